Context: an optimization exercise on an open-source flow, tuned for small area. The choices shown serve that exercise and are no tape-out recipe.
At most, simulation tests tie the RTL to the original design; equivalence was not proved.
The runs stand in the order in which they began. Some may have run side by side, so a run need not build on the results above it, and the first need not be the original design.
Some runs may be left out. An edit can pass the tests and still lose a function that they never use.
No functional check of the RTL was part of run 1.
No activity file was given, so power comes from the tool's default toggle rates. The flow treats the clock pin as an ideal source, which a real chip does not have.

**flow/config.mk**
```make
export PLATFORM = sky130hd
export DESIGN_NAME = fpu_lite
export DESIGN_NICKNAME = fpu_lite
export VERILOG_FILES = /design/flow/design.v
export SDC_FILE = /design/flow/constraint.sdc
export NUM_CORES = 4
export LEC_CHECK = 0
export CAP_MARGIN = 20
export CORE_MARGIN = 2
export CORE_UTILIZATION = 60
export SLEW_MARGIN = 20
export SYNTH_HIERARCHICAL = 1
export SYNTH_MINIMUM_KEEP_SIZE = 0
```
**flow/constraint.sdc**
```tcl
create_clock -name core_clock -period 4.5 [get_ports {clk_i}]
set_input_delay 0.9000 -clock core_clock [delete_from_list [all_inputs] [get_ports {clk_i}]]
set_output_delay 0.9000 -clock core_clock [all_outputs]
set_load 0.01 [all_outputs]
```
**flow/design.v**
```verilog
`timescale 1ns/10ps
module fpu_lite (
  input  logic        clk_i,
  input  logic        reset_i,
  input  logic        issue_valid_i,
  output logic        issue_ready_o,
  input  logic [31:0] issue_instr_i,
  input  logic [31:0] issue_int_op_i,
  output logic        issue_accept_o,
  output logic        result_valid_o,
  input  logic        result_ready_i,
  output logic [31:0] result_data_o,
  output logic [4:0]  result_rd_o,
  output logic        result_we_o
);
  logic p_q;
  always_ff @(posedge clk_i) p_q <= ~(p_q | reset_i);
  logic [4:0] rd, rs1, rs2;
  logic [2:0] f3;
  logic [4:0] f7hi;
  assign rd   = issue_instr_i[11:7];
  assign f3   = issue_instr_i[14:12];
  assign rs1  = issue_instr_i[19:15];
  assign rs2  = issue_instr_i[24:20];
  assign f7hi = issue_instr_i[31:27];
  logic base_ok, dec_sgnj, dec_mvxw, dec_mvwx;
  assign base_ok  = (issue_instr_i[6:0] == 7'b1010011) && (issue_instr_i[26:25] == 2'b00);
  assign dec_sgnj = (f7hi == 5'b00100) && (f3[2] == 1'b0) && (f3[1:0] != 2'b11);
  assign dec_mvxw = (f7hi == 5'b11100) && (f3 == 3'b000) && (rs2 == 5'b0);
  assign dec_mvwx = (f7hi == 5'b11110) && (f3 == 3'b000) && (rs2 == 5'b0);
  assign issue_accept_o = base_ok && (dec_sgnj || dec_mvxw || dec_mvwx);
  logic is_wx, is_xw, is_sgnj;
  assign is_wx   = issue_instr_i[28];
  assign is_xw   = issue_instr_i[31] & ~issue_instr_i[28];
  assign is_sgnj = ~issue_instr_i[31];
  logic       ex_valid_q, ex_xw_q;
  logic [4:0] ex_rd_q;
  logic       res_valid_q, res_xw_q;
  logic [4:0] res_rd_q;
  logic       wr_q;               
  logic advance, fire, fire_fp;
  assign advance = ~res_valid_q | result_ready_i;
  assign fire    = issue_valid_i & issue_accept_o & advance;
  assign fire_fp = fire & ~is_xw;
  assign issue_ready_o = advance;
  always_ff @(posedge clk_i) begin
    if (reset_i) begin
      ex_valid_q    <= 1'b0;
      res_valid_q   <= 1'b0;
    end else if (advance) begin
      ex_valid_q    <= issue_valid_i & issue_accept_o;
      res_valid_q   <= ex_valid_q;
    end
  end
  always_ff @(posedge clk_i) begin
    if (advance) begin
      ex_xw_q  <= is_xw;
      ex_rd_q  <= rd;
      res_xw_q <= ex_xw_q;
      res_rd_q <= ex_rd_q;
    end
  end
  always_ff @(posedge clk_i) begin
    wr_q <= fire_fp & ~reset_i;
  end
  logic [31:0][31:0] rf_q;
  logic [31:0]       row_sel, row_nsel;
  logic [31:0]       col;
  logic [31:0]       ex_q;
  logic [3:0] pa_lo;
  logic [7:0] pa_hi;
  for (genvar i = 0; i < 4; i++) begin : gen_pre_lo
    assign pa_lo[i] = reset_i | (wr_q & (ex_rd_q[1:0] == i));
  end
  for (genvar i = 0; i < 8; i++) begin : gen_pre_hi
    assign pa_hi[i] = reset_i | (ex_rd_q[4:2] == i);
  end
  for (genvar k = 0; k < 32; k++) begin : gen_row
    assign row_sel[k]  = pa_lo[k % 4] & pa_hi[k / 4];
    assign row_nsel[k] = ~row_sel[k];
  end
  assign col = ex_q | {32{reset_i}};
  logic [31:0][31:0] rf_d;
  for (genvar k = 0; k < 32; k++) begin : gen_rf_row
    for (genvar j = 0; j < 32; j++) begin : gen_rf_bit
      fpu_lite_oai22 i_cell (.a0(row_nsel[k]), .a1(col[j]), .b0(rf_q[k][j]), .b1(row_sel[k]), .y(rf_d[k][j]));
    end
  end
  always_ff @(posedge clk_i) rf_q <= rf_d;
  logic fwd1, fwd2, en1;
  assign fwd1 = wr_q & (ex_rd_q == rs1);
  assign fwd2 = wr_q & (ex_rd_q == rs2);
  assign en1  = ~fwd1 & ~is_wx;
  logic [31:0] sel1;
  for (genvar k = 0; k < 32; k++) begin : gen_sel1
    assign sel1[k] = en1 & (rs1 == k);
  end
  logic fsel1;
  assign fsel1 = fwd1 & ~is_wx;
  logic [31:0] ip;
  assign ip = issue_int_op_i ^ {32{p_q}};
  logic [31:0] raw1;
  for (genvar j = 0; j < 32; j++) begin : gen_rd_bit
    logic [11:0] g;
    logic [2:0]  n;
    for (genvar m = 0; m < 10; m++) begin : gen_g
      fpu_lite_aoi222 i_g (.a0(sel1[3*m]), .b0(rf_q[3*m][j]), .a1(sel1[3*m+1]), .b1(rf_q[3*m+1][j]),
                           .a2(sel1[3*m+2]), .b2(rf_q[3*m+2][j]), .y(g[m]));
    end
    fpu_lite_aoi22 i_g10 (.a0(sel1[30]), .b0(rf_q[30][j]), .a1(sel1[31]), .b1(rf_q[31][j]), .y(g[10]));
    fpu_lite_aoi22 i_g11 (.a0(fsel1), .b0(ex_q[j]), .a1(is_wx), .b1(ip[j]), .y(g[11]));
    fpu_lite_nand4 i_n0 (.a(g[0]), .b(g[1]), .c(g[2]),  .d(g[3]),  .y(n[0]));
    fpu_lite_nand4 i_n1 (.a(g[4]), .b(g[5]), .c(g[6]),  .d(g[7]),  .y(n[1]));
    fpu_lite_nand4 i_n2 (.a(g[8]), .b(g[9]), .c(g[10]), .d(g[11]), .y(n[2]));
    fpu_lite_or3   i_o  (.a(n[0]), .b(n[1]), .c(n[2]), .y(raw1[j]));
  end
  logic [31:0] sgn_col;
  always_comb begin
    for (int k = 0; k < 32; k++) sgn_col[k] = rf_q[k][31];
  end
  logic raw2;
  assign raw2 = fwd2 ? ex_q[31] : sgn_col[rs2];
  logic [31:0] cl;
  assign cl[30:0] = raw1[30:0];
  assign cl[31]   = is_sgnj ? (f3[1] ? (raw1[31] ^ raw2 ^ p_q) : (raw2 ^ f3[0])) : raw1[31];
  logic hold, load;
  assign hold = res_valid_q & ~result_ready_i;
  assign load = ~hold;
  logic [31:0] res_q, ex_d, res_d;
  for (genvar j = 0; j < 32; j++) begin : gen_pipe_bit
    fpu_lite_oai22 i_ex  (.a0(hold), .a1(cl[j]),   .b0(ex_q[j]),  .b1(load), .y(ex_d[j]));
    fpu_lite_oai22 i_res (.a0(hold), .a1(ex_q[j]), .b0(res_q[j]), .b1(load), .y(res_d[j]));
  end
  always_ff @(posedge clk_i) begin
    ex_q  <= ex_d;
    res_q <= res_d;
  end
  assign result_valid_o = res_valid_q;
  assign result_data_o  = res_q ^ {32{p_q}};
  assign result_rd_o    = res_rd_q;
  assign result_we_o    = res_xw_q;
endmodule
module fpu_lite_oai22 (input logic a0, a1, b0, b1, output logic y);
  assign y = ~((a0 | a1) & (b0 | b1));
endmodule
module fpu_lite_aoi222 (input logic a0, b0, a1, b1, a2, b2, output logic y);
  assign y = ~((a0 & b0) | (a1 & b1) | (a2 & b2));
endmodule
module fpu_lite_aoi22 (input logic a0, b0, a1, b1, output logic y);
  assign y = ~((a0 & b0) | (a1 & b1));
endmodule
module fpu_lite_nand4 (input logic a, b, c, d, output logic y);
  assign y = ~(a & b & c & d);
endmodule
module fpu_lite_or3 (input logic a, b, c, output logic y);
  assign y = a | b | c;
endmodule
```
**flow/run.sh**
```bash
#!/bin/bash
# synth_recipe.tcl (not shown) runs the flow's synth.tcl, then flattens the netlist and writes it again
# the make line also repeats each setting of config.mk as NAME=value (left out here)
make -C /OpenROAD-flow-scripts/flow DESIGN_CONFIG=/design/flow/config.mk WORK_HOME=/design/flow/orfs CLKGATE_MAP_FILE= SYNTH_SCRIPT=/design/flow/synth_recipe.tcl finish
```
==> results by group, run 1 <==
Finish
  • Final #Nets: roughly 3,500
  • Layout cell share with drive strength beyond 1: 0.131
  • Most frequent cells in the layout: 1,091 x dfxtp_1, 1,088 x o22ai_1, 320 x a222oi_1
  • Commonest non-fill, non-tap cell in the layout: dfxtp_1
  • Post-route cell area: 42,700 um^2
  • Layout overhead on the synthesized area: 18.9%
  • Finished Layout Cells: 4,247

Hold path
  • HP Class: flop to flop

Worst setup path
  • CP Launch Type: flop
  • Endpoint class of the critical path: flop
  • Slowest cell on the critical path: nor3b_1
  • Most common cell on crit path: or3_1
  • Buf+Inv Stages, Crit Path: 0
  • Crit Path Class: flop to flop
  • Max incr delay on CP: 0.92 ns
  • Cell Chain, Critical Path: xor2_1 -> nor4_1 -> and3_1 -> nor3b_1 -> nand2_1 -> nor2_2 -> a222oi_1 -> nand4_1 -> or3_1 -> nor4b_1 -> or3_1 -> o22ai_1
  • Crit path max fanout: 9
  • Worst Path Required: 5.09 ns
  • CP top delay family: simple AND/OR/NAND/NOR gates
  • CP arrival: 4.97 ns

STA
  • Slew margin rel.: 0.219
  • Least-Margin Pin Slew: between 1 and 1.5 ns
  • Setup TNS: 0 ns
  • Max frequency: 228 MHz
  • Layout Skew: 0.0245 ns
  • Fin crit share: 0.973
  • Fin. Hold Viols: 0
  • Slew Viols, Final: 0
  • Final Setup Violations: 0
  • Unrepaired setup endpoints after global routing: false
  • Tmin final: ~4.4 ns

Placement
  • DP Wirelength: about 85,000 um
  • GPL Wtd Cong: approximately 0.97
  • Placed insts: 4,050
  • Dpl cell area: 39,300 um^2
  • Port Buffer Count: 108

Floorplan
  • FP Rows: 89
  • Initial core utilization: 0.607
  • Die height: 249 um
  • Core area: 59,100 um^2
  • Die width: 249 um
  • Ports: about 110
  • Die ar.: 61,800 um^2

Power and ir drop
  • P per Cell Area: 585 nW/um^2
  • Leakage: 15.8 nW
  • VDD IR max: 0.441 mV

Synth
  • Post-synthesis cell type count: 41
  • YS warnings: 7
  • Post-Syn Area per Cell: ~12 um^2
  • Synth Flop Type: dfxtp_1
  • Number of synthesized flops with an enable pin: 12
  • Synth Instances: 3,039
  • Post-Syn Area: about 36,000 um^2
  • Register bit total from synthesis: 1,104
  • Async set-reset flop share out of synthesis: 0
  • Sequential cell area fraction in the yosys report: 0.619

Drt
  • DR iter-0 viols: 6,001
  • Total wire length: 145,000 um
  • Vias per Instance: 8.05
  • Post-route ant nets: 0
  • DR WL/cell: 34.1 um
  • DRC violations left: 0
  • Initial DRT Pass Iterations: 28
  • Via count: about 34,000

CTS
  • Clk latency of the worst-skew pair: 0.69 ns
  • Setup bufs post-CTS: 0
  • CTS H-tree lvls: 3
  • CTS root buffer: clkbuf_16
  • Clock buffer depth: 3
  • CTS Sinks: 1,104
  • CTS clk-pin slew, worst paths: 0.06 ns
  • TritonCTS buffer count: between 100 and 150
  • Resize count post-CTS: 0
  • CTS tree: built
  • CTS hold repair buffers: 0

GRT
  • Largest net degree at the start of global routing: 78
  • Vias in the first global route: 33,000
  • Total congestion overflow: 0
  • Initial antenna violation count: 9
  • Global-route wire length before repair: 211,000 um
  • GR Util All Layers: 0.450

Run
  • Max_cap viols: 0

Outcome
  • Status: no timing/DRC/antenna violations
[sequential cells by signal (all words and copies together), names as in the netlist]
name / flops
ex_rd_q: 5
res_rd_q: 5
p_q: 1
ex_xw_q: 1
wr_q: 1
ex_q: 32
res_valid_q: 1
res_xw_q: 1
res_q: 32
rf_q: 1024
ex_valid_q: 1
[power breakdown]
group          switching, mW  internal (mW)  total (mW)  leakage (nW)
registers               1.27           11.8        13.0          9.33
clock network           3.79           4.92        8.71          1.69
logic                   1.96           1.26        3.21          4.81
[per-module statistics from Yosys (local to each module, per instance)]
module           area, um^2  times used  flip-flops and latches
fpu_lite              24300           1                    1104
fpu_lite_or3           6.26          32                       0
fpu_lite_oai22         6.26        1088                       0
fpu_lite_aoi222        10.0         320                       0
fpu_lite_aoi22         12.5          64                       0
fpu_lite_nand4         6.26          96                       0
[cells by family (layout without fill, tap and decap cells)]
group                  after synthesis  after routing  synth area share
buffers and inverters               59            488           0.00697
flip-flops                        1104           1104             0.619
other                                0              6                 0
AO/OA/AOI/OAI                     1484           1484             0.304
multiplexers                        20             20           0.00666
AND/OR/NAND/NOR                    296            296            0.0453
XOR/XNOR                            76             76            0.0185
[cell type report]
class / count / area (um^2)
Antenna cell: 6 / 15.0
Tap cell: 773 / 967
Multi-Input combinational cell: 1876 / 13500
Inverter: 34 / 128
Clock buffer: 159 / 3100
Fill cell: 4141 / 16400
Timing Repair Buffer: 263 / 2420
Clock inverter: 32 / 297
Sequential cell: 1104 / 22200
[synthesized netlist by cell type, types with 10 or more instances]
| library cell | number | area [um^2] |
|---|---|---|
| nor2b_1 | 11 | 68.8 |
| nand4_1 | 96 | 601 |
| xor2_1 | 72 | 631 |
| a22oi_2 | 64 | 801 |
| or3_1 | 33 | 206 |
| nor2_1 | 43 | 161 |
| mux2i_1 | 16 | 160 |
| or2_2 | 29 | 181 |
| clkbuf_1 | 16 | 60.1 |
| dfxtp_1 | 1092 | 21900 |
| inv_1 | 33 | 124 |
| o22ai_1 | 1088 | 6810 |
| edfxtp_1 | 12 | 360 |
| nand2_1 | 46 | 173 |
| a222oi_1 | 320 | 3200 |
| or2_1 | 10 | 62.6 |
[through the flow]
| step | worst slack, ns | utilization | power (mW) | hold slack (ns) |
|---|---|---|---|---|
| after floorplan | 0.184 | - | 14.6 | 0.400 |
| after global placement | -0.184 | 0.664 | 15.9 | 0.417 |
| after detailed placement | -0.171 | 0.664 | 16.2 | 0.426 |
| after CTS | 0.468 | 0.722 | 24.7 | 0.434 |
| after global routing | 0.229 | 0.722 | 25.6 | 0.445 |
| final | 0.121 | 0.722 | 25.0 | 0.434 |
[path summary, 6_finish.rpt]
check,from,endpoint,slack (ns),depth (start not counted)
worst max-delay path,ex_rd_q[2],ex_q[31],0.12,12
worst min-delay path,rf_q[128],rf_q[128],0.43,1
worst max register to register,ex_rd_q[2],ex_q[31],0.12,12
worst min register to register,rf_q[128],rf_q[128],0.43,1
[metal layers]
layer,wire length (um),part of all wire,vias to the layer above,track usage
li1,-,-,13900,-
met1,51300,0.35,16500,0.574
met2,60600,0.42,3061,0.657
met3,22900,0.16,673,0.157
met4,9980,0.069,2,0.273
met5,12,0.000083,-,0
==> run 2, diff against run 1 <==
--- a/flow/design.v
+++ b/flow/design.v
@@ -37,7 +37,6 @@
   logic [4:0] ex_rd_q;
   logic       res_valid_q, res_xw_q;
   logic [4:0] res_rd_q;
-  logic       wr_q;               
   logic advance, fire, fire_fp;
   assign advance = ~res_valid_q | result_ready_i;
   assign fire    = issue_valid_i & issue_accept_o & advance;
@@ -60,58 +59,51 @@
       res_rd_q <= ex_rd_q;
     end
   end
-  always_ff @(posedge clk_i) begin
-    wr_q <= fire_fp & ~reset_i;
+  logic [31:0][31:0] rf_q;
+  logic [31:0]       ex_q;
+  logic [1:0][31:0] rsel_h, rnsel_h;
+  logic [1:0][31:0] col_h;
+  logic [31:0]      cl;
+  for (genvar h = 0; h < 2; h++) begin : gen_half
+    fpu_lite_rowdec i_rowdec (.a(rd), .we(fire_fp), .rst(reset_i), .sel(rsel_h[h]), .nsel(rnsel_h[h]));
+    for (genvar j = 0; j < 32; j++) begin : gen_col
+      fpu_lite_or2 i_col (.a(cl[j]), .b(reset_i), .y(col_h[h][j]));
+    end
   end
-  logic [31:0][31:0] rf_q;
-  logic [31:0]       row_sel, row_nsel;
-  logic [31:0]       col;
-  logic [31:0]       ex_q;
-  logic [3:0] pa_lo;
-  logic [7:0] pa_hi;
-  for (genvar i = 0; i < 4; i++) begin : gen_pre_lo
-    assign pa_lo[i] = reset_i | (wr_q & (ex_rd_q[1:0] == i));
-  end
-  for (genvar i = 0; i < 8; i++) begin : gen_pre_hi
-    assign pa_hi[i] = reset_i | (ex_rd_q[4:2] == i);
-  end
-  for (genvar k = 0; k < 32; k++) begin : gen_row
-    assign row_sel[k]  = pa_lo[k % 4] & pa_hi[k / 4];
-    assign row_nsel[k] = ~row_sel[k];
-  end
-  assign col = ex_q | {32{reset_i}};
   logic [31:0][31:0] rf_d;
   for (genvar k = 0; k < 32; k++) begin : gen_rf_row
     for (genvar j = 0; j < 32; j++) begin : gen_rf_bit
-      fpu_lite_oai22 i_cell (.a0(row_nsel[k]), .a1(col[j]), .b0(rf_q[k][j]), .b1(row_sel[k]), .y(rf_d[k][j]));
+      fpu_lite_oai22 i_cell (.a0(rnsel_h[j / 16][k]), .a1(col_h[k / 16][j]), .b0(rf_q[k][j]),
+                             .b1(rsel_h[j / 16][k]), .y(rf_d[k][j]));
     end
   end
   always_ff @(posedge clk_i) rf_q <= rf_d;
-  logic fwd1, fwd2, en1;
-  assign fwd1 = wr_q & (ex_rd_q == rs1);
-  assign fwd2 = wr_q & (ex_rd_q == rs2);
-  assign en1  = ~fwd1 & ~is_wx;
-  logic [31:0] sel1;
-  for (genvar k = 0; k < 32; k++) begin : gen_sel1
-    assign sel1[k] = en1 & (rs1 == k);
+  logic en1;
+  assign en1 = ~is_wx;
+  logic [1:0][31:0] sel1_h;
+  for (genvar h = 0; h < 2; h++) begin : gen_sel1
+    fpu_lite_seldec i_seldec (.a(rs1), .en(en1), .sel(sel1_h[h]));
   end
-  logic fsel1;
-  assign fsel1 = fwd1 & ~is_wx;
   logic [31:0] ip;
   assign ip = issue_int_op_i ^ {32{p_q}};
   logic [31:0] raw1;
   for (genvar j = 0; j < 32; j++) begin : gen_rd_bit
-    logic [11:0] g;
+    logic [32:0] rsel;
+    assign rsel = {is_wx, sel1_h[j / 16]};
+    logic [32:0] rv;
+    logic [10:0] g;
     logic [2:0]  n;
-    for (genvar m = 0; m < 10; m++) begin : gen_g
-      fpu_lite_aoi222 i_g (.a0(sel1[3*m]), .b0(rf_q[3*m][j]), .a1(sel1[3*m+1]), .b1(rf_q[3*m+1][j]),
-                           .a2(sel1[3*m+2]), .b2(rf_q[3*m+2][j]), .y(g[m]));
+    for (genvar k = 0; k < 32; k++) begin : gen_rv
+      assign rv[k] = rf_q[k][j];
     end
-    fpu_lite_aoi22 i_g10 (.a0(sel1[30]), .b0(rf_q[30][j]), .a1(sel1[31]), .b1(rf_q[31][j]), .y(g[10]));
-    fpu_lite_aoi22 i_g11 (.a0(fsel1), .b0(ex_q[j]), .a1(is_wx), .b1(ip[j]), .y(g[11]));
+    assign rv[32] = ip[j];
+    for (genvar m = 0; m < 11; m++) begin : gen_g
+      fpu_lite_aoi222 i_g (.a0(rsel[3*m]), .b0(rv[3*m]), .a1(rsel[3*m+1]), .b1(rv[3*m+1]),
+                           .a2(rsel[3*m+2]), .b2(rv[3*m+2]), .y(g[m]));
+    end
     fpu_lite_nand4 i_n0 (.a(g[0]), .b(g[1]), .c(g[2]),  .d(g[3]),  .y(n[0]));
     fpu_lite_nand4 i_n1 (.a(g[4]), .b(g[5]), .c(g[6]),  .d(g[7]),  .y(n[1]));
-    fpu_lite_nand4 i_n2 (.a(g[8]), .b(g[9]), .c(g[10]), .d(g[11]), .y(n[2]));
+    fpu_lite_nand3 i_n2 (.a(g[8]), .b(g[9]), .c(g[10]), .y(n[2]));
     fpu_lite_or3   i_o  (.a(n[0]), .b(n[1]), .c(n[2]), .y(raw1[j]));
   end
   logic [31:0] sgn_col;
@@ -119,8 +111,7 @@
     for (int k = 0; k < 32; k++) sgn_col[k] = rf_q[k][31];
   end
   logic raw2;
-  assign raw2 = fwd2 ? ex_q[31] : sgn_col[rs2];
-  logic [31:0] cl;
+  assign raw2 = sgn_col[rs2];
   assign cl[30:0] = raw1[30:0];
   assign cl[31]   = is_sgnj ? (f3[1] ? (raw1[31] ^ raw2 ^ p_q) : (raw2 ^ f3[0])) : raw1[31];
   logic hold, load;
@@ -140,6 +131,29 @@
   assign result_rd_o    = res_rd_q;
   assign result_we_o    = res_xw_q;
 endmodule
+module fpu_lite_rowdec (input logic [4:0] a, input logic we, rst,
+                        output logic [31:0] sel, nsel);
+  logic [3:0] lo;
+  logic [7:0] hi;
+  for (genvar i = 0; i < 4; i++) begin : gen_lo
+    assign lo[i] = rst | (we & (a[1:0] == i));
+  end
+  for (genvar i = 0; i < 8; i++) begin : gen_hi
+    assign hi[i] = rst | (a[4:2] == i);
+  end
+  for (genvar k = 0; k < 32; k++) begin : gen_row
+    assign sel[k]  = lo[k % 4] & hi[k / 4];
+    assign nsel[k] = ~sel[k];
+  end
+endmodule
+module fpu_lite_seldec (input logic [4:0] a, input logic en, output logic [31:0] sel);
+  for (genvar k = 0; k < 32; k++) begin : gen_sel
+    assign sel[k] = en & (a == k);
+  end
+endmodule
+module fpu_lite_or2 (input logic a, b, output logic y);
+  assign y = a | b;
+endmodule
 module fpu_lite_oai22 (input logic a0, a1, b0, b1, output logic y);
   assign y = ~((a0 | a1) & (b0 | b1));
 endmodule
@@ -152,6 +166,9 @@
 module fpu_lite_nand4 (input logic a, b, c, d, output logic y);
   assign y = ~(a & b & c & d);
 endmodule
+module fpu_lite_nand3 (input logic a, b, c, output logic y);
+  assign y = ~(a & b & c);
+endmodule
 module fpu_lite_or3 (input logic a, b, c, output logic y);
   assign y = a | b | c;
 endmodule
--- a/flow/config.mk
+++ b/flow/config.mk
@@ -8,6 +8,9 @@
 export CAP_MARGIN = 20
 export CORE_MARGIN = 2
 export CORE_UTILIZATION = 60
+export CTS_CLUSTER_DIAMETER = 100
+export CTS_CLUSTER_SIZE = 30
+export GPL_TIMING_DRIVEN = 0
 export SLEW_MARGIN = 20
 export SYNTH_HIERARCHICAL = 1
 export SYNTH_MINIMUM_KEEP_SIZE = 0
==> results by group, run 2 <==
Synth
  • YS warnings: 7 (unchanged)
  • Most numerous cell in the Yosys netlist: dfxtp_1
  • Synth Flop Type: dfxtp_1
  • Number of synthesized flops with an enable pin: 12 (unchanged)
  • Post-synthesis cell type count: 46 (+12%)
  • Adder-cell area share of the yosys netlist: 0 (unchanged)
  • Largest family of logic cells by synthesized area: compound AO/OA/AOI/OAI gates
  • Sequential cell area fraction in the yosys report: 0.606 (-0.0133)
  • Synth top cells by count: 1,091 x dfxtp_1, 1,088 x o22ai_1, 352 x a222oi_1, 69 x nor2_1, 67 x nand4_1
  • Compound-cell area share of the yosys netlist: 0.306 (+0.00280)
  • Post-synthesis simple-gate area fraction: 0.0573 (+0.0120)
  • Top-area cell type share of the netlist area: 0.596 (-0.0131)
  • Area leader, netlist: dfxtp_1
  • Post-synthesis xor/xnor area fraction: 0.0158 (-0.00277)
  • Synth Instances: 3,164 (+4.1%)
  • Mux cell area share after synthesis: 0.00437 (-0.00229)
  • Post-Syn Area per Cell: 11.6 um^2 (-1.9%)
  • Async set-reset flop share out of synthesis: 0 (unchanged)
  • Register bit total from synthesis: 1,103 (-0.091%)
  • Post-Syn Area: 36,700 um^2 (+2.1%)
  • Top post-synthesis cells by area: dfxtp_1 60%, o22ai_1 19%, a222oi_1 9.6%

Finish
  • Biggest regs: rf_q x1024, ex_q x32, res_q x32
  • Most frequent cells in the layout: 1,091 x dfxtp_1, 1,088 x o22ai_1, 352 x a222oi_1
  • Largest Register: rf_q
  • Layout cell share with drive strength beyond 1: 0.0881 (-0.0433)
  • Post-route cell area: 40,900 um^2 (-4.3%)
  • Commonest non-fill, non-tap cell in the layout: dfxtp_1
  • FILL cells: 4,528 (+9.3%)
  • Register area: 22,200 um^2 (-0.11%)
  • Layout overhead on the synthesized area: 11.5%
  • Max reg flops: 1,024 (unchanged)
  • Multi-input logic area: 14,600 um^2 (+7.6%)
  • Final #Nets: 3,418 (-0.98%)

Worst setup path
  • Worst r2r path cells: 7 (-5)
  • Worst Path Required: 5.06 ns (-0.03 ns)
  • FF-to-FF Start: res_valid_q
  • CP arrival: 5.24 ns (+0.27 ns)
  • Endpoint class of the critical path: flop
  • R2R Path End: rf_q[904]
  • CP Launch Type: input port
  • Crit Path Class: input port to flop
  • Crit path max fanout: 16 (+7)
  • R2R Setup Slk: 0.62 ns (+0.50 ns)

STA
  • Tmin final: 4.68 ns (+0.296 ns)
  • Slew Viols, Final: 0 (unchanged)
  • Layout Skew: 0.0377 ns (+0.0131 ns)
  • Least-Margin Pin Slew: 1.30 ns (+0.126 ns)
  • Unrepaired setup endpoints after global routing: true
  • Max frequency: 214 MHz (-6.3%)
  • Final Setup Violations: 190 (+190)
  • Fin crit share: 1.04 (+0.0658)
  • Slew margin rel.: 0.136 (-0.0837)
  • Final WS setup: -0.176 ns (-0.296 ns)
  • Worst hold slack: 0.430 ns (-0.00324 ns)
  • Setup TNS: -11.62 ns (-11.62 ns)
  • Fin. Hold Viols: 0 (unchanged)

CTS
  • Clock buffer depth: 3 (unchanged)
  • CTS root buffer: clkbuf_16
  • CTS tree: built
  • TritonCTS buffer count: 42 (-60%)
  • CTS H-tree lvls: 2 (-1)
  • CTS clk-pin slew, worst paths: 0.11 ns (+0.05 ns)
  • CTS hold repair buffers: 0 (unchanged)
  • CTS Sinks: 1,103 (-0.091%)
  • Clk latency of the worst-skew pair: 0.65 ns (-0.04 ns)

Outcome
  • Status: finished with violations
  • SO Faults: negative setup slack

Floorplan
  • FP Rows: 90 (+1.1%)
  • Initial core utilization: 0.607 (about the same)
  • Core area: 60,400 um^2 (+2.1%)
  • Die width: 251 um (+1.0%)
  • Ports: 109 (unchanged)
  • Die ar.: 63,100 um^2 (+2.1%)
  • Die height: 251 um (+1.0%)

GRT
  • Vias in the first global route: 30,800 (-6.5%)
  • Initial antenna violation count: 6 (-3)
  • Global-route wire length before repair: 196,000 um (-7.3%)
  • Largest net degree at the start of global routing: 81 (+3.8%)
  • GR Util All Layers: 0.403 (-0.0464)
  • Total congestion overflow: 0 (unchanged)

Power and ir drop
  • Leakage: 14.7 nW (-7.1%)
  • VDD IR max: 0.368 mV (-17%)
  • Total Power: 20.2 mW (-19%)
  • P per Cell Area: 494 nW/um^2 (-15%)

Drt
  • Post-route ant nets: 0 (unchanged)
  • Total wire length: 134,000 um (-7.5%)
  • Via count: 33,500 (-1.8%)
  • Initial DRT Pass Iterations: 9 (-68%)
  • Vias per Instance: 8.10 (+0.67%)
  • DR WL/cell: 32.4 um (-5.1%)
  • DR iter-0 viols: 7,118 (+19%)
  • DRC violations left: 0 (unchanged)

Placement
  • Dpl ws: -1.63 ns (-1.46 ns)
  • GPL Wtd Cong: 0.997 (+3.0%)
  • DP Wirelength: 87,800 um (+2.8%)
  • Port Buffer Count: 107 (-0.93%)
  • Dpl cell area: 39,500 um^2 (+0.57%)

Hold path
  • HP Class: flop to flop
  • Worst hold start: ex_xw_q
  • Hold path depth: 0 (-1)
  • Hold worst-path end: res_xw_q

Run
  • Max_cap viols: 0 (unchanged)
==> run 2: cell count changes in the layout (fill, tap and decap cells not counted), moves of 31 or more <==
cell       delta
buf_6        +36
inv_1        -31
clkbuf_16    -61
or2_1        +52
buf_4       -129
a22oi_2      -64
nand2_1      -34
a222oi_1     +32
a21oi_2      +42
==> run 2: Yosys stat by module, one instance, submodules excluded <==
module           area, um^2  flip-flops and latches
fpu_lite_nand3         5.00                       0
fpu_lite_aoi222        10.0                       0
fpu_lite              23300                    1103
fpu_lite_or3           6.26                       0
fpu_lite_seldec         234                       0
fpu_lite_oai22         6.26                       0
fpu_lite_rowdec         697                       0
fpu_lite_nand4         6.26                       0
fpu_lite_or2           6.26                       0
==> run 2: power breakdown <==
part           total, mW  switching (mW)  leakage, nW  internal, mW
sequential          12.4           0.924         9.32          11.4
combinational       3.08            1.90         4.82          1.18
clock               4.77            2.95        0.568          1.83
total               20.2            5.77         14.7          14.4
==> run 2: worst max-delay path, cell delays in order <==
cell and delay (ns):
dlygate4sd2_1 0.99, nand4bb_1 0.43, nor2_2 0.24, a222oi_1 0.74, nand4_1 0.42, or3_1 0.53, or2_1 0.61, o22ai_1 0.35
==> run 2: layout make-up <==
type / instances / area share
Multi-Input combinational cell: 2006 / 0.356
Sequential cell: 1103 / 0.543
Buffer: 47 / 0.00882
Timing Repair inverter: 1 / 0.000122
Tap cell: 782 / 0.0239
Clock buffer: 50 / 0.0280
Inverter: 2 / 0.000367
Antenna cell: 1 / 0.0000612
Clock inverter: 2 / 0.000245
Timing Repair Buffer: 147 / 0.0386
==> run 2: how the worst max path moves through the flow <==
stage,from,end,cells past startpoint
detailed placement,result_ready_i,rf_q[904],8
finish,issue_instr_i[18],rf_q[195],8
global route,issue_instr_i[15],rf_q[223],10
CTS,issue_instr_i[28],rf_q[781],10
global placement,issue_instr_i[28],rf_q[895],11
floorplan,result_ready_i,rf_q[896],7
==> run 2: stage by stage <==
stage,cells,util
5_1_grt,4140,0.677
6_report,4141,0.677
2_1_floorplan,3164,-
3_3_place_gp,4053,0.641
3_5_place_dp,4089,0.654
4_1_cts,4136,0.674
==> run 2: layer usage <==
| metal | vias to the layer above | share of wire | global-route usage |
|---|---|---|---|
| met5 | - | 0 | 0 |
| met4 | 0 | 0.042 | 0.147 |
| met3 | 391 | 0.15 | 0.117 |
| met2 | 2679 | 0.42 | 0.581 |
| met1 | 16400 | 0.39 | 0.575 |
| li1 | 14000 | - | - |
==> run 2: timing repair <==
item | CTS | global route
endpoints found under the setup margin | 1036 | 597
cloned | 1 | 1
resized for setup | 17 | 26
pin swaps | 0 | 3
setup buffers | 1 | 3
==> run 2: cells by family (layout without fill, tap and decap cells) <==
logic type | count (synthesis) | in the layout
compound gates | 1580 | 1580
xor+xnor | 66 | 66
buf+inv | 56 | 249
flops | 1103 | 1103
mux | 16 | 16
other cells | 0 | 1
simple gates | 343 | 344
==> run 3, diff against run 2 <==
==> flow/flow/run.sh (new file) <==
#!/bin/bash
set -euo pipefail
bash standard.sh synth > log_synth.txt 2>&1
export BUFFER_PORTS_ARGS="-buffer_cell sky130_fd_sc_hd__buf_1"
export CTS_ARGS="-sink_clustering_enable -repair_clock_nets -sink_clustering_size 30 -sink_clustering_max_diameter 100 -dont_use_dummy_load"
bash standard.sh floorplan > log_floorplan.txt 2>&1
bash standard.sh place > log_place.txt 2>&1
bash standard.sh cts > log_cts.txt 2>&1
bash standard.sh route > log_route.txt 2>&1
bash standard.sh finish > log_finish.txt 2>&1
test -f out/final.def
==> flow/standard.sh (new file) <==
#!/bin/bash
# synth_recipe.tcl (not shown) runs the flow's synth.tcl, then flattens the netlist and writes it again
# the make line also repeats each setting of config.mk as NAME=value (left out here)
make -C /OpenROAD-flow-scripts/flow DESIGN_CONFIG=/design/flow/config.mk WORK_HOME=/design/flow/orfs CLKGATE_MAP_FILE= SYNTH_SCRIPT=/design/flow/synth_recipe.tcl "${@:-finish}"
removed: flow/run.sh
==> results by group, run 3 <==
Outcome
  • Status: finished with violations
  • SO Faults: negative setup slack

GRT
  • Largest net degree at the start of global routing: 81 (unchanged)
  • Global-route wire length before repair: 194,000 um (-0.93%)
  • Initial antenna violation count: 6 (unchanged)
  • GR Util All Layers: 0.399 (-0.00471)
  • Vias in the first global route: 30,800 (+0.026%)
  • Total congestion overflow: 0 (unchanged)

Power and ir drop
  • VDD IR max: 0.378 mV (+2.8%)
  • Total Power: 19.9 mW (-1.7%)
  • P per Cell Area: 497 nW/um^2 (+0.46%)
  • Leakage: 14.3 nW (-2.6%)

Finish
  • Commonest non-fill, non-tap cell in the layout: dfxtp_1
  • Final #Nets: 3,416 (-0.059%)
  • Max reg flops: 1,024 (unchanged)
  • Most frequent cells in the layout: 1,091 x dfxtp_1, 1,088 x o22ai_1, 352 x a222oi_1
  • Layout overhead on the synthesized area: 9.06%
  • Biggest regs: rf_q x1024, ex_q x32, res_q x32
  • Layout cell share with drive strength beyond 1: 0.0831 (-0.00506)
  • Finished Layout Cells: 4,132 (-0.22%)
  • Core Util, Final: 0.662 (-0.0146)
  • Largest Register: rf_q

STA
  • Tmin final: 4.58 ns (-0.0985 ns)
  • Setup TNS: -0.350 ns (+11.28 ns)
  • Unrepaired setup endpoints after global routing: true
  • Slew margin rel.: 0.248 (+0.112)
  • Worst hold slack: 0.431 ns (+0.000401 ns)
  • Max frequency: 218 MHz (+2.2%)
  • Fin crit share: 1.02 (-0.0219)
  • Slew Viols, Final: 0 (unchanged)
  • Final Setup Violations: 19 (-90%)
  • Fin. Hold Viols: 0 (unchanged)
  • Final WS setup: -0.0770 ns (+0.0985 ns)
  • Layout Skew: 0.0320 ns (-0.00566 ns)
  • Least-Margin Pin Slew: 1.13 ns (-0.168 ns)

Synth
  • Register bit total from synthesis: 1,103 (unchanged)
  • Number of synthesized flops with an enable pin: 12 (unchanged)
  • Area leader, netlist: dfxtp_1
  • Synth Instances: 3,164 (unchanged)
  • Sequential cell area fraction in the yosys report: 0.606 (unchanged)
  • Post-Syn Area per Cell: 11.6 um^2 (unchanged)
  • YS warnings: 7 (unchanged)
  • Top-area cell type share of the netlist area: 0.596 (unchanged)
  • Most numerous cell in the Yosys netlist: dfxtp_1
  • Async set-reset flop share out of synthesis: 0 (unchanged)
  • Synth top cells by count: 1,091 x dfxtp_1, 1,088 x o22ai_1, 352 x a222oi_1, 69 x nor2_1, 67 x nand4_1
  • Top post-synthesis cells by area: dfxtp_1 60%, o22ai_1 19%, a222oi_1 9.6%
  • Post-Syn Area: 36,700 um^2 (unchanged)
  • Synth Flop Type: dfxtp_1
  • Post-synthesis cell type count: 46 (unchanged)

Floorplan
  • FP Rows: 90 (unchanged)
  • Core area: 60,400 um^2 (unchanged)
  • Initial core utilization: 0.607 (unchanged)
  • Die height: 251 um (unchanged)
  • Die ar.: 63,100 um^2 (unchanged)
  • Die width: 251 um (unchanged)
  • Ports: 109 (unchanged)

CTS
  • CTS tree: built
  • CTS Sinks: 1,103 (unchanged)
  • CTS H-tree lvls: 2 (unchanged)
  • CTS clk-pin slew, worst paths: 0.11 ns (about the same)
  • CTS hold repair buffers: 0 (unchanged)
  • Clock buffer depth: 3 (unchanged)
  • TritonCTS buffer count: 42 (unchanged)
  • Clk latency of the worst-skew pair: 0.64 ns (about the same)
  • CTS root buffer: clkbuf_16

Placement
  • Placed insts: 4,086 (-0.073%)
  • DP Wirelength: 85,700 um (-2.4%)
  • Port Buffer Count: 107 (unchanged)
  • GPL Wtd Cong: 0.988 (-0.91%)

Run
  • Max_cap viols: 0 (unchanged)

Hold path
  • Worst hold start: ex_rd_q[2]
  • Hold path depth: 0 (unchanged)
  • Hold worst-path end: res_rd_q[2]
  • HP Class: flop to flop

Worst setup path
  • Crit path max fanout: 19 (+3)
  • Slowest cell on the critical path: o21a_1
  • Worst Path Required: 4.95 ns (-0.11 ns)
  • Most common cell on crit path: buf_2
  • Cell Chain, Critical Path: buf_2 -> buf_16 -> or4_1 -> a21oi_1 -> and2_1 -> nor3b_2 -> a31o_2 -> buf_2 -> o21a_1 -> o22ai_1
  • Max incr delay on CP: 0.86 ns (-0.13 ns)
  • Worst r2r path cells: 8 (+1)
  • R2R Setup Slk: 0.11 ns (-0.51 ns)
  • Crit Path Class: input port to flop
  • R2R Path End: rf_q[122]
  • Endpoint class of the critical path: flop
  • CP arrival: 5.02 ns (-0.22 ns)
  • CP Launch Type: input port
  • FF-to-FF Start: res_valid_q

Drt
  • Post-route ant nets: 0 (unchanged)
  • Via count: 33,300 (-0.66%)
  • Initial DRT Pass Iterations: 15 (+6)
  • DR WL/cell: 31.8 um (-1.6%)
  • DRC violations left: 0 (unchanged)
  • DR iter-0 viols: 6,759 (-5.0%)
  • Vias per Instance: 8.06 (-0.44%)
  • Total wire length: 132,000 um (-1.8%)
run 3: cell counts after synthesis:
No cell type changed its count.
run 3: how the worst max path moves through the flow:
stage | startpoint | slack [ns] | to | cells past startpoint
final | issue_instr_i[28] | -0.08 | rf_q[122] | 10
after floorplan | result_ready_i | 0.30 | rf_q[896] | 7
after global placement | issue_instr_i[28] | -2.40 | rf_q[899] | 9
after detailed placement | result_ready_i | -1.59 | rf_q[909] | 9
after CTS | issue_instr_i[28] | 0.006 | rf_q[991] | 11
after global routing | issue_instr_i[15] | -0.02 | rf_q[991] | 11
run 3: cell families (layout without fill, tap and decap cells):
family | after synthesis | after routing | synth area share
flops | 1103 | 1103 | 0.606
simple gates | 343 | 343 | 0.0573
mux | 16 | 16 | 0.00437
buf+inv | 56 | 238 | 0.0106
xor+xnor | 66 | 66 | 0.0158
other cells | 0 | 4 | 0
compound gates | 1580 | 1580 | 0.306
run 3: per-module statistics from Yosys (local to each module, per instance):
module / cells / flops+latches / cell area [um^2]
fpu_lite_or2: 1 / 0 / 6.26
fpu_lite_oai22: 1 / 0 / 6.26
fpu_lite: 1248 / 1103 / 23300
fpu_lite_nand4: 1 / 0 / 6.26
fpu_lite_rowdec: 95 / 0 / 697
fpu_lite_seldec: 47 / 0 / 234
fpu_lite_nand3: 1 / 0 / 5.00
fpu_lite_or3: 1 / 0 / 6.26
fpu_lite_aoi222: 1 / 0 / 10.0
run 3: metal layers:
metal | vias up | track usage | share of wire
met5 | - | 0 | 0
met4 | 0 | 0.147 | 0.038
met3 | 339 | 0.125 | 0.14
met2 | 2608 | 0.569 | 0.42
met1 | 16400 | 0.567 | 0.40
li1 | 14000 | - | -
run 3: metrics by stage:
| step | worst slack, ns | instance area (um^2) |
|---|---|---|
| after floorplan | 0.303 | 36700 |
| after global placement | -2.40 | 38000 |
| after detailed placement | -1.59 | 38800 |
| after CTS | 0.00608 | 39900 |
| after global routing | -0.0165 | 40000 |
| final | -0.0770 | 40000 |
run 3: layout make-up:
class / count / area, um^2
Sequential cell: 1103 / 22200
Fill cell: 4660 / 20400
Multi-Input combinational cell: 2005 / 14500
Clock buffer: 42 / 1050
Tap cell: 782 / 978
Timing Repair Buffer: 145 / 858
Buffer: 48 / 359
Inverter: 2 / 15.0
Antenna cell: 4 / 10.0
Timing Repair inverter: 1 / 5.00
run 3: timing repair:
| item | CTS | global route |
|---|---|---|
| pin swaps | 0 | 0 |
| gates cloned | 1 | 0 |
| endpoints found under the setup margin | 1024 | 433 |
| gates resized for setup | 18 | 6 |
| setup buffers | 1 | 2 |
run 3: report_power, final:
part / switching, mW / internal [mW] / total [mW]
combinational: 1.89 / 1.04 / 2.93
clock: 2.89 / 1.70 / 4.59
sequential: 0.914 / 11.4 / 12.3
total: 5.69 / 14.2 / 19.9
run 3: worst max-delay path, delay by kind of cell:
| family | cells | cell delay, ns |
|---|---|---|
| buffers and inverters | 3 | 0.87 |
| AOI/OAI and AO/OA | 4 | 1.94 |
| and+or+nand+nor | 3 | 1.27 |
==> run 4, diff against run 3 <==
==> flow/design.v (replaced) <==
`timescale 1ns/10ps
module fpu_lite (
  input  logic        clk_i,
  input  logic        reset_i,
  input  logic        issue_valid_i,
  output logic        issue_ready_o,
  input  logic [31:0] issue_instr_i,
  input  logic [31:0] issue_int_op_i,
  output logic        issue_accept_o,
  output logic        result_valid_o,
  input  logic        result_ready_i,
  output logic [31:0] result_data_o,
  output logic [4:0]  result_rd_o,
  output logic        result_we_o
);
  logic p_q;
  always_ff @(posedge clk_i) p_q <= ~(p_q | reset_i);
  logic [4:0] rd, rs1, rs2;
  logic [2:0] f3;
  logic [4:0] f7hi;
  assign rd   = issue_instr_i[11:7];
  assign f3   = issue_instr_i[14:12];
  assign rs1  = issue_instr_i[19:15];
  assign rs2  = issue_instr_i[24:20];
  assign f7hi = issue_instr_i[31:27];
  logic base_ok, dec_sgnj, dec_mvxw, dec_mvwx;
  assign base_ok  = (issue_instr_i[6:0] == 7'b1010011) && (issue_instr_i[26:25] == 2'b00);
  assign dec_sgnj = (f7hi == 5'b00100) && (f3[2] == 1'b0) && (f3[1:0] != 2'b11);
  assign dec_mvxw = (f7hi == 5'b11100) && (f3 == 3'b000) && (rs2 == 5'b0);
  assign dec_mvwx = (f7hi == 5'b11110) && (f3 == 3'b000) && (rs2 == 5'b0);
  assign issue_accept_o = base_ok && (dec_sgnj || dec_mvxw || dec_mvwx);
  logic is_wx, is_xw, is_sgnj;
  assign is_wx   = issue_instr_i[28];
  assign is_xw   = issue_instr_i[31] & ~issue_instr_i[28];
  assign is_sgnj = ~issue_instr_i[31];
  logic       ex_valid_q, ex_xw_q;
  logic [4:0] ex_rd_q;
  logic       res_valid_q, res_valid_n_q, res_xw_q;
  logic [4:0] res_rd_q;
  logic       wr_q, wr_n_q;       
  logic [4:0] wr_rd_n_q;          
  logic advance, fire, fire_fp;
  assign advance = ~res_valid_q | result_ready_i;
  assign fire    = issue_valid_i & issue_accept_o & advance;
  assign fire_fp = fire & ~is_xw;
  assign issue_ready_o = advance;
  always_ff @(posedge clk_i) begin
    if (reset_i) begin
      ex_valid_q    <= 1'b0;
      res_valid_q   <= 1'b0;
      res_valid_n_q <= 1'b1;
    end else if (advance) begin
      ex_valid_q    <= issue_valid_i & issue_accept_o;
      res_valid_q   <= ex_valid_q;
      res_valid_n_q <= ~ex_valid_q;
    end
  end
  always_ff @(posedge clk_i) begin
    if (advance) begin
      ex_xw_q  <= is_xw;
      ex_rd_q  <= rd;
      res_xw_q <= ex_xw_q;
      res_rd_q <= ex_rd_q;
    end
  end
  always_ff @(posedge clk_i) begin
    wr_q      <= fire_fp & ~reset_i;
    wr_n_q    <= ~fire_fp | reset_i;
    wr_rd_n_q <= ~rd;
  end
  logic [31:0][31:0] rf_q;
  logic [31:0]       row_sel, row_nsel;
  logic [31:0]       col;
  logic [31:0]       ex_q;
  logic [3:0] pa_lo, pb_lo;
  logic [7:0] pa_hi, pb_hi;
  logic [4:0] wr_rd_b;
  assign wr_rd_b = ~wr_rd_n_q;
  for (genvar i = 0; i < 4; i++) begin : gen_pre_lo
    assign pa_lo[i] = reset_i | (wr_q & (ex_rd_q[1:0] == i));
    assign pb_lo[i] = reset_i | (~wr_n_q & (wr_rd_b[1:0] == i));
  end
  for (genvar i = 0; i < 8; i++) begin : gen_pre_hi
    assign pa_hi[i] = reset_i | (ex_rd_q[4:2] == i);
    assign pb_hi[i] = reset_i | (wr_rd_b[4:2] == i);
  end
  for (genvar k = 0; k < 32; k++) begin : gen_row
    assign row_nsel[k] = ~(pa_lo[k % 4] & pa_hi[k / 4]);
    assign row_sel[k]  = pb_lo[k % 4] & pb_hi[k / 4];
  end
  assign col = ex_q | {32{reset_i}};
  always_ff @(posedge clk_i) begin
    for (int k = 0; k < 32; k++) begin
      rf_q[k] <= ~(({32{row_nsel[k]}} | col) & (rf_q[k] | {32{row_sel[k]}}));
    end
  end
  logic fwd1, fwd2, en1;
  assign fwd1 = wr_q & (ex_rd_q == rs1);
  assign fwd2 = wr_q & (ex_rd_q == rs2);
  assign en1  = ~fwd1 & ~is_wx;
  logic [31:0] sel1;
  for (genvar k = 0; k < 32; k++) begin : gen_sel1
    assign sel1[k] = en1 & (rs1 == k);
  end
  logic [31:0] ip;
  assign ip = issue_int_op_i ^ {32{p_q}};
  logic [31:0] raw1;
  always_comb begin
    raw1 = ({32{fwd1 & ~is_wx}} & ex_q) | ({32{is_wx}} & ip);
    for (int k = 0; k < 32; k++) begin
      raw1 = raw1 | ({32{sel1[k]}} & rf_q[k]);
    end
  end
  logic [31:0] sgn_col;
  always_comb begin
    for (int k = 0; k < 32; k++) sgn_col[k] = rf_q[k][31];
  end
  logic raw2;
  assign raw2 = fwd2 ? ex_q[31] : sgn_col[rs2];
  logic [31:0] cl;
  assign cl[30:0] = raw1[30:0];
  assign cl[31]   = is_sgnj ? (f3[1] ? (raw1[31] ^ raw2 ^ p_q) : (raw2 ^ f3[0])) : raw1[31];
  logic hold_a, hold_b;    
  assign hold_a = res_valid_q & ~result_ready_i;
  assign hold_b = res_valid_n_q | result_ready_i;
  logic [31:0] res_q;
  always_ff @(posedge clk_i) begin
    ex_q  <= ~(({32{hold_a}} | cl) & (ex_q | {32{hold_b}}));
    res_q <= ~(({32{hold_a}} | ex_q) & (res_q | {32{hold_b}}));
  end
  assign result_valid_o = res_valid_q;
  assign result_data_o  = res_q ^ {32{p_q}};
  assign result_rd_o    = res_rd_q;
  assign result_we_o    = res_xw_q;
endmodule
==> flow/run.sh (new file) <==
#!/bin/bash
# synth_recipe.tcl (not shown) runs the flow's synth.tcl, then flattens the netlist and writes it again
# the make line also repeats each setting of config.mk as NAME=value (left out here)
make -C /OpenROAD-flow-scripts/flow DESIGN_CONFIG=/design/flow/config.mk WORK_HOME=/design/flow/orfs CLKGATE_MAP_FILE= SYNTH_SCRIPT=/design/flow/synth_recipe.tcl finish
==> flow/config.mk (replaced) <==
export PLATFORM = sky130hd
export DESIGN_NAME = fpu_lite
export DESIGN_NICKNAME = fpu_lite
export VERILOG_FILES = /design/flow/design.v
export SDC_FILE = /design/flow/constraint.sdc
export NUM_CORES = 4
export LEC_CHECK = 0
export CAP_MARGIN = 20
export CORE_MARGIN = 2
export CORE_UTILIZATION = 40
export SLEW_MARGIN = 20
removed: flow/flow/run.sh
removed: flow/standard.sh
==> results by group, run 4 <==
Finish
  • Max reg flops: 1,024 (unchanged)
  • FILL cells: 9,100 (+95%)
  • Commonest non-fill, non-tap cell in the layout: dfxtp_1
  • Register area: 22,400 um^2 (+0.74%)
  • Largest Register: rf_q
  • Final #Nets: 3,913 (+15%)
  • Most frequent cells in the layout: 1,098 x dfxtp_1, 1,063 x o22ai_1, 231 x a22oi_1
  • Multi-input logic area: 15,800 um^2 (+8.6%)
  • Core Util, Final: 0.480 (-0.183)
  • Layout overhead on the synthesized area: 19.1%
  • Biggest regs: rf_q x1024, ex_q x32, res_q x32
  • Layout cell share with drive strength beyond 1: 0.152 (+0.0689)

Floorplan
  • Core area: 98,100 um^2 (+63%)
  • Die ar.: 101,000 um^2 (+61%)
  • Die width: 318 um (+27%)
  • Die height: 318 um (+27%)
  • Initial core utilization: 0.403 (-0.205)
  • FP Rows: 115 (+28%)
  • Ports: 109 (unchanged)

Hold path
  • HP Class: flop to flop
  • Hold path depth: 0 (unchanged)

GRT
  • Total congestion overflow: 0 (unchanged)
  • Global-route wire length before repair: 277,000 um (+43%)
  • Initial antenna violation count: 6 (unchanged)
  • Vias in the first global route: 36,200 (+17%)
  • Largest net degree at the start of global routing: 49 (-40%)
  • GR Util All Layers: 0.378 (-0.0208)

Synth
  • Synth Instances: 3,876 (+23%)
  • Async set-reset flop share out of synthesis: 0 (unchanged)
  • YS warnings: 1 (-6)
  • Top-area cell type share of the netlist area: 0.557 (-0.0392)
  • Area leader, netlist: dfxtp_1
  • Post-synthesis cell type count: 74 (+61%)
  • Top post-synthesis cells by area: dfxtp_1 56%, o22ai_1 17%, a22oi_1 4.4%
  • Synth Flop Type: dfxtp_1
  • Synth top cells by count: 1,099 x dfxtp_1, 1,063 x o22ai_1, 389 x clkbuf_1, 231 x a22oi_1, 149 x nand2_1
  • Sequential cell area fraction in the yosys report: 0.566 (-0.0399)
  • Most numerous cell in the Yosys netlist: dfxtp_1
  • Post-Syn Area: 39,500 um^2 (+7.8%)
  • Number of synthesized flops with an enable pin: 12 (unchanged)
  • Post-Syn Area per Cell: 10.2 um^2 (-12%)
  • Register bit total from synthesis: 1,111 (+0.73%)

Drt
  • Vias per Instance: 7.47 (-7.4%)
  • Initial DRT Pass Iterations: 10 (-5)
  • DRC violations left: 0 (unchanged)
  • Total wire length: 200,000 um (+52%)
  • DR WL/cell: 38.3 um (+20%)
  • Via count: 39,100 (+17%)
  • DR iter-0 viols: 7,095 (+5.0%)
  • Post-route ant nets: 0 (unchanged)

CTS
  • Resize count post-CTS: 0 (-18)
  • CTS Sinks: 1,111 (+0.73%)
  • CTS tree: built
  • TritonCTS buffer count: 112 (+170%)
  • Clk latency of the worst-skew pair: 0.70 ns (+0.06 ns)
  • CTS clk-pin slew, worst paths: 0.06 ns (-0.05 ns)
  • Setup bufs post-CTS: 0 (-1)
  • CTS H-tree lvls: 3 (+1)
  • Clock buffer depth: 3 (unchanged)
  • CTS hold repair buffers: 0 (unchanged)
  • CTS root buffer: clkbuf_16

STA
  • Final WS setup: 0.509 ns (+0.586 ns)
  • Final Setup Violations: 0 (-19)
  • Least-Margin Pin Slew: 1.11 ns (-0.0210 ns)
  • Slew Viols, Final: 0 (unchanged)
  • Slew margin rel.: 0.243 (-0.00510)
  • Tmin final: 3.99 ns (-0.586 ns)
  • Max frequency: 251 MHz (+15%)
  • Fin crit share: 0.887 (-0.130)
  • Fin. Hold Viols: 0 (unchanged)
  • Worst hold slack: 0.427 ns (-0.00420 ns)
  • Unrepaired setup endpoints after global routing: false
  • Setup TNS: 0 ns (+0.350 ns)
  • Layout Skew: 0.0314 ns (-0.000580 ns)

Worst setup path
  • CP arrival: 4.59 ns (-0.43 ns)
  • Slowest cell on the critical path: a221oi_1
  • CP Launch Type: input port
  • Cell Chain, Critical Path: clkdlybuf4s50_1 -> xnor2_1 -> and2_2 -> buf_12 -> a211oi_4 -> a221o_1 -> a221oi_1 -> nand4_1 -> nand4b_1 -> o32ai_1
  • Critical path depth: 10 (unchanged)
  • Max incr delay on CP: 0.84 ns (-0.02 ns)
  • Crit Path Class: input port to flop
  • Worst r2r path cells: 9 (+1)
  • Endpoint class of the critical path: flop
  • Buf+Inv Stages, Crit Path: 2 (-1)
  • Worst Path Required: 5.10 ns (+0.15 ns)
  • Crit path max fanout: 13 (-6)
  • CP top delay family: compound AO/OA/AOI/OAI gates

Power and ir drop
  • Total Power: 27.2 mW (+37%)
  • VDD IR max: 0.310 mV (-18%)
  • P per Cell Area: 578 nW/um^2 (+16%)
  • Leakage: 17.2 nW (+20%)

Placement
  • DP Wirelength: 117,000 um (+36%)
  • Port Buffer Count: 108 (+0.93%)
  • GPL Wtd Cong: 1.01 (+2.0%)
  • Dpl ws: 0.174 ns (+1.76 ns)

Outcome
  • Status: no timing/DRC/antenna violations

Run
  • Max_cap viols: 0 (unchanged)
[run 4: final cells by class]
| class | count | area share |
|---|---|---|
| repair buffers | 335 | 0.0673 |
| diodes | 2 | 0.000106 |
| clock inverters | 49 | 0.0158 |
| multi-input cells | 2267 | 0.335 |
| well taps | 1287 | 0.0342 |
| inverters | 18 | 0.00144 |
| flip-flops and latches | 1111 | 0.475 |
| clock buffers | 161 | 0.0712 |
[run 4: where the power goes]
part,internal (mW),switching [mW],leakage (nW)
registers,11.8,1.21,9.39
logic,1.57,2.28,5.80
clock network,6.16,4.18,2.01
[run 4: cell families after synthesis]
kind of cell    Yosys count  synth area share
compound gates         1696             0.296
xor+xnor                 76            0.0172
buf+inv                 498            0.0506
flops                  1111             0.566
mux                      45            0.0137
simple gates            450            0.0570
[run 4: stage by stage]
stage,cells,area [um^2]
finish,5230,47100
global route,5228,47100
CTS,5228,47100
detailed placement,5018,43000
global placement,5018,43000
floorplan,3876,39500
[run 4: metal layers]
| metal | vias up | global-route usage | routed length [um] |
|---|---|---|---|
| met1 | 18900 | 0.482 | 71800 |
| met2 | 3821 | 0.531 | 79200 |
| met3 | 1114 | 0.139 | 32200 |
| met4 | 10 | 0.254 | 16900 |
| met5 | - | 0 | 72 |
| li1 | 15200 | - | - |
[run 4: path summary, 6_finish.rpt]
kind | startpoint | end | slack (ns)
worst max-delay path | issue_instr_i[18] | ex_q[18] | 0.51
worst min-delay path | ex_xw_q | res_xw_q | 0.43
worst max register to register | ex_rd_q[3] | ex_q[18] | 0.69
worst min register to register | ex_xw_q | res_xw_q | 0.43
==> run 5, diff against run 4 <==
==> flow/design.v (replaced) <==
`timescale 1ns/10ps
module fpu_lite (
  input  logic        clk_i,
  input  logic        reset_i,
  input  logic        issue_valid_i,
  output logic        issue_ready_o,
  input  logic [31:0] issue_instr_i,
  input  logic [31:0] issue_int_op_i,
  output logic        issue_accept_o,
  output logic        result_valid_o,
  input  logic        result_ready_i,
  output logic [31:0] result_data_o,
  output logic [4:0]  result_rd_o,
  output logic        result_we_o
);
  logic p_q;
  always_ff @(posedge clk_i) p_q <= ~(p_q | reset_i);
  logic [4:0] rd, rs1, rs2;
  logic [2:0] f3;
  logic [4:0] f7hi;
  assign rd   = issue_instr_i[11:7];
  assign f3   = issue_instr_i[14:12];
  assign rs1  = issue_instr_i[19:15];
  assign rs2  = issue_instr_i[24:20];
  assign f7hi = issue_instr_i[31:27];
  logic base_ok, dec_sgnj, dec_mvxw, dec_mvwx;
  assign base_ok  = (issue_instr_i[6:0] == 7'b1010011) && (issue_instr_i[26:25] == 2'b00);
  assign dec_sgnj = (f7hi == 5'b00100) && (f3[2] == 1'b0) && (f3[1:0] != 2'b11);
  assign dec_mvxw = (f7hi == 5'b11100) && (f3 == 3'b000) && (rs2 == 5'b0);
  assign dec_mvwx = (f7hi == 5'b11110) && (f3 == 3'b000) && (rs2 == 5'b0);
  assign issue_accept_o = base_ok && (dec_sgnj || dec_mvxw || dec_mvwx);
  logic is_wx, is_xw, is_sgnj;
  assign is_wx   = issue_instr_i[28];
  assign is_xw   = issue_instr_i[31] & ~issue_instr_i[28];
  assign is_sgnj = ~issue_instr_i[31];
  logic       ex_valid_q, ex_xw_q;
  logic [4:0] ex_rd_q;
  logic       res_valid_q, res_xw_q;
  logic [4:0] res_rd_q;
  logic advance, fire, fire_fp;
  assign advance = ~res_valid_q | result_ready_i;
  assign fire    = issue_valid_i & issue_accept_o & advance;
  logic wr_sgnj, wr_mvwx;
  assign wr_sgnj = (f7hi == 5'b00100) & ~f3[2] & ~(f3[1] & f3[0]);
  assign wr_mvwx = (f7hi == 5'b11110) & (f3 == 3'b000) & (rs2 == 5'b0);
  assign fire_fp = issue_valid_i & advance & base_ok & (wr_sgnj | wr_mvwx);
  assign issue_ready_o = advance;
  always_ff @(posedge clk_i) begin
    if (reset_i) begin
      ex_valid_q    <= 1'b0;
      res_valid_q   <= 1'b0;
    end else if (advance) begin
      ex_valid_q    <= issue_valid_i & issue_accept_o;
      res_valid_q   <= ex_valid_q;
    end
  end
  always_ff @(posedge clk_i) begin
    if (advance) begin
      ex_xw_q  <= is_xw;
      ex_rd_q  <= rd;
      res_xw_q <= ex_xw_q;
      res_rd_q <= ex_rd_q;
    end
  end
  logic [31:0][31:0] rf_q;
  logic [31:0]       ex_q;
  logic [1:0][31:0] rsel_h, rnsel_h;
  logic [3:0]       wlo;
  logic [7:0]       whi;
  logic [3:0]       wlo_n;
  logic [7:0]       whi_n;
  fpu_lite_predec i_wpre (.a(rd), .en(fire_fp), .force1(reset_i), .lo(wlo), .hi(whi),
                          .lo_n(wlo_n), .hi_n(whi_n));
  for (genvar h = 0; h < 2; h++) begin : gen_half
    fpu_lite_rowdec i_rowdec (.lo(wlo), .hi(whi), .lo_n(wlo_n), .hi_n(whi_n),
                              .sel(rsel_h[h]), .nsel(rnsel_h[h]));
  end
  logic [31:0]      cln;
  logic [3:0][31:0] col_h;
  logic             nreset;
  assign nreset = ~reset_i;
  for (genvar q = 0; q < 4; q++) begin : gen_quarter
    for (genvar j = 0; j < 32; j++) begin : gen_col
      fpu_lite_nand2 i_col (.a(cln[j]), .b(nreset), .y(col_h[q][j]));
    end
  end
  logic [31:0][31:0] rf_d;
  for (genvar k = 0; k < 32; k++) begin : gen_rf_row
    for (genvar j = 0; j < 32; j++) begin : gen_rf_bit
      fpu_lite_oai22 i_cell (.a0(rnsel_h[j / 16][k]), .a1(col_h[k / 8][j]), .b0(rf_q[k][j]),
                             .b1(rsel_h[j / 16][k]), .y(rf_d[k][j]));
    end
  end
  always_ff @(posedge clk_i) rf_q <= rf_d;
  logic [1:0][31:0] sel1_h;
  logic [3:0]       rlo;
  logic [7:0]       rhi;
  logic [3:0]       rlo_n;
  logic [7:0]       rhi_n;
  fpu_lite_predec i_rpre (.a(rs1), .en(~is_wx), .force1(1'b0), .lo(rlo), .hi(rhi),
                          .lo_n(rlo_n), .hi_n(rhi_n));
  for (genvar h = 0; h < 2; h++) begin : gen_sel1
    fpu_lite_seldec i_seldec (.lo_n(rlo_n), .hi_n(rhi_n), .sel(sel1_h[h]));
  end
  logic [31:0] ip;
  assign ip = issue_int_op_i ^ {32{p_q}};
  logic [31:0] raw1n;
  for (genvar j = 0; j < 32; j++) begin : gen_rd_bit
    logic [32:0] rsel;
    assign rsel = {is_wx, sel1_h[j / 16]};
    logic [32:0] rv;
    logic [10:0] g;
    logic [2:0]  n;
    for (genvar k = 0; k < 32; k++) begin : gen_rv
      assign rv[k] = rf_q[k][j];
    end
    assign rv[32] = ip[j];
    for (genvar m = 0; m < 11; m++) begin : gen_g
      fpu_lite_aoi222 i_g (.a0(rsel[3*m]), .b0(rv[3*m]), .a1(rsel[3*m+1]), .b1(rv[3*m+1]),
                           .a2(rsel[3*m+2]), .b2(rv[3*m+2]), .y(g[m]));
    end
    fpu_lite_nand4 i_n0 (.a(g[0]), .b(g[1]), .c(g[2]),  .d(g[3]),  .y(n[0]));
    fpu_lite_nand4 i_n1 (.a(g[4]), .b(g[5]), .c(g[6]),  .d(g[7]),  .y(n[1]));
    fpu_lite_nand3 i_n2 (.a(g[8]), .b(g[9]), .c(g[10]), .y(n[2]));
    fpu_lite_nor3  i_o  (.a(n[0]), .b(n[1]), .c(n[2]), .y(raw1n[j]));
  end
  logic [31:0] sgn_col;
  always_comb begin
    for (int k = 0; k < 32; k++) sgn_col[k] = rf_q[k][31];
  end
  logic raw2;
  assign raw2 = sgn_col[rs2];
  logic op_j, op_jn, op_x, t0n, t1n;
  assign op_j  = is_sgnj & ~f3[1] & ~f3[0];
  assign op_jn = is_sgnj & ~f3[1] &  f3[0];
  assign op_x  = is_sgnj &  f3[1];
  assign t0n = ~((op_j & raw2) | (op_jn & ~raw2) | (op_x & (raw2 ^ p_q)));
  assign t1n = ~((op_j & raw2) | (op_jn & ~raw2) | (op_x & ~(raw2 ^ p_q)) | ~is_sgnj);
  assign cln[30:0] = raw1n[30:0];
  fpu_lite_mux2 i_sgn (.s(raw1n[31]), .a(t0n), .b(t1n), .y(cln[31]));
  logic hold, load;
  assign hold = res_valid_q & ~result_ready_i;
  assign load = ~hold;
  logic [31:0] res_q, ex_d, res_d;
  for (genvar j = 0; j < 32; j++) begin : gen_pipe_bit
    fpu_lite_oai22 i_ex  (.a0(hold), .a1(col_h[0][j]), .b0(ex_q[j]), .b1(load), .y(ex_d[j]));
    fpu_lite_oai22 i_res (.a0(hold), .a1(ex_q[j]), .b0(res_q[j]), .b1(load), .y(res_d[j]));
  end
  always_ff @(posedge clk_i) begin
    ex_q  <= ex_d;
    res_q <= res_d;
  end
  assign result_valid_o = res_valid_q;
  assign result_data_o  = res_q ^ {32{p_q}};
  assign result_rd_o    = res_rd_q;
  assign result_we_o    = res_xw_q;
endmodule
module fpu_lite_predec (input logic [4:0] a, input logic en, force1,
                        output logic [3:0] lo, output logic [7:0] hi,
                        output logic [3:0] lo_n, output logic [7:0] hi_n);
  for (genvar i = 0; i < 4; i++) begin : gen_lo
    assign lo[i]   = force1 | (en & (a[1:0] == i));
    assign lo_n[i] = ~lo[i];
  end
  for (genvar i = 0; i < 8; i++) begin : gen_hi
    assign hi[i]   = force1 | (a[4:2] == i);
    assign hi_n[i] = ~hi[i];
  end
endmodule
module fpu_lite_rowdec (input logic [3:0] lo, lo_n, input logic [7:0] hi, hi_n,
                        output logic [31:0] sel, nsel);
  for (genvar k = 0; k < 32; k++) begin : gen_row
    assign sel[k]  = ~(lo_n[k % 4] | hi_n[k / 4]);
    assign nsel[k] = ~(lo[k % 4] & hi[k / 4]);
  end
endmodule
module fpu_lite_seldec (input logic [3:0] lo_n, input logic [7:0] hi_n, output logic [31:0] sel);
  for (genvar k = 0; k < 32; k++) begin : gen_sel
    assign sel[k] = ~(lo_n[k % 4] | hi_n[k / 4]);
  end
endmodule
module fpu_lite_nand2 (input logic a, b, output logic y);
  assign y = ~(a & b);
endmodule
module fpu_lite_nor3 (input logic a, b, c, output logic y);
  assign y = ~(a | b | c);
endmodule
module fpu_lite_mux2 (input logic s, a, b, output logic y);
  assign y = s ? a : b;
endmodule
module fpu_lite_oai22 (input logic a0, a1, b0, b1, output logic y);
  assign y = ~((a0 | a1) & (b0 | b1));
endmodule
module fpu_lite_aoi222 (input logic a0, b0, a1, b1, a2, b2, output logic y);
  assign y = ~((a0 & b0) | (a1 & b1) | (a2 & b2));
endmodule
module fpu_lite_aoi22 (input logic a0, b0, a1, b1, output logic y);
  assign y = ~((a0 & b0) | (a1 & b1));
endmodule
module fpu_lite_nand4 (input logic a, b, c, d, output logic y);
  assign y = ~(a & b & c & d);
endmodule
module fpu_lite_nand3 (input logic a, b, c, output logic y);
  assign y = ~(a & b & c);
endmodule
==> flow/flow/run.sh (new file) <==
#!/bin/bash
set -euo pipefail
bash standard.sh synth > log_synth.txt 2>&1
export BUFFER_PORTS_ARGS="-buffer_cell sky130_fd_sc_hd__buf_1"
export CTS_ARGS="-sink_clustering_enable -repair_clock_nets -sink_clustering_size 30 -sink_clustering_max_diameter 100 -dont_use_dummy_load"
bash standard.sh floorplan > log_floorplan.txt 2>&1
bash standard.sh place > log_place.txt 2>&1
bash standard.sh cts > log_cts.txt 2>&1
bash standard.sh route > log_route.txt 2>&1
bash standard.sh finish > log_finish.txt 2>&1
test -f out/final.def
==> flow/standard.sh (new file) <==
#!/bin/bash
# synth_recipe.tcl (not shown) runs the flow's synth.tcl, then flattens the netlist and writes it again
# the make line also repeats each setting of config.mk as NAME=value (left out here)
make -C /OpenROAD-flow-scripts/flow DESIGN_CONFIG=/design/flow/config.mk WORK_HOME=/design/flow/orfs CLKGATE_MAP_FILE= SYNTH_SCRIPT=/design/flow/synth_recipe.tcl "${@:-finish}"
--- a/flow/config.mk
+++ b/flow/config.mk
@@ -7,5 +7,11 @@
 export LEC_CHECK = 0
 export CAP_MARGIN = 20
 export CORE_MARGIN = 2
-export CORE_UTILIZATION = 40
+export CORE_UTILIZATION = 60
+export CTS_CLUSTER_DIAMETER = 100
+export CTS_CLUSTER_SIZE = 30
+export GPL_TIMING_DRIVEN = 1
+export SETUP_SLACK_MARGIN = 0.3
 export SLEW_MARGIN = 20
+export SYNTH_HIERARCHICAL = 1
+export SYNTH_MINIMUM_KEEP_SIZE = 0
removed: flow/run.sh
==> results by group, run 5 <==
Drt
  • DR WL/cell: 27.3 um (-29%)
  • Vias per Instance: 7.60 (+1.7%)
  • Initial DRT Pass Iterations: 8 (-2)
  • Post-route ant nets: 0 (unchanged)
  • Total wire length: 116,000 um (-42%)
  • Via count: 32,300 (-17%)
  • DRC violations left: 0 (unchanged)
  • DR iter-0 viols: 5,598 (-21%)

CTS
  • Clock buffer depth: 3 (unchanged)
  • CTS tree: built
  • CTS H-tree lvls: 2 (-1)
  • Clk latency of the worst-skew pair: 0.63 ns (-0.07 ns)
  • CTS clk-pin slew, worst paths: 0.12 ns (+0.06 ns)
  • Setup bufs post-CTS: 0 (unchanged)
  • TritonCTS buffer count: 42 (-63%)
  • CTS root buffer: clkbuf_16
  • CTS hold repair buffers: 0 (unchanged)
  • Resize count post-CTS: 0 (unchanged)
  • CTS Sinks: 1,103 (-0.72%)

Placement
  • GPL Wtd Cong: 0.921 (-8.6%)
  • Dpl ws: 0.162 ns (-0.0128 ns)
  • Placed insts: 4,212 (-16%)
  • Port Buffer Count: 108 (unchanged)
  • DP Wirelength: 81,600 um (-30%)
  • Dpl cell area: 38,600 um^2 (-10%)

Worst setup path
  • CP top delay family: simple AND/OR/NAND/NOR gates
  • CP Launch Type: input port
  • Crit Path Class: input port to flop
  • CP arrival: 4.59 ns (about the same)
  • Worst Path Required: 5.04 ns (-0.06 ns)
  • Endpoint class of the critical path: flop
  • Crit path max fanout: 16 (+3)
  • Cell Chain, Critical Path: buf_1 -> inv_1 -> a31oi_2 -> buf_12 -> nor2_1 -> buf_4 -> a222oi_1 -> nand4_1 -> nor3_2 -> nand2_1 -> o22ai_1
  • Buf+Inv Stages, Crit Path: 4 (+2)
  • Max incr delay on CP: 0.61 ns (-0.23 ns)
  • Slowest cell on the critical path: nor3_2

Finish
  • Post-route cell area: 39,700 um^2 (-16%)
  • # diodes: 0 (-2)
  • Most frequent cells in the layout: 1,090 x dfxtp_1, 1,088 x o22ai_1, 352 x a222oi_1
  • Largest Register: rf_q
  • Layout cell share with drive strength beyond 1: 0.0763 (-0.0757)
  • Layout overhead on the synthesized area: 9.43%
  • FILL cells: 4,760 (-48%)
  • Max reg flops: 1,024 (unchanged)
  • Finished Layout Cells: 4,256 (-19%)
  • Commonest non-fill, non-tap cell in the layout: dfxtp_1
  • Biggest regs: rf_q x1024, ex_q x32, res_q x32
  • Final #Nets: 3,544 (-9.4%)

Floorplan
  • Die width: 250 um (-21%)
  • Initial core utilization: 0.604 (+0.201)
  • Die ar.: 62,500 um^2 (-38%)
  • Die height: 250 um (-21%)
  • FP Rows: 90 (-22%)
  • Core area: 60,100 um^2 (-39%)
  • Ports: 109 (unchanged)

STA
  • Final WS setup: 0.455 ns (-0.0547 ns)
  • Tmin final: 4.05 ns (+0.0547 ns)
  • Slew Viols, Final: 0 (unchanged)
  • Fin. Hold Viols: 0 (unchanged)
  • Max frequency: 247 MHz (-1.4%)
  • Unrepaired setup endpoints after global routing: false
  • Slew margin rel.: 0.243 (about the same)
  • Fin crit share: 0.899 (+0.0122)
  • Least-Margin Pin Slew: 1.13 ns (+0.0242 ns)
  • Final Setup Violations: 0 (unchanged)
  • Worst hold slack: 0.430 ns (+0.00346 ns)
  • Layout Skew: 0.0299 ns (-0.00152 ns)
  • Setup TNS: 0 ns (unchanged)

GRT
  • Initial antenna violation count: 1 (-5)
  • Largest net degree at the start of global routing: 73 (+49%)
  • Vias in the first global route: 29,700 (-18%)
  • GR Util All Layers: 0.352 (-0.0254)
  • Total congestion overflow: 0 (unchanged)
  • Global-route wire length before repair: 176,000 um (-36%)

Synth
  • YS warnings: 7 (+6)
  • Post-Syn Area: 36,300 um^2 (-8.2%)
  • Post-Syn Area per Cell: 11.3 um^2 (+11%)
  • Synth Instances: 3,215 (-17%)

Power and ir drop
  • VDD IR max: 0.379 mV (+22%)
  • P per Cell Area: 482 nW/um^2 (-17%)
  • Leakage: 14.1 nW (-18%)

Hold path
  • HP Class: flop to flop

Outcome
  • Status: no timing/DRC/antenna violations

Run
  • Max_cap viols: 0 (unchanged)
## run 5: power by group
group	internal, mW	switching, mW
combinational	1.06	1.74
clock	1.69	2.84
sequential	11.1	0.733
## run 5: final cells by class
| class | count | area [um^2] | area share |
|---|---|---|---|
| tap | 782 | 978 | 0.0246 |
| sequential | 1103 | 22200 | 0.559 |
| inverter | 12 | 46.3 | 0.00117 |
| clock buffer | 42 | 1050 | 0.0265 |
| multi-input combinational | 2061 | 13900 | 0.349 |
| timing repair buffer | 256 | 1560 | 0.0392 |
## run 5: metrics by stage
| step | utilization | power, mW |
|---|---|---|
| finish | 0.660 | 19.2 |
| global route | 0.660 | 19.8 |
| CTS | 0.660 | 19.1 |
| detailed placement | 0.642 | 14.7 |
| global placement | 0.642 | 14.5 |
| floorplan | - | 13.5 |
## run 5: worst paths after layout
path / slack [ns] / cells past startpoint / endpoint / from
setup reg to reg: 1.32 / 6 / rf_q[187] / p_q
hold reg to reg: 0.43 / 0 / res_rd_q[4] / ex_rd_q[4]
setup / recovery: 0.45 / 11 / rf_q[187] / issue_instr_i[15]
hold / removal: 0.43 / 0 / res_rd_q[4] / ex_rd_q[4]
## run 5: per-layer routing
layer	vias to the layer above	part of all wire	global-route usage
met3	152	0.13	0.110
met4	2	0.014	0.0589
li1	14200	-	-
met5	-	0.00011	0
met1	15900	0.42	0.513
met2	2062	0.43	0.522
==> run 6, diff against run 5 <==
--- a/flow/design.v
+++ b/flow/design.v
@@ -64,16 +64,19 @@
   end
   logic [31:0][31:0] rf_q;
   logic [31:0]       ex_q;
-  logic [1:0][31:0] rsel_h, rnsel_h;
+  logic [3:0][31:0] rsel_h;
+  logic [1:0][31:0] rnsel_h;
   logic [3:0]       wlo;
   logic [7:0]       whi;
   logic [3:0]       wlo_n;
   logic [7:0]       whi_n;
   fpu_lite_predec i_wpre (.a(rd), .en(fire_fp), .force1(reset_i), .lo(wlo), .hi(whi),
                           .lo_n(wlo_n), .hi_n(whi_n));
+  for (genvar h = 0; h < 4; h++) begin : gen_wq
+    fpu_lite_seldec i_rowdec (.lo_n(wlo_n), .hi_n(whi_n), .sel(rsel_h[h]));
+  end
   for (genvar h = 0; h < 2; h++) begin : gen_half
-    fpu_lite_rowdec i_rowdec (.lo(wlo), .hi(whi), .lo_n(wlo_n), .hi_n(whi_n),
-                              .sel(rsel_h[h]), .nsel(rnsel_h[h]));
+    fpu_lite_nseldec i_nrowdec (.lo(wlo), .hi(whi), .nsel(rnsel_h[h]));
   end
   logic [31:0]      cln;
   logic [3:0][31:0] col_h;
@@ -88,18 +91,18 @@
   for (genvar k = 0; k < 32; k++) begin : gen_rf_row
     for (genvar j = 0; j < 32; j++) begin : gen_rf_bit
       fpu_lite_oai22 i_cell (.a0(rnsel_h[j / 16][k]), .a1(col_h[k / 8][j]), .b0(rf_q[k][j]),
-                             .b1(rsel_h[j / 16][k]), .y(rf_d[k][j]));
+                             .b1(rsel_h[j / 8][k]), .y(rf_d[k][j]));
     end
   end
   always_ff @(posedge clk_i) rf_q <= rf_d;
-  logic [1:0][31:0] sel1_h;
+  logic [3:0][31:0] sel1_h;
   logic [3:0]       rlo;
   logic [7:0]       rhi;
   logic [3:0]       rlo_n;
   logic [7:0]       rhi_n;
   fpu_lite_predec i_rpre (.a(rs1), .en(~is_wx), .force1(1'b0), .lo(rlo), .hi(rhi),
                           .lo_n(rlo_n), .hi_n(rhi_n));
-  for (genvar h = 0; h < 2; h++) begin : gen_sel1
+  for (genvar h = 0; h < 4; h++) begin : gen_sel1
     fpu_lite_seldec i_seldec (.lo_n(rlo_n), .hi_n(rhi_n), .sel(sel1_h[h]));
   end
   logic [31:0] ip;
@@ -107,7 +110,7 @@
   logic [31:0] raw1n;
   for (genvar j = 0; j < 32; j++) begin : gen_rd_bit
     logic [32:0] rsel;
-    assign rsel = {is_wx, sel1_h[j / 16]};
+    assign rsel = {is_wx, sel1_h[j / 8]};
     logic [32:0] rv;
     logic [10:0] g;
     logic [2:0]  n;
@@ -167,10 +170,8 @@
     assign hi_n[i] = ~hi[i];
   end
 endmodule
-module fpu_lite_rowdec (input logic [3:0] lo, lo_n, input logic [7:0] hi, hi_n,
-                        output logic [31:0] sel, nsel);
-  for (genvar k = 0; k < 32; k++) begin : gen_row
-    assign sel[k]  = ~(lo_n[k % 4] | hi_n[k / 4]);
+module fpu_lite_nseldec (input logic [3:0] lo, input logic [7:0] hi, output logic [31:0] nsel);
+  for (genvar k = 0; k < 32; k++) begin : gen_nsel
     assign nsel[k] = ~(lo[k % 4] & hi[k / 4]);
   end
 endmodule
--- a/flow/config.mk
+++ b/flow/config.mk
@@ -7,7 +7,7 @@
 export LEC_CHECK = 0
 export CAP_MARGIN = 20
 export CORE_MARGIN = 2
-export CORE_UTILIZATION = 60
+export CORE_UTILIZATION = 70
 export CTS_CLUSTER_DIAMETER = 100
 export CTS_CLUSTER_SIZE = 30
 export GPL_TIMING_DRIVEN = 1
==> results by group, run 6 <==
Worst setup path
  • R2R Path End: rf_q[895]
  • Max incr delay on CP: 0.62 ns (about the same)
  • CP top delay family: simple AND/OR/NAND/NOR gates
  • Cell Chain, Critical Path: buf_1 -> inv_1 -> a31oi_4 -> buf_12 -> nor2_1 -> a222oi_1 -> nand4_1 -> nor3_2 -> nand2_1 -> o22ai_1
  • Slowest cell on the critical path: nor3_2
  • Endpoint class of the critical path: flop
  • Crit Path Class: input port to flop
  • Crit path max fanout: 26 (+10)
  • CP Launch Type: input port
  • CP arrival: 4.76 ns (+0.17 ns)
  • Worst Path Required: 5.04 ns (about the same)
  • Worst r2r path cells: 7 (+1)
  • Buf+Inv Stages, Crit Path: 3 (-1)
  • FF-to-FF Start: p_q
  • R2R Setup Slk: 1.00 ns (-0.32 ns)

STA
  • Slew margin rel.: 0.306 (+0.0627)
  • Max frequency: 237 MHz (-4.1%)
  • Fin crit share: 0.937 (+0.0385)
  • Slew Viols, Final: 0 (unchanged)
  • Tmin final: 4.22 ns (+0.173 ns)
  • Worst hold slack: 0.439 ns (+0.00925 ns)
  • Setup TNS: 0 ns (unchanged)
  • Fin. Hold Viols: 0 (unchanged)
  • Final Setup Violations: 0 (unchanged)
  • Least-Margin Pin Slew: 1.04 ns (-0.0946 ns)
  • Unrepaired setup endpoints after global routing: false
  • Layout Skew: 0.0302 ns (+0.000319 ns)
  • Final WS setup: 0.281 ns (-0.173 ns)

Floorplan
  • Ports: 109 (unchanged)
  • FP Rows: 84 (-6.7%)
  • Die width: 234 um (-6.4%)
  • Initial core utilization: 0.706 (+0.102)
  • Die height: 234 um (-6.4%)
  • Die ar.: 54,700 um^2 (-12%)
  • Core area: 52,400 um^2 (-13%)

CTS
  • Resize count post-CTS: 0 (unchanged)
  • CTS Sinks: 1,103 (unchanged)
  • CTS root buffer: clkbuf_16
  • CTS clk-pin slew, worst paths: 0.11 ns (about the same)
  • CTS H-tree lvls: 2 (unchanged)
  • CTS hold repair buffers: 0 (unchanged)
  • TritonCTS buffer count: 42 (unchanged)
  • CTS tree: built
  • Setup bufs post-CTS: 0 (unchanged)
  • Clock buffer depth: 3 (unchanged)
  • Clk latency of the worst-skew pair: 0.63 ns (about the same)

Outcome
  • Status: no timing/DRC/antenna violations

Power and ir drop
  • Total Power: 19.2 mW (+0.19%)
  • Leakage: 13.9 nW (-1.5%)
  • VDD IR max: 0.443 mV (+17%)
  • P per Cell Area: 486 nW/um^2 (+0.86%)

Placement
  • Dpl cell area: 38,400 um^2 (-0.58%)
  • DP Wirelength: 84,700 um (+3.8%)
  • Placed insts: 4,154 (-1.4%)
  • GPL Wtd Cong: 0.995 (+8.0%)
  • Port Buffer Count: 108 (unchanged)
  • Dpl ws: 0.0671 ns (-0.0945 ns)

Hold path
  • Worst hold start: ex_rd_q[4]
  • Hold path depth: 0 (unchanged)
  • HP Class: flop to flop
  • Hold worst-path end: res_rd_q[4]

Drt
  • Post-route ant nets: 0 (unchanged)
  • Vias per Instance: 7.92 (+4.2%)
  • Total wire length: 118,000 um (+1.6%)
  • Via count: 33,200 (+2.7%)
  • DRC violations left: 0 (unchanged)
  • DR iter-0 viols: 6,517 (+16%)
  • DR WL/cell: 28.2 um (+3.0%)
  • Initial DRT Pass Iterations: 12 (+4)

Finish
  • Final #Nets: 3,578 (+0.96%)
  • Register area: 22,200 um^2 (unchanged)
  • Post-route cell area: 39,500 um^2 (-0.66%)
  • Layout cell share with drive strength beyond 1: 0.0448 (-0.0315)
  • FILL cells: 3,671 (-23%)
  • Max reg flops: 1,024 (unchanged)
  • Commonest non-fill, non-tap cell in the layout: dfxtp_1
  • Core Util, Final: 0.752 (+0.0918)
  • Multi-input logic area: 14,400 um^2 (+3.8%)
  • Layout overhead on the synthesized area: 6.62%
  • Finished Layout Cells: 4,196 (-1.4%)
  • Largest Register: rf_q
  • Most frequent cells in the layout: 1,090 x dfxtp_1, 1,088 x o22ai_1, 352 x a222oi_1
  • Biggest regs: rf_q x1024, ex_q x32, res_q x32
  • # diodes: 0 (unchanged)

GRT
  • GR Util All Layers: 0.415 (+0.0625)
  • Global-route wire length before repair: 178,000 um (+1.1%)
  • Vias in the first global route: 30,700 (+3.3%)
  • Total congestion overflow: 0 (unchanged)
  • Initial antenna violation count: 2 (+1)
  • Largest net degree at the start of global routing: 65 (-11%)

Run
  • Max_cap viols: 0 (unchanged)

Synth
  • YS warnings: 7 (unchanged)
  • Post-Syn Area per Cell: 11.0 um^2 (-2.4%)
  • Synth Instances: 3,359 (+4.5%)
  • Post-Syn Area: 37,000 um^2 (+2.0%)
[run 6: per-layer routing]
| metal | GRT usage | vias to the layer above | wire length [um] |
|---|---|---|---|
| met5 | 0 | - | 25 |
| met3 | 0.124 | 298 | 17400 |
| li1 | - | 14400 | - |
| met4 | 0.122 | 4 | 3470 |
| met2 | 0.603 | 2504 | 49600 |
| met1 | 0.599 | 16000 | 47700 |
[run 6: how the worst max path moves through the flow]
| stage | start | endpoint | slack, ns | cells after the start |
|---|---|---|---|---|
| 2_1_floorplan | issue_instr_i[17] | ex_q[31] | 0.88 | 10 |
| 3_3_place_gp | issue_instr_i[15] | rf_q[669] | 0.09 | 10 |
| 3_5_place_dp | issue_instr_i[15] | rf_q[749] | 0.07 | 11 |
| 4_1_cts | issue_instr_i[15] | rf_q[718] | 0.66 | 11 |
| 5_1_grt | issue_instr_i[15] | rf_q[996] | 0.34 | 10 |
| 6_report | issue_instr_i[15] | rf_q[985] | 0.28 | 10 |
[run 6: report_power, final]
group | total [mW] | switching, mW | leakage (nW) | internal, mW
Sequential | 11.8 | 0.755 | 9.30 | 11.1
Clock | 4.55 | 2.85 | 0.518 | 1.70
Combinational | 2.80 | 1.79 | 4.06 | 1.01
[run 6: area by class of cell]
class	instances	share of cell area
Clock buffer	42	0.0266
Sequential cell	1103	0.563
Multi-Input combinational cell	2189	0.365
Inverter	12	0.00117
Tap cell	688	0.0218
Timing Repair Buffer	162	0.0225
[run 6: worst reg2reg max path, stage by stage, from the launching register on]
cell and delay, ns:
dfxtp_4 0.90, buf_4 0.42, and2b_2 0.27, or3_2 0.41
mux2i_1 0.49, mux2_4 0.30, nand2_1 0.32, o22ai_1 0.31
==> run 7, diff against run 6 <==
==> flow/run.sh (new file) <==
#!/bin/bash
# synth_recipe.tcl (not shown) runs the flow's synth.tcl, then flattens the netlist and writes it again
# the make line also repeats each setting of config.mk as NAME=value (left out here)
make -C /OpenROAD-flow-scripts/flow DESIGN_CONFIG=/design/flow/config.mk WORK_HOME=/design/flow/orfs CLKGATE_MAP_FILE= SYNTH_SCRIPT=/design/flow/synth_recipe.tcl finish
removed: flow/flow/run.sh
removed: flow/standard.sh
==> results by group, run 7 <==
Finish
  • Final #Nets: 3,609 (+0.87%)
  • Commonest non-fill, non-tap cell in the layout: dfxtp_1
  • Register area: 22,200 um^2 (unchanged)
  • Most frequent cells in the layout: 1,090 x dfxtp_1, 1,088 x o22ai_1, 352 x a222oi_1
  • Finished Layout Cells: 4,235 (+0.93%)
  • Max reg flops: 1,024 (unchanged)
  • Biggest regs: rf_q x1024, ex_q x32, res_q x32
  • Post-route cell area: 40,500 um^2 (+2.7%)
  • Largest Register: rf_q
  • Multi-input logic area: 14,400 um^2 (about the same)
  • Core Util, Final: 0.773 (+0.0207)
  • FILL cells: 3,397 (-7.5%)
  • Layout overhead on the synthesized area: 9.54%
  • Layout cell share with drive strength beyond 1: 0.0541 (+0.00939)

Placement
  • GPL Wtd Cong: 0.995 (about the same)
  • DP Wirelength: 82,400 um (-2.7%)
  • Port Buffer Count: 108 (unchanged)
  • Dpl cell area: 39,400 um^2 (+2.6%)
  • Placed insts: 4,185 (+0.75%)

STA
  • Tmin final: 4.22 ns (-0.00133 ns)
  • Max frequency: 237 MHz (about the same)
  • Fin. Hold Viols: 0 (unchanged)
  • Layout Skew: 0.0170 ns (-0.0132 ns)
  • Slew Viols, Final: 0 (unchanged)
  • Fin crit share: 0.937 (about the same)
  • Unrepaired setup endpoints after global routing: false
  • Slew margin rel.: 0.360 (+0.0545)
  • Setup TNS: 0 ns (unchanged)
  • Final Setup Violations: 0 (unchanged)
  • Least-Margin Pin Slew: 0.959 ns (-0.0781 ns)
  • Worst hold slack: 0.433 ns (-0.00615 ns)

CTS
  • CTS clk-pin slew, worst paths: 0.11 ns (about the same)
  • CTS hold repair buffers: 0 (unchanged)
  • TritonCTS buffer count: 42 (unchanged)
  • CTS H-tree lvls: 2 (unchanged)
  • CTS tree: built
  • Resize count post-CTS: 0 (unchanged)
  • CTS Sinks: 1,103 (unchanged)
  • Clock buffer depth: 3 (unchanged)
  • CTS root buffer: clkbuf_16
  • Setup bufs post-CTS: 0 (unchanged)
  • Clk latency of the worst-skew pair: 0.63 ns (about the same)

Worst setup path
  • Worst r2r path cells: 7 (unchanged)
  • CP Launch Type: input port
  • Endpoint class of the critical path: flop
  • CP arrival: 4.76 ns (about the same)
  • Crit path max fanout: 31 (+19%)
  • Crit Path Class: input port to flop
  • R2R Setup Slk: 1.18 ns (+0.18 ns)
  • Worst Path Required: 5.04 ns (about the same)

GRT
  • Global-route wire length before repair: 180,000 um (+0.76%)
  • Vias in the first global route: 30,700 (+0.16%)
  • Largest net degree at the start of global routing: 129 (+98%)
  • Total congestion overflow: 0 (unchanged)
  • Initial antenna violation count: 0 (-2)
  • GR Util All Layers: 0.417 (+0.00201)

Synth
  • Post-Syn Area: 37,000 um^2 (unchanged)
  • YS warnings: 7 (unchanged)
  • Synth Instances: 3,359 (unchanged)
  • Post-Syn Area per Cell: 11.0 um^2 (unchanged)

Floorplan
  • Die height: 234 um (unchanged)
  • FP Rows: 84 (unchanged)
  • Initial core utilization: 0.706 (unchanged)
  • Core area: 52,400 um^2 (unchanged)
  • Die width: 234 um (unchanged)
  • Ports: 109 (unchanged)
  • Die ar.: 54,700 um^2 (unchanged)

Drt
  • Vias per Instance: 7.93 (+0.14%)
  • DR WL/cell: 28.0 um (-0.50%)
  • DR iter-0 viols: 6,752 (+3.6%)
  • Post-route ant nets: 0 (unchanged)
  • Total wire length: 119,000 um (+0.42%)
  • Initial DRT Pass Iterations: 13 (+1)
  • Via count: 33,600 (+1.1%)
  • DRC violations left: 0 (unchanged)

Outcome
  • Status: no timing/DRC/antenna violations

Power and ir drop
  • VDD IR max: 0.462 mV (+4.3%)
  • Leakage: 14.4 nW (+3.9%)
  • P per Cell Area: 479 nW/um^2 (-1.5%)

Hold path
  • Hold path depth: 0 (unchanged)
  • HP Class: flop to flop

Run
  • Max_cap viols: 0 (unchanged)
-- run 7: cell types whose count changed in the layout (fill, tap and decap cells not counted) --
cell and delta:
clkdlybuf4s50_1 +108, buf_1 -108, clkbuf_16 +3, buf_12 +6, clkbuf_1 +3, inv_2 -1
buf_4 +25, a2111oi_1 +1, a2111oi_0 -1, inv_6 +1, clkinv_2 +1, diode_2 +1
-- run 7: path summary, 6_finish.rpt --
check | startpoint | end
max reg2reg | p_q | rf_q[63]
min | ex_xw_q | res_xw_q
min reg2reg | ex_xw_q | res_xw_q
max | issue_instr_i[15] | rf_q[2]
-- run 7: metrics by stage --
| step | power (mW) | setup slack (ns) |
|---|---|---|
| 2_1_floorplan | 13.6 | 0.881 |
| 3_3_place_gp | 14.6 | 0.153 |
| 3_5_place_dp | 14.8 | 0.0356 |
| 4_1_cts | 19.2 | 0.442 |
| 5_1_grt | 20.0 | 0.306 |
| 6_report | 19.4 | 0.283 |
-- run 7: layout make-up --
type | instances | area share
Sequential cell | 1103 | 0.548
Multi-Input combinational cell | 2189 | 0.355
Timing Repair Buffer | 193 | 0.0461
Clock buffer | 48 | 0.0281
Tap cell | 688 | 0.0212
Inverter | 12 | 0.00117
Clock inverter | 1 | 0.000216
Antenna cell | 1 | 0.0000617
-- run 7: power breakdown --
| part | internal, mW | switching, mW | total (mW) | leakage [nW] |
|---|---|---|---|---|
| sequential | 11.1 | 0.770 | 11.9 | 9.30 |
| combinational | 1.10 | 1.79 | 2.89 | 4.55 |
| clock | 1.82 | 2.86 | 4.68 | 0.563 |
| total | 14.0 | 5.42 | 19.4 | 14.4 |
-- run 7: routing by layer --
layer	vias to the layer above	global-route usage	routed length (um)
met2	2577	0.623	50900
li1	14500	-	-
met1	16200	0.589	46700
met3	332	0.123	17500
met4	0	0.120	3540
met5	-	0	0
-- run 7: worst max-delay path: stages --
cell,delay (ns)
clkdlybuf4s50_1,0.60
inv_1,0.16
a31oi_4,0.21
buf_12,0.31
nor2_1,0.21
a222oi_1,0.55
nand4_1,0.39
nor3_2,0.67
nand2_1,0.40
o22ai_1,0.30

## re-timing with driven ports
Ports are ideal in the flow. The routed layouts listed here were re-timed in OpenROAD. Step 1, drivers: a clkbuf_16 drives clk_i and a buf_2 each remaining input, both assumed. Step 2 times the ports against the registers' clock, not the clock port: input delays grow and output delays shrink by t, the midpoint of the rising clock arrivals with the driver on. a / b / c = no drivers / after step 1 / after step 2; a / b = the first two.
run	t (ns)	setup slack, ns	hold slack, ns	slew at the worst register clock pin (ns)	worst data-port slew with drivers (ns)
run 1	0.742	0.121 / 0.121 / -0.492	0.434 / 0.434 / 0.434	0.07 / 0.07	0.04
run 2	0.692	-0.176 / -0.131 / -0.823	0.430 / 0.430 / 0.430	0.12 / 0.12	0.05
run 3	0.689	-0.077 / -0.035 / -0.724	0.431 / 0.431 / 0.431	0.12 / 0.12	0.09
run 4	0.759	0.509 / 0.562 / -0.197	0.427 / 0.427 / 0.427	0.07 / 0.07	0.05
run 5	0.675	0.455 / 0.493 / -0.182	0.430 / 0.430 / 0.430	0.12 / 0.12	0.09
run 6	0.683	0.281 / 0.307 / -0.376	0.439 / 0.439 / 0.439	0.11 / 0.11	0.08
run 7	0.687	0.283 / 0.300 / -0.366	0.433 / 0.433 / 0.433	0.11 / 0.11	0.10
Met with ideal ports but missed after step 2: setup timing in 5 of these runs. The setup slack of run 4, which loses most, moves by +0.053 ns with the drivers and by -0.706 ns with both steps.
